Source: an optimization exercise on an open RTL-to-GDS flow (aim: small area). Production flows keep margins and buffers that such runs may drop.
Where RTL was checked, it was by simulation tests only, not by an equivalence proof against the original.
The runs stand in the order in which they began. Some may have run side by side, so a run need not build on the results above it, and the first need not be the original design.
Not every run is shown, and edits may drop behaviour that the tests do not exercise.
For run 5, only the layout was checked, not whether the RTL still works.
Power figures rest on the tool's default switching activity, not on a simulated workload.

==> design/flow/design.v <==
`timescale 1ns/100ps
package arm_isa_pkg;
    typedef logic [31:0] word_t;
    typedef logic [3:0]  reg_idx_t;
    typedef logic [10:0] pc_t;       
    localparam reg_idx_t LR_IDX = 4'd14;     
    typedef enum logic [2:0] {
        ADD = 3'd0,      
        SUB = 3'd1,      
        RSB = 3'd2,      
        AND = 3'd3,
        ORR = 3'd4,
        EOR = 3'd5,
        MOV = 3'd6,      
        MVN = 3'd7       
    } alu_op_e;
    typedef enum logic [1:0] {
        LSL = 2'd0,
        LSR = 2'd1,
        ASR = 2'd2,
        ROR = 2'd3
    } shift_op_e;
    typedef struct packed {
        logic n;
        logic z;
        logic c;
        logic v;
    } flags_t;
endpackage
`timescale 1ns/100ps
package dp_ctrl_pkg;
    typedef enum logic [1:0] {
        FWD_RF         = 2'b00,
        FWD_ALU        = 2'b01,
        FWD_ZERO_OR_RF = 2'b10,
        FWD_ALT        = 2'b11      
    } fwd_sel_e;
    typedef enum logic [1:0] {
        PC_NEXT  = 2'b00,
        PC_ALU   = 2'b01,
        PC_START = 2'b10
    } pc_sel_e;
    typedef struct packed {
        logic     en;          
        logic [3:0] addr;
        logic     sel_lr;      
        logic     ldr_en;      
        logic [3:0] ldr_addr;
        logic [31:0] ldr_data;
        logic     en2;         
        logic [3:0] addr2;
    } rf_wr_t;
    typedef struct packed {
        logic    load;
        pc_sel_e sel;
        logic [10:0]     start;
    } pc_ctrl_t;
    typedef struct packed {
        logic [3:0] a_addr;
        logic [3:0] b_addr;
        logic [3:0] s_addr;
        logic [3:0] str_addr;
        fwd_sel_e sel_a_in;
        fwd_sel_e sel_b_in;
        fwd_sel_e sel_s_in;
        logic     en_a;
        logic     en_b;
        logic     en_s;
        logic     sel_s_reg;        
        logic [31:0] shift_imm;
        logic     zero_a;
        logic     sel_imm;          
        logic     sel_branch_imm;   
        logic [31:0] imm12;
        logic [31:0] imm24;
    } operand_ctrl_t;
    typedef struct packed {
        rf_wr_t        rf_wr;
        pc_ctrl_t      pc;
        operand_ctrl_t operands;
        logic [1:0]     shift_op;
        logic [2:0]       alu_op;
        logic          en_status;
        logic          status_rdy;
        logic          sel_post_index;   
    } dp_ctrl_t;
endpackage
`timescale 1ns/100ps
import arm_isa_pkg::*;
import dp_ctrl_pkg::*;
module regfile (
    input  logic     clk,
    input  logic     arst_n,
    input  arm_isa_pkg::word_t    w_data1,
    input  arm_isa_pkg::reg_idx_t w_addr1,
    input  logic     w_en1,
    input  arm_isa_pkg::word_t    w_data2,
    input  arm_isa_pkg::reg_idx_t w_addr2,
    input  logic     w_en2,
    input  arm_isa_pkg::word_t    ldr_data,
    input  arm_isa_pkg::reg_idx_t ldr_addr,
    input  logic     ldr_en,
    input  dp_ctrl_pkg::pc_ctrl_t pc_ctrl,
    input  arm_isa_pkg::pc_t      dp_pc,
    input  arm_isa_pkg::reg_idx_t a_addr,
    input  arm_isa_pkg::reg_idx_t b_addr,
    input  arm_isa_pkg::reg_idx_t s_addr,
    input  arm_isa_pkg::reg_idx_t str_addr,
    output arm_isa_pkg::word_t    a_data,
    output arm_isa_pkg::word_t    b_data,
    output arm_isa_pkg::word_t    s_data,
    output arm_isa_pkg::word_t    str_data,
    output arm_isa_pkg::pc_t      pc
);
    arm_isa_pkg::word_t regs [16];
    arm_isa_pkg::pc_t   pc_q;
    always_ff @(posedge clk or negedge arst_n) begin
        if (!arst_n) begin
            for (int i = 0; i < 16; i++) begin
                regs[i] <= '0;
            end
        end else begin
            if (w_en1) regs[w_addr1] <= w_data1;
            if (w_en2) regs[w_addr2] <= w_data2;
            if (ldr_en) regs[ldr_addr] <= ldr_data;
        end
    end
    always_ff @(posedge clk or negedge arst_n) begin
        if (!arst_n) begin
            pc_q <= '0;
        end else if (pc_ctrl.load) begin
            case (pc_ctrl.sel)
                PC_NEXT:  pc_q <= pc_q + 11'd1;     
                PC_ALU:   pc_q <= dp_pc;
                PC_START: pc_q <= pc_ctrl.start;
                default:  pc_q <= pc_q;             
            endcase
        end
    end
    assign a_data   = regs[a_addr];
    assign b_data   = regs[b_addr];
    assign s_data   = regs[s_addr];
    assign str_data = regs[str_addr];
    assign pc       = pc_q;
endmodule
`timescale 1ns/100ps
import arm_isa_pkg::*;
module shifter (
    input  arm_isa_pkg::word_t     value,
    input  arm_isa_pkg::shift_op_e op,
    input  arm_isa_pkg::word_t     amount,
    output arm_isa_pkg::word_t     shifted
);
    logic [4:0]  amt;
    logic [63:0] rot;
    assign amt = amount[4:0];    
    assign rot = {value, value} >> amt;
    always_comb begin
        case (op)
            LSL:     shifted = value << amt;
            LSR:     shifted = value >> amt;
            ASR:     shifted = arm_isa_pkg::word_t'($signed(value) >>> amt);   
            ROR:     shifted = rot[31:0];
            default: shifted = value;
        endcase
    end
endmodule
`timescale 1ns/100ps
import arm_isa_pkg::*;
module alu (
    input  arm_isa_pkg::word_t   a,
    input  arm_isa_pkg::word_t   b,
    input  arm_isa_pkg::alu_op_e op,
    output arm_isa_pkg::word_t   y,
    output arm_isa_pkg::flags_t  flags
);
    arm_isa_pkg::word_t       add_x;
    arm_isa_pkg::word_t       add_y;
    logic        add_cin;
    logic [32:0] sum;
    logic        arith;
    always_comb begin
        add_x   = a;
        add_y   = b;
        add_cin = 1'b0;
        case (op)
            SUB: begin
                add_y   = ~b;
                add_cin = 1'b1;
            end
            RSB: begin
                add_x   = b;
                add_y   = ~a;
                add_cin = 1'b1;
            end
            default: ;
        endcase
    end
    assign sum   = {1'b0, add_x} + {1'b0, add_y} + 33'(add_cin);
    assign arith = (op == ADD) || (op == SUB) || (op == RSB);
    always_comb begin
        case (op)
            AND:     y = a & b;
            ORR:     y = a | b;
            EOR:     y = a ^ b;
            MOV:     y = b;
            MVN:     y = ~b;
            default: y = sum[31:0];      
        endcase
    end
    assign flags.n = y[31];
    assign flags.z = (y == '0);
    assign flags.c = arith & sum[32];
    assign flags.v = arith & (add_x[31] == add_y[31]) & (sum[31] != add_x[31]);
endmodule
`timescale 1ns/100ps
import arm_isa_pkg::*;
import dp_ctrl_pkg::*;
module datapath (
    input  logic     clk,
    input  logic     arst_n,
    input  dp_ctrl_pkg::dp_ctrl_t ctrl,
    input  arm_isa_pkg::word_t    lr_in,
    output arm_isa_pkg::word_t    result,
    output arm_isa_pkg::word_t    status,
    output arm_isa_pkg::word_t    str_data,
    output arm_isa_pkg::pc_t      pc
);
    dp_ctrl_pkg::operand_ctrl_t op_ctrl;
    arm_isa_pkg::word_t    a_data;
    arm_isa_pkg::word_t    b_data;
    arm_isa_pkg::word_t    s_data;
    arm_isa_pkg::word_t    w_data1;
    arm_isa_pkg::reg_idx_t w_addr1;
    arm_isa_pkg::pc_t      dp_pc;
    arm_isa_pkg::word_t  a_in;
    arm_isa_pkg::word_t  b_in;
    arm_isa_pkg::word_t  s_in;
    arm_isa_pkg::word_t  s_next;
    arm_isa_pkg::word_t  a_reg;
    arm_isa_pkg::word_t  b_reg;
    arm_isa_pkg::word_t  s_reg;
    arm_isa_pkg::word_t  shift_out;
    arm_isa_pkg::word_t  imm;
    arm_isa_pkg::word_t  val_a;
    arm_isa_pkg::word_t  val_b;
    arm_isa_pkg::word_t  alu_y;
    arm_isa_pkg::flags_t alu_flags;
    arm_isa_pkg::flags_t status_q;
    assign op_ctrl = ctrl.operands;
    assign w_data1 = ctrl.rf_wr.sel_lr ? lr_in : alu_y;
    assign w_addr1 = ctrl.rf_wr.sel_lr ? LR_IDX : ctrl.rf_wr.addr;
    assign dp_pc   = alu_y[10:0];
    regfile u_regfile (
        .clk      (clk),
        .arst_n   (arst_n),
        .w_data1  (w_data1),
        .w_addr1  (w_addr1),
        .w_en1    (ctrl.rf_wr.en),
        .w_data2  (alu_y),
        .w_addr2  (ctrl.rf_wr.addr2),
        .w_en2    (ctrl.rf_wr.en2),
        .ldr_data (ctrl.rf_wr.ldr_data),
        .ldr_addr (ctrl.rf_wr.ldr_addr),
        .ldr_en   (ctrl.rf_wr.ldr_en),
        .pc_ctrl  (ctrl.pc),
        .dp_pc    (dp_pc),
        .a_addr   (op_ctrl.a_addr),
        .b_addr   (op_ctrl.b_addr),
        .s_addr   (op_ctrl.s_addr),
        .str_addr (op_ctrl.str_addr),
        .a_data   (a_data),
        .b_data   (b_data),
        .s_data   (s_data),
        .str_data (str_data),
        .pc       (pc)
    );
    always_comb begin
        case (op_ctrl.sel_a_in)
            FWD_ALU: a_in = alu_y;
            FWD_ALT: a_in = arm_isa_pkg::word_t'(pc);
            default: a_in = a_data;
        endcase
        case (op_ctrl.sel_b_in)
            FWD_ALU: b_in = alu_y;
            FWD_ALT: b_in = val_b;       
            default: b_in = b_data;
        endcase
        case (op_ctrl.sel_s_in)
            FWD_ALU: s_in = alu_y;
            FWD_ALT: s_in = '0;
            default: s_in = s_data;
        endcase
    end
    assign s_next = op_ctrl.sel_s_reg ? s_in : op_ctrl.shift_imm;
    always_ff @(posedge clk or negedge arst_n) begin
        if (!arst_n) begin
            a_reg <= '0;
            b_reg <= '0;
            s_reg <= '0;
        end else begin
            if (op_ctrl.en_a) a_reg <= a_in;
            if (op_ctrl.en_b) b_reg <= b_in;
            if (op_ctrl.en_s) s_reg <= s_next;
        end
    end
    shifter u_shifter (
        .value   (b_reg),
        .op      (ctrl.shift_op),
        .amount  (s_reg),
        .shifted (shift_out)
    );
    assign imm   = op_ctrl.sel_branch_imm ? op_ctrl.imm24 : op_ctrl.imm12;
    assign val_a = op_ctrl.zero_a ? '0 : a_reg;
    assign val_b = op_ctrl.sel_imm ? imm : shift_out;
    alu u_alu (
        .a     (val_a),
        .b     (val_b),
        .op    (ctrl.alu_op),
        .y     (alu_y),
        .flags (alu_flags)
    );
    always_ff @(posedge clk or negedge arst_n) begin
        if (!arst_n) begin
            status_q <= '0;
        end else if (ctrl.en_status && ctrl.status_rdy) begin
            status_q <= alu_flags;
        end
    end
    assign status = {status_q, 28'd0};      
    assign result = ctrl.sel_post_index ? val_a : alu_y;   
endmodule
`timescale 1ns/100ps
module arm_dp_top (
    input  logic         clk,
    input  logic         arst_n,
    input  logic [194:0] ctrl,
    input  logic [31:0]  lr_in,
    output logic [31:0]  result,
    output logic [31:0]  status,
    output logic [31:0]  str_data,
    output logic [10:0]  pc
);
    datapath u_datapath (
        .clk      (clk),
        .arst_n   (arst_n),
        .ctrl     (ctrl),
        .lr_in    (lr_in),
        .result   (result),
        .status   (status),
        .str_data (str_data),
        .pc       (pc)
    );
endmodule
==> design/flow/run.sh <==
#!/bin/bash
# synth_recipe.tcl (not shown) runs the flow's synth.tcl, then flattens the netlist and writes it again
# the make line also repeats each setting of config.mk as NAME=value (left out here)
make -C /OpenROAD-flow-scripts/flow DESIGN_CONFIG=/design/flow/config.mk WORK_HOME=/design/flow/orfs CLKGATE_MAP_FILE= SYNTH_SCRIPT=/design/flow/synth_recipe.tcl finish
==> design/flow/config.mk <==
export PLATFORM = sky130hd
export DESIGN_NAME = arm_dp_top
export DESIGN_NICKNAME = arm_dp_top
export VERILOG_FILES = /design/flow/design.v
export SDC_FILE = /design/flow/constraint.sdc
export NUM_CORES = 4
export LEC_CHECK = 0
export CAP_MARGIN = 20
export CELL_PAD_IN_SITES_GLOBAL_PLACEMENT = 2
export CORE_MARGIN = 2
export CORE_UTILIZATION = 40
export PLACE_DENSITY = 0.5
export SLEW_MARGIN = 20
==> design/flow/constraint.sdc <==
create_clock -name core_clock -period 12.0 [get_ports {clk}]
set_input_delay 2.4000 -clock core_clock [delete_from_list [all_inputs] [get_ports {clk}]]
set_output_delay 2.4000 -clock core_clock [all_outputs]
set_load 0.01 [all_outputs]
==> results by group, run 1 <==
Synthesis
  • Mapped Cells: ~6600
  • Yosys reg bits: slightly below 600
  • Mean Syn Cell Area: ~7.7 um2
  • Syn. warnings: 5
  • Async SR Flop Fraction: 100%
  • Synthesized area: just over 50000 um2
  • Post-synth EDFFs: 0
  • Main synth FF type: dfrtp_1
  • Seq/Total Area, Yosys: roughly 29%
  • Cell variety after synth: just over 100

STA
  • Max Freq: around 86 MHz
  • Relative slew margins: between 10 and 15%
  • Fin crit share: 97.3%
  • Worst Max-Slew Pin Slew: roughly 1300 ps
  • Final hold slack: 484 ps
  • Unrepaired setup endpoints after global routing: no
  • Final hold vios: 0
  • Final WS setup: between 300 and 400 ps
  • Final Skew: between 20 and 25 ps
  • Setup TNS: 0 ps
  • Final setup vio count: 0
  • Tmin final: between 10000 and 15000 ps
  • Final-report max-slew violation count: 0

Critical path
  • Most used cell, CP: a21oi_1
  • R2r endpoint: u_datapath.u_regfile.regs[5][23]
  • CP Data Required Time: roughly 9600 ps
  • CP Launch Point: ctrl[7]
  • Slowest-stage cell, CP: clkdlybuf4s50_1
  • Worst path bufs/invs: 4
  • Crit path max-delay family: compound AO/OA/AOI/OAI gates
  • CP Launch Type: input port
  • Crit path DAT: between 9000 and 10000 ps
  • Crit Reg-Reg Startpoint: u_datapath.s_reg[2]
  • CP Cell Sequence: clkdlybuf4s50_1, nand3_1, or3_1, a21oi_1, o21ai_0, a221oi_1, buf_4, nand2b_1, inv_1, nand2_1, o221ai_1, ha_1, a21o_1, a311oi_1, o31ai_1, a221o_1, o21ai_0, nand2b_1, a21oi_1, nand4_1, nand3_1, nor2_1, a21oi_1, clkdlybuf4s50_1
  • Critical path class: input port to primary output
  • Critical Path Sink: result[27]
  • Crit path largest cell delay: 940 ps
  • Reg2reg path depth: 22
  • R2R Setup Slk: between 3000 and 4000 ps
  • Crit path capture type: primary output
  • Critical path fanouts, max: 15
  • Crit path depth: 24

Finish
  • Nets@finish: 6871
  • Layout Cells excl Fill: between 8000 and 9000
  • Layout area overhead: 13.7%
  • Share of cells above drive strength 1: between 10% and 20%
  • Post-route design area: around 58000 um2
  • Most common cell after layout, fill and taps aside: nor2_1
  • Most frequent cells in the layout: nor2_1, a21oi_1, nand2_1
  • Max reg flops: between 500 and 600

Clocking
  • CTS root buf: clkbuf_16
  • Setup bufs post-CTS: 0
  • Cts hold-fix bufs: 0
  • Cts repair resizes: 0
  • Clk latency of the worst-skew pair: around 670 ps
  • Clock Tree Buf Depth: 3
  • CTS Buf Count: 73
  • H-tree depth: 3
  • Clk sinks: between 500 and 600
  • Clock Pin Slew Worst Setup and Hold Paths: 60 ps
  • CTS tree: done

Placement
  • Post-DP HPWL: between 200 and 250 mm
  • Cell Count Post-Placement: about 8100
  • Dpl ws: ~510 ps
  • Area after DPL: approximately 56000 um2
  • I/O Buffers: 280
  • Gp weighted congestion: roughly 1

Global routing
  • GRT Residual Overflow: 0
  • Total global-route track usage: around half
  • Number of global-route vias before repair: 55369
  • Pin count of the biggest net entering global routing: roughly 160
  • Global-route wire length before repair: between 400 and 500 mm
  • Initial antenna violation count: 27

Route
  • Number of vias in the routed layout: ~61000
  • First-pass detailed-route iteration total: 9
  • DR DRC count: 0
  • Initial DRC Count: 11498
  • Total wire length: between 300 and 400 mm
  • DR vias/cell: about 7.4
  • ANT nets after route: 0
  • Drt wl/cell: around 40 um

Power and ir drop
  • Leakage: between 20 and 25 nW
  • Cell area power density: 175 nW/um2
  • Worst vdd ir: ~0.00012 V

Floorplan
  • Die Area: ~130000 um2
  • Row cnt: approximately 130
  • Height of the die: 361 um
  • Die W: 361 um
  • I/O pin total: 336
  • Initial cell density of the core: about two fifths
  • Core area: 127000 um2

Min path
  • Cell depth of the worst hold path: 2
  • Hold Crit Class: flop to flop

Status
  • Status: complete, no violations

Job
  • Max-Cap Viols: 0
[cells by family (layout without fill, tap and decap cells)]
group | after synthesis | after routing | synth area share, %
compound gates | 2607 | 2607 | 33.4
simple gates | 2032 | 2032 | 17.4
buf+inv | 811 | 746 | 6.51
flops | 596 | 596 | 29.2
mux | 461 | 461 | 10.5
fa+ha+maj | 101 | 101 | 2.50
xor+xnor | 27 | 27 | 0.463
other cells | 1 | 38 | 0.00734
[metal layers]
| metal | global-route usage [%] | part of all wire [%] |
|---|---|---|
| met5 | 0.444 | 0.090 |
| met4 | 33.6 | 8.9 |
| met3 | 20.8 | 14 |
| met2 | 68.9 | 40 |
| met1 | 60.0 | 37 |
[worst min path at each step]
stage | startpoint | endpoint | slack (ps)
3_5_place_dp | u_datapath.status_q[1] | u_datapath.status_q[1] | 480
5_1_grt | u_datapath.a_reg[15] | u_datapath.a_reg[15] | 520
2_1_floorplan | u_datapath.a_reg[11] | u_datapath.a_reg[11] | 470
6_report | u_datapath.status_q[1] | u_datapath.status_q[1] | 480
4_1_cts | u_datapath.status_q[1] | u_datapath.status_q[1] | 490
3_3_place_gp | u_datapath.status_q[1] | u_datapath.status_q[1] | 460
[where the power goes]
group / switching (W) / internal, W
Clock: 0.00103 / 0.00139
Sequential: 0.00104 / 0.00263
Combinational: 0.00255 / 0.00153
[cell type report]
class | count | area, um2
diodes | 10 | 25.0
clock buffers | 97 | 2040
clock inverters | 35 | 459
fillers | 12725 | 69100
inverters | 96 | 362
multi-input cells | 5256 | 33600
flip-flops and latches | 596 | 14900
well taps | 1662 | 2080
repair buffers | 518 | 4580
[through the flow]
| stage | total power [W] | util [%] |
|---|---|---|
| final | 0.0102 | 45.6 |
| after global routing | 0.0105 | 45.6 |
| after CTS | 0.00992 | 45.6 |
| after detailed placement | 0.00751 | 43.6 |
| after global placement | 0.00749 | 43.6 |
| after floorplan | 0.00566 | - |
[synth_stat cells (all sizes together), types with 109 or more instances]
library cell | instances | area share, %
nor2 | 750 | 5.5
nand2 | 705 | 5.2
a21oi | 694 | 6.8
dfrtp | 596 | 29
a22oi | 594 | 8.7
clkbuf | 535 | 3.9
o21ai | 482 | 4.7
mux2i | 318 | 6.2
buf | 180 | 1.9
nand3 | 145 | 1.4
nand4 | 127 | 1.6
o22ai | 124 | 1.5
a221oi | 123 | 2.1
a22o | 109 | 1.9
[tightest hold or removal path, cell delays in order (launching register included)]
cell and delay, ps:
dfrtp_1 350, nand2_1 50, o31ai_1 50
==> inputs of run 2 (changes only) <==
==> design/flow/design.v (replaced) <==
`timescale 1ns/100ps
package arm_isa_pkg;
    typedef logic [31:0] word_t;
    typedef logic [3:0]  reg_idx_t;
    typedef logic [10:0] pc_t;       
    localparam reg_idx_t LR_IDX = 4'd14;     
    typedef enum logic [2:0] {
        ADD = 3'd0,      
        SUB = 3'd1,      
        RSB = 3'd2,      
        AND = 3'd3,
        ORR = 3'd4,
        EOR = 3'd5,
        MOV = 3'd6,      
        MVN = 3'd7       
    } alu_op_e;
    typedef enum logic [1:0] {
        LSL = 2'd0,
        LSR = 2'd1,
        ASR = 2'd2,
        ROR = 2'd3
    } shift_op_e;
    typedef struct packed {
        logic n;
        logic z;
        logic c;
        logic v;
    } flags_t;
endpackage
`timescale 1ns/100ps
package dp_ctrl_pkg;
    typedef enum logic [1:0] {
        FWD_RF         = 2'b00,
        FWD_ALU        = 2'b01,
        FWD_ZERO_OR_RF = 2'b10,
        FWD_ALT        = 2'b11      
    } fwd_sel_e;
    typedef enum logic [1:0] {
        PC_NEXT  = 2'b00,
        PC_ALU   = 2'b01,
        PC_START = 2'b10
    } pc_sel_e;
    typedef struct packed {
        logic     en;          
        logic [3:0] addr;
        logic     sel_lr;      
        logic     ldr_en;      
        logic [3:0] ldr_addr;
        logic [31:0] ldr_data;
        logic     en2;         
        logic [3:0] addr2;
    } rf_wr_t;
    typedef struct packed {
        logic    load;
        pc_sel_e sel;
        logic [10:0]     start;
    } pc_ctrl_t;
    typedef struct packed {
        logic [3:0] a_addr;
        logic [3:0] b_addr;
        logic [3:0] s_addr;
        logic [3:0] str_addr;
        fwd_sel_e sel_a_in;
        fwd_sel_e sel_b_in;
        fwd_sel_e sel_s_in;
        logic     en_a;
        logic     en_b;
        logic     en_s;
        logic     sel_s_reg;        
        logic [31:0] shift_imm;
        logic     zero_a;
        logic     sel_imm;          
        logic     sel_branch_imm;   
        logic [31:0] imm12;
        logic [31:0] imm24;
    } operand_ctrl_t;
    typedef struct packed {
        rf_wr_t        rf_wr;
        pc_ctrl_t      pc;
        operand_ctrl_t operands;
        logic [1:0]     shift_op;
        logic [2:0]       alu_op;
        logic          en_status;
        logic          status_rdy;
        logic          sel_post_index;   
    } dp_ctrl_t;
endpackage
`timescale 1ns/100ps
import arm_isa_pkg::*;
import dp_ctrl_pkg::*;
module regfile (
    input  logic     clk,
    input  logic     arst_n,
    input  arm_isa_pkg::word_t    y,           
    input  arm_isa_pkg::word_t    lr_in,
    input  logic     sel_lr,
    input  arm_isa_pkg::reg_idx_t w_addr1,
    input  logic     w_en1,
    input  arm_isa_pkg::reg_idx_t w_addr2,
    input  logic     w_en2,
    input  arm_isa_pkg::word_t    ldr_data,
    input  arm_isa_pkg::reg_idx_t ldr_addr,
    input  logic     ldr_en,
    input  arm_isa_pkg::reg_idx_t a_addr,
    input  arm_isa_pkg::reg_idx_t b_addr,
    input  arm_isa_pkg::reg_idx_t s_addr,
    input  arm_isa_pkg::reg_idx_t str_addr,
    output arm_isa_pkg::word_t    a_data,
    output arm_isa_pkg::word_t    b_data,
    output logic [4:0]            s_data,
    output arm_isa_pkg::word_t    str_data
);
    arm_isa_pkg::word_t regs [16];
    logic [15:0] valid;
    logic [15:0] wl, wy, hold;
    logic        wlr;        
    always_comb begin
        for (int i = 0; i < 16; i++) begin
            logic w1, w2;
            w1      = w_en1 & (sel_lr ? (i == 14) : (w_addr1 == 4'(i)));
            w2      = w_en2 & (w_addr2 == 4'(i));
            wl[i]   = ldr_en & (ldr_addr == 4'(i));
            wy[i]   = ~wl[i] & (w2 | (w1 & ~sel_lr));
            hold[i] = ~(wl[i] | w1 | w2);
        end
        wlr = ~wl[14] & ~(w_en2 & (w_addr2 == 4'd14)) & w_en1 & sel_lr;
    end
    always_ff @(posedge clk or negedge arst_n) begin
        if (!arst_n) valid <= '0;
        else         valid <= valid | ~hold;
    end
    always_ff @(posedge clk) begin
        for (int i = 0; i < 16; i++) begin
            if (i == 14)
                regs[i] <= ({32{wl[i]}} & ldr_data) | ({32{wy[i]}} & y) |
                           ({32{wlr}} & lr_in) | ({32{hold[i]}} & regs[i]);
            else
                regs[i] <= ({32{wl[i]}} & ldr_data) | ({32{wy[i]}} & y) |
                           ({32{hold[i]}} & regs[i]);
        end
    end
    logic [15:0] sa, sb, ss, st;
    always_comb begin
        for (int i = 0; i < 16; i++) begin
            sa[i] = valid[i] & (a_addr   == 4'(i));
            sb[i] = valid[i] & (b_addr   == 4'(i));
            ss[i] = valid[i] & (s_addr   == 4'(i));
            st[i] = valid[i] & (str_addr == 4'(i));
        end
        a_data   = '0;
        b_data   = '0;
        s_data   = '0;
        str_data = '0;
        for (int i = 0; i < 16; i++) begin
            a_data   = a_data   | ({32{sa[i]}} & regs[i]);
            b_data   = b_data   | ({32{sb[i]}} & regs[i]);
            s_data   = s_data   | ({5{ss[i]}}  & regs[i][4:0]);
            str_data = str_data | ({32{st[i]}} & regs[i]);
        end
    end
endmodule
`timescale 1ns/100ps
import arm_isa_pkg::*;
module shifter (
    input  arm_isa_pkg::word_t     value,
    input  logic                   valid,     
    input  arm_isa_pkg::shift_op_e op,
    input  logic [4:0]             amount,
    output arm_isa_pkg::word_t     shifted
);
    logic [4:0]  amt;
    logic [31:0] rot;
    logic [31:0] keep_l;     
    logic [31:0] keep;
    logic        fill;
    assign amt = (op == LSL) ? (5'd0 - amount) : amount;
    assign rot = ({value, value} >> amt);
    always_comb begin
        for (int j = 0; j < 32; j++) keep_l[j] = (5'(j) >= amount);
        for (int j = 0; j < 32; j++) begin
            case (op)
                LSL:     keep[j] = keep_l[j];
                ROR:     keep[j] = 1'b1;
                default: keep[j] = keep_l[31 - j];
            endcase
        end
    end
    assign fill    = valid & (op == ASR) & value[31];
    assign shifted = ({32{valid}} & keep & rot) | (~keep & {32{fill}});
endmodule
`timescale 1ns/100ps
import arm_isa_pkg::*;
module alu (
    input  arm_isa_pkg::word_t   a,
    input  arm_isa_pkg::word_t   b,
    input  arm_isa_pkg::alu_op_e op,
    output arm_isa_pkg::word_t   y,
    output arm_isa_pkg::flags_t  flags
);
    arm_isa_pkg::word_t x, z, g, p;
    logic        inv_a, inv_b, cin, arith;
    logic [32:0] c;          
    logic [31:0] gg, pp;     
    assign inv_a = (op == RSB);
    assign inv_b = (op == SUB);
    assign cin   = inv_a | inv_b;
    assign arith = (op == ADD) | inv_a | inv_b;
    assign x = a ^ {32{inv_a}};
    assign z = b ^ {32{inv_b}};
    assign g = x & z;
    assign p = x ^ z;
    always_comb begin
        gg = g;
        pp = p;
        gg[0] = g[0] | (p[0] & cin);
        for (int l = 0; l < 5; l++) begin
            for (int i = 0; i < 32; i++) begin
                if ((i + 1) % (2 << l) == 0) begin
                    gg[i] = gg[i] | (pp[i] & gg[i - (1 << l)]);
                    pp[i] = pp[i] & pp[i - (1 << l)];
                end
            end
        end
        for (int l = 3; l >= 0; l--) begin
            for (int i = 0; i < 32; i++) begin
                if ((i + 1) % (2 << l) == (1 << l) && i >= (2 << l)) begin
                    gg[i] = gg[i] | (pp[i] & gg[i - (1 << l)]);
                    pp[i] = pp[i] & pp[i - (1 << l)];
                end
            end
        end
        c = {gg, cin};
    end
    always_comb begin
        case (op)
            AND:     y = g;
            ORR:     y = g | p;
            EOR:     y = p;
            MOV:     y = z;
            MVN:     y = ~z;
            default: y = p ^ c[31:0];
        endcase
    end
    assign flags.n = y[31];
    assign flags.z = (y == '0);
    assign flags.c = arith & c[32];
    assign flags.v = arith & (x[31] == z[31]) & (p[31] ^ c[31] ^ x[31]);
endmodule
`timescale 1ns/100ps
import arm_isa_pkg::*;
import dp_ctrl_pkg::*;
module datapath (
    input  logic     clk,
    input  logic     arst_n,
    input  dp_ctrl_pkg::dp_ctrl_t ctrl,
    input  arm_isa_pkg::word_t    lr_in,
    output arm_isa_pkg::word_t    result,
    output arm_isa_pkg::word_t    status,
    output arm_isa_pkg::word_t    str_data,
    output arm_isa_pkg::pc_t      pc
);
    dp_ctrl_pkg::operand_ctrl_t op_ctrl;
    assign op_ctrl = ctrl.operands;
    arm_isa_pkg::word_t  a_data, b_data;
    logic [4:0]          s_data;
    arm_isa_pkg::word_t  a_in, b_in;
    logic [4:0]          s_in, s_next;
    arm_isa_pkg::word_t  a_reg, b_reg;
    logic [4:0]          s_reg;      
    logic                a_ok, b_ok;   
    arm_isa_pkg::pc_t    pc_q;
    arm_isa_pkg::word_t  shift_out, imm, val_a, val_b, alu_y;
    arm_isa_pkg::flags_t alu_flags, status_q;
    regfile u_regfile (
        .clk      (clk),
        .arst_n   (arst_n),
        .y        (alu_y),
        .lr_in    (lr_in),
        .sel_lr   (ctrl.rf_wr.sel_lr),
        .w_addr1  (ctrl.rf_wr.addr),
        .w_en1    (ctrl.rf_wr.en),
        .w_addr2  (ctrl.rf_wr.addr2),
        .w_en2    (ctrl.rf_wr.en2),
        .ldr_data (ctrl.rf_wr.ldr_data),
        .ldr_addr (ctrl.rf_wr.ldr_addr),
        .ldr_en   (ctrl.rf_wr.ldr_en),
        .a_addr   (op_ctrl.a_addr),
        .b_addr   (op_ctrl.b_addr),
        .s_addr   (op_ctrl.s_addr),
        .str_addr (op_ctrl.str_addr),
        .a_data   (a_data),
        .b_data   (b_data),
        .s_data   (s_data),
        .str_data (str_data)
    );
    always_comb begin
        case (op_ctrl.sel_a_in)
            FWD_ALU: a_in = alu_y;
            FWD_ALT: a_in = arm_isa_pkg::word_t'(pc_q);
            default: a_in = a_data;
        endcase
        case (op_ctrl.sel_b_in)
            FWD_ALU: b_in = alu_y;
            FWD_ALT: b_in = val_b;
            default: b_in = b_data;
        endcase
        case (op_ctrl.sel_s_in)
            FWD_ALU: s_in = alu_y[4:0];
            FWD_ALT: s_in = '0;
            default: s_in = s_data;
        endcase
    end
    assign s_next = op_ctrl.sel_s_reg ? s_in : op_ctrl.shift_imm[4:0];
    always_ff @(posedge clk or negedge arst_n) begin
        if (!arst_n) begin
            a_ok  <= 1'b0;
            b_ok  <= 1'b0;
            s_reg <= '0;
        end else begin
            if (op_ctrl.en_a) a_ok  <= 1'b1;
            if (op_ctrl.en_b) b_ok  <= 1'b1;
            if (op_ctrl.en_s) s_reg <= s_next;
        end
    end
    always_ff @(posedge clk) begin
        if (op_ctrl.en_a) a_reg <= a_in;
        if (op_ctrl.en_b) b_reg <= b_in;
    end
    shifter u_shifter (
        .value   (b_reg),
        .valid   (b_ok),
        .op      (arm_isa_pkg::shift_op_e'(ctrl.shift_op)),
        .amount  (s_reg),
        .shifted (shift_out)
    );
    assign imm   = op_ctrl.sel_branch_imm ? op_ctrl.imm24 : op_ctrl.imm12;
    assign val_a = (op_ctrl.zero_a | ~a_ok) ? '0 : a_reg;
    assign val_b = op_ctrl.sel_imm ? imm : shift_out;
    alu u_alu (
        .a     (val_a),
        .b     (val_b),
        .op    (arm_isa_pkg::alu_op_e'(ctrl.alu_op)),
        .y     (alu_y),
        .flags (alu_flags)
    );
    always_ff @(posedge clk or negedge arst_n) begin
        if (!arst_n) begin
            pc_q <= '0;
        end else if (ctrl.pc.load) begin
            case (ctrl.pc.sel)
                PC_NEXT:  pc_q <= pc_q + 11'd1;
                PC_ALU:   pc_q <= alu_y[10:0];
                PC_START: pc_q <= ctrl.pc.start;
                default:  pc_q <= pc_q;
            endcase
        end
    end
    always_ff @(posedge clk or negedge arst_n) begin
        if (!arst_n) begin
            status_q <= '0;
        end else if (ctrl.en_status && ctrl.status_rdy) begin
            status_q <= alu_flags;
        end
    end
    assign pc     = pc_q;
    assign status = {status_q, 28'd0};
    assign result = ctrl.sel_post_index ? val_a : alu_y;
endmodule
`timescale 1ns/100ps
module arm_dp_top (
    input  logic         clk,
    input  logic         arst_n,
    input  logic [194:0] ctrl,
    input  logic [31:0]  lr_in,
    output logic [31:0]  result,
    output logic [31:0]  status,
    output logic [31:0]  str_data,
    output logic [10:0]  pc
);
    datapath u_datapath (
        .clk      (clk),
        .arst_n   (arst_n),
        .ctrl     (ctrl),
        .lr_in    (lr_in),
        .result   (result),
        .status   (status),
        .str_data (str_data),
        .pc       (pc)
    );
endmodule
==> run 2 against run 1 <==
Against the previous run: utilization increased by 2.0 points; sequential power decreased by 2%; final cell count decreased by 13%; via count decreased by 17%; first-iteration DRC count decreased by 15%; largest power group is now registers; cell area decreased by 11%; sequential cell count increased by 18; sequential share of layout area decreased by 0.42 points; synthesized cell count decreased by 15%; global-route usage decreased by 3.0 points.
==> results by group, run 2 <==
STA
  • Final hold vios: 0 (unchanged)
  • Final setup vio count: 0 (unchanged)
  • Final-report max-slew violation count: 0 (unchanged)
  • Max Freq: 85.1 MHz (-0.58%)
  • Fin crit share: 97.9% (+0.57 points)
  • Unrepaired setup endpoints after global routing: yes
  • Worst Max-Slew Pin Slew: 1390 ps (+43.3 ps)
  • Relative slew margins: 6.79% (-3.3 points)
  • Final Skew: 37.8 ps (+14.7 ps)
  • Final hold slack: 481 ps (-3.78 ps)
  • Setup TNS: 0 ps (unchanged)
  • Tmin final: 11740 ps (+68.2 ps)

Global routing
  • Initial antenna violation count: 17 (-37%)
  • GRT Residual Overflow: 0 (unchanged)
  • Global-route wire length before repair: 368 mm (-19%)
  • Total global-route track usage: 45.9% (-3.0 points)
  • Number of global-route vias before repair: 46405 (-16%)
  • Pin count of the biggest net entering global routing: 66 (-57%)

Synthesis
  • Seq/Total Area, Yosys: 29.8% (+0.58 points)
  • Async SR Flop Fraction: 6.19% (-94 points)
  • Post-synth EDFFs: 64 (+64)
  • Cell variety after synth: 91 (-11%)
  • Main synth FF type: dfxtp_1
  • Synth area leader: dfxtp_1
  • Synthesized area: 44100 um2 (-14%)
  • Most frequent cells after synthesis: o21ai_0, nand2_1, dfxtp_1, clkbuf_1, mux2i_1
  • Most numerous cell in the Yosys netlist: o21ai_0
  • Mean Syn Cell Area: 7.84 um2 (+1.9%)
  • Yosys reg bits: 614 (+3.0%)
  • Largest cells by area after synthesis: dfxtp_1, mux2i_1, o21ai_0
  • Syn. warnings: 5 (unchanged)
  • Mapped Cells: 5621 (-15%)
  • Share of the synthesized area in the top cell type: 23.3% (-5.9 points)

Route
  • Drt wl/cell: 37.6 um (-6.3%)
  • DR vias/cell: 7.08 (-3.9%)
  • Number of vias in the routed layout: 50733 (-17%)
  • Total wire length: 270 mm (-19%)
  • ANT nets after route: 0 (unchanged)
  • Initial DRC Count: 9731 (-15%)
  • First-pass detailed-route iteration total: 9 (unchanged)
  • DR DRC count: 0 (unchanged)

Floorplan
  • I/O pin total: 336 (unchanged)
  • Row cnt: 121 (-7.6%)
  • Initial cell density of the core: 40.4% (+0.27 points)
  • Die W: 336 um (-7.0%)
  • Height of the die: 336 um (-7.0%)
  • Core area: 109000 um2 (-14%)
  • Die Area: 113000 um2 (-14%)

Clocking
  • H-tree depth: 3 (unchanged)
  • CTS root buf: clkbuf_16
  • Clock Pin Slew Worst Setup and Hold Paths: 70 ps (about the same)
  • Cts hold-fix bufs: 0 (unchanged)
  • CTS tree: done
  • CTS Buf Count: 79 (+8.2%)
  • Clock Tree Buf Depth: 3 (unchanged)
  • Clk sinks: 614 (+3.0%)
  • Clk latency of the worst-skew pair: 680 ps (about the same)

Placement
  • Cell Count Post-Placement: 7012 (-14%)
  • Gp weighted congestion: 1.01 (-0.58%)
  • Post-DP HPWL: 159 mm (-23%)
  • I/O Buffers: 280 (unchanged)

Finish
  • Area of the multi-input gates: 28600 um2 (-15%)
  • Most common cell after layout, fill and taps aside: o21ai_0
  • Layout area overhead: 17.8%
  • Layout Cells excl Fill: 7167 (-13%)
  • Reg area: 13100 um2 (-12%)
  • Filler cells: 10808 (-15%)
  • Share of cells above drive strength 1: 11.9% (+1.6 points)
  • Nets@finish: 6005 (-13%)
  • Most frequent cells in the layout: o21ai_0, nand2_1, dfxtp_1
  • Max reg flops: 512 (unchanged)

Critical path
  • Critical path fanouts, max: 6 (-9)
  • R2R Setup Slk: 3730 ps (-80 ps)
  • Critical Path Sink: result[31]
  • CP Data Required Time: 9600 ps (about the same)
  • CP Launch Type: input port
  • Reg2reg path depth: 31 (+41%)
  • Crit path DAT: 9340 ps (+60 ps)
  • CP Launch Point: ctrl[6]
  • R2r endpoint: u_datapath.status_q[2]
  • Crit path largest cell delay: 480 ps (-460 ps)
  • Critical path class: input port to primary output
  • Crit Reg-Reg Startpoint: u_datapath.s_reg[1]
  • Crit path capture type: primary output
  • Slowest-stage cell, CP: clkdlybuf4s50_1
  • Most used cell, CP: mux2i_1

Power and ir drop
  • Comb pwr share: 35.8% (-4.2 points)
  • Worst vdd ir: 0.000114 V (-2.6%)
  • Final Power: 0.00959 W (-5.7%)
  • Switching Power: 0.00395 W (-14%)
  • P_int: 0.00564 W (+1.6%)
  • Clk pwr share: 26.6% (+2.7 points)
  • Sequential Power Share: 37.6% (+1.5 points)
  • Cell area power density: 185 nW/um2 (+5.5%)
  • Leakage: 19.3 nW (-14%)
  • Switch share: 41.2% (-4.2 points)

Status
  • Status: complete, no violations

Job
  • Max-Cap Viols: 0 (unchanged)

Min path
  • Hold Crit Class: flop to flop
run 2: per-layer routing:
metal | routed length (um) | part of all wire (%) | track usage (%)
met1 | 101000 | 37 | 56.4
met2 | 111000 | 41 | 67.1
met3 | 35700 | 13 | 16.2
met4 | 21700 | 8.0 | 30.8
met5 | 394 | 0.15 | 1.53
run 2: cell families (layout without fill, tap and decap cells):
kind of cell / count (synthesis) / after routing / synth area share (%)
AND/OR/NAND/NOR: 1514 / 1514 / 15.6
XOR/XNOR: 85 / 85 / 1.74
other: 1 / 35 / 0.00851
adder cells (fa/ha/maj): 91 / 91 / 2.87
AO/OA/AOI/OAI: 2079 / 2079 / 31.8
buffers and inverters: 764 / 861 / 7.02
flip-flops: 614 / 614 / 29.8
multiplexers: 473 / 474 / 11.1
run 2: stage by stage:
stage          worst slack, ps  util [%]  instance area [um2]
2_1_floorplan              616         -                44200
3_3_place_gp              -412      45.0                49000
3_5_place_dp              -398      45.0                49000
4_1_cts                   23.0      47.5                51800
5_1_grt                  -45.2      47.6                51900
6_report                   256      47.6                51900
run 2: what timing repair did:
item | CTS | global route
setup buffers | 1 | 3
pin swaps | 2 | 11
cloned | 1 | 0
gates resized for setup | 10 | 15
endpoints found under the setup margin | 7 | 8
run 2: how the worst min path moves through the flow:
stage                                start                     end  slack (ps)  cells past startpoint
floorplan                  u_datapath.a_ok         u_datapath.a_ok         430                      1
global placement           u_datapath.a_ok         u_datapath.a_ok         450                      1
detailed placement         u_datapath.a_ok         u_datapath.a_ok         460                      1
CTS                 u_datapath.status_q[3]  u_datapath.status_q[3]         490                      2
global route        u_datapath.status_q[0]  u_datapath.status_q[0]         510                      2
finish              u_datapath.status_q[3]  u_datapath.status_q[3]         480                      2
run 2: cell type report:
| cell class | count | area share [%] |
|---|---|---|
| tap | 1414 | 3.41 |
| clock inverter | 30 | 0.588 |
| inverter | 95 | 0.687 |
| sequential | 614 | 25.3 |
| multi-input combinational | 4271 | 55.0 |
| antenna | 7 | 0.0338 |
| timing repair buffer | 624 | 10.3 |
| clock buffer | 112 | 4.64 |
run 2: power by group through the flow:
| stage | registers, W | clock network (W) | logic [W] |
|---|---|---|---|
| floorplan | 0.00326 | 0 | 0.00193 |
| global route | 0.00364 | 0.00264 | 0.00362 |
| CTS | 0.00353 | 0.00255 | 0.00330 |
| global placement | 0.00358 | 0 | 0.00324 |
| finish | 0.00361 | 0.00255 | 0.00343 |
| detailed placement | 0.00357 | 0 | 0.00328 |
run 2: worst max-delay path: cells and delay by family:
kind	cells	cell delay [ps]
AOI/OAI and AO/OA	10	2260
adders and majority gates	4	1450
muxes	6	1310
buffers and inverters	4	1050
and+or+nand+nor	5	500
xor gates and xnor gates	2	350
==> inputs of run 3 (changes only) <==
==> design/flow/flow/run.sh (new file) <==
#!/bin/bash
# Standard ORFS layout, except: the combinational logic is mapped by an
# area-oriented ABC script (registers are mapped exactly as in the standard
# synthesis, before ABC runs), and port buffers use buf_1.
set -euo pipefail
W=$PWD
{
  head -1 synth_recipe.tcl
  cat <<EOF2
proc abc {args} {
  set i [lsearch -exact \$args -script]
  if {\$i >= 0} { set args [lreplace \$args [expr {\$i+1}] [expr {\$i+1}] $W/flow/area.script] }
  puts "area abc: \$args"
  yosys abc {*}\$args
}
EOF2
  tail -n +2 synth_recipe.tcl
} > $W/area_synth.tcl
bash standard.sh finish SYNTH_SCRIPT=$W/area_synth.tcl \
  BUFFER_PORTS_ARGS="-buffer_cell sky130_fd_sc_hd__buf_1" > $W/make_finish.log 2>&1
==> design/flow/flow/area.script (new file) <==
strash
&get -n
&st
&synch2
&dch -f
&nf -a
&put
topo
==> design/flow/standard.sh (new file) <==
#!/bin/bash
# synth_recipe.tcl (not shown) runs the flow's synth.tcl, then flattens the netlist and writes it again
# the make line also repeats each setting of config.mk as NAME=value (left out here)
make -C /OpenROAD-flow-scripts/flow DESIGN_CONFIG=/design/flow/config.mk WORK_HOME=/design/flow/orfs CLKGATE_MAP_FILE= SYNTH_SCRIPT=/design/flow/synth_recipe.tcl "${@:-finish}"
--- a/design/flow/config.mk
+++ b/design/flow/config.mk
@@ -10,4 +10,4 @@
 export CORE_MARGIN = 2
-export CORE_UTILIZATION = 40
-export PLACE_DENSITY = 0.5
+export CORE_UTILIZATION = 55
+export PLACE_DENSITY = 0.65
 export SLEW_MARGIN = 20
removed: design/flow/run.sh
==> run 3 against run 2 <==
Against the previous run: the run now fails in global placement without I/O (3_1_place_gp_skip_io); area after synthesis shrank 15%; synthesized cell count shrank 26%.
==> results by group, run 3 <==
Synthesis
  • Post-synth EDFFs: 64 (unchanged)
  • Synth area leader: dfxtp_1
  • Most numerous cell in the Yosys netlist: a22oi_1
  • Seq/Total Area, Yosys: 34.9% (+5.1 points)
  • Async SR Flop Fraction: 6.19% (unchanged)
  • Mean Syn Cell Area: 9.04 um2 (+15%)
  • Most frequent cells after synthesis: a22oi_1, o21ai_0, dfxtp_1, a222oi_1, nand2_1
  • Yosys reg bits: 614 (unchanged)
  • Synthesized area: 37600 um2 (-15%)
  • Syn. warnings: 5 (unchanged)
  • Cell variety after synth: 65 (-29%)
  • Largest cells by area after synthesis: dfxtp_1, a222oi_1, a22oi_1
  • Main synth FF type: dfxtp_1
  • Mapped Cells: 4166 (-26%)
  • Share of the synthesized area in the top cell type: 27.2% (+4.0 points)

Floorplan
  • Die W: 266 um (-21%)
  • Initial cell density of the core: 55.8% (+15 points)
  • Row cnt: 95 (-21%)
  • Height of the die: 266 um (-21%)

Status
  • Status: stopped before the end
  • Fail Step: global placement without I/O (3_1_place_gp_skip_io)
  • Tool error: [ERROR GPL-0301] Utilization 101.672 % exceeds 100%.
## run 3: cells by family after synthesis
kind of cell    synth area share, %
simple gates                   11.3
compound gates                 40.8
mux                            4.47
xor+xnor                       2.61
buf+inv                        2.63
fa+ha+maj                      3.36
flops                          34.9
other cells                 0.00996
==> inputs of run 4 (changes only) <==
--- a/design/flow/design.v
+++ b/design/flow/design.v
@@ -107,2 +107,5 @@
     input  arm_isa_pkg::reg_idx_t str_addr,
+    input  logic     a_en,       
+    input  logic     b_en,
+    input  logic     s_en,
     output arm_isa_pkg::word_t    a_data,
@@ -144,5 +147,5 @@
         for (int i = 0; i < 16; i++) begin
-            sa[i] = valid[i] & (a_addr   == 4'(i));
-            sb[i] = valid[i] & (b_addr   == 4'(i));
-            ss[i] = valid[i] & (s_addr   == 4'(i));
+            sa[i] = a_en & valid[i] & (a_addr == 4'(i));
+            sb[i] = b_en & valid[i] & (b_addr == 4'(i));
+            ss[i] = s_en & valid[i] & (s_addr == 4'(i));
             st[i] = valid[i] & (str_addr == 4'(i));
@@ -199,14 +202,12 @@
 );
-    arm_isa_pkg::word_t x, z, g, p;
-    logic        inv_a, inv_b, cin, arith;
-    logic [32:0] c;          
-    logic [31:0] gg, pp;     
-    assign inv_a = (op == RSB);
-    assign inv_b = (op == SUB);
-    assign cin   = inv_a | inv_b;
-    assign arith = (op == ADD) | inv_a | inv_b;
-    assign x = a ^ {32{inv_a}};
-    assign z = b ^ {32{inv_b}};
-    assign g = x & z;
-    assign p = x ^ z;
+    arm_isa_pkg::word_t z, g, p, s;
+    logic        sub, rsb, arith;
+    logic [32:0] c;
+    logic [31:0] gg, pp;
+    assign sub   = (op == SUB);
+    assign rsb   = (op == RSB);
+    assign arith = (op == ADD) | sub | rsb;
+    assign z = b ^ {32{sub | rsb}};
+    assign g = a & z;
+    assign p = a ^ z;
     always_comb begin
@@ -214,5 +215,5 @@
         pp = p;
-        gg[0] = g[0] | (p[0] & cin);
-        for (int l = 0; l < 5; l++) begin
-            for (int i = 0; i < 32; i++) begin
+        gg[0] = g[0] | (p[0] & sub);
+        for (int l = 0; l < 5; l++)
+            for (int i = 0; i < 32; i++)
                 if ((i + 1) % (2 << l) == 0) begin
@@ -221,6 +222,4 @@
                 end
-            end
-        end
-        for (int l = 3; l >= 0; l--) begin
-            for (int i = 0; i < 32; i++) begin
+        for (int l = 3; l >= 0; l--)
+            for (int i = 0; i < 32; i++)
                 if ((i + 1) % (2 << l) == (1 << l) && i >= (2 << l)) begin
@@ -229,6 +228,5 @@
                 end
-            end
-        end
-        c = {gg, cin};
+        c = {gg, sub};
     end
+    assign s = p ^ c[31:0];
     always_comb begin
@@ -240,3 +238,4 @@
             MVN:     y = ~z;
-            default: y = p ^ c[31:0];
+            RSB:     y = ~s;
+            default: y = s;
         endcase
@@ -245,4 +244,4 @@
     assign flags.z = (y == '0);
-    assign flags.c = arith & c[32];
-    assign flags.v = arith & (x[31] == z[31]) & (p[31] ^ c[31] ^ x[31]);
+    assign flags.c = arith & (c[32] ^ rsb);
+    assign flags.v = arith & (a[31] == z[31]) & (s[31] != a[31]);
 endmodule
@@ -290,2 +289,5 @@
         .str_addr (op_ctrl.str_addr),
+        .a_en     (~op_ctrl.sel_a_in[0]),
+        .b_en     (~op_ctrl.sel_b_in[0]),
+        .s_en     (~op_ctrl.sel_s_in[0]),
         .a_data   (a_data),
@@ -295,19 +297,7 @@
     );
-    always_comb begin
-        case (op_ctrl.sel_a_in)
-            FWD_ALU: a_in = alu_y;
-            FWD_ALT: a_in = arm_isa_pkg::word_t'(pc_q);
-            default: a_in = a_data;
-        endcase
-        case (op_ctrl.sel_b_in)
-            FWD_ALU: b_in = alu_y;
-            FWD_ALT: b_in = val_b;
-            default: b_in = b_data;
-        endcase
-        case (op_ctrl.sel_s_in)
-            FWD_ALU: s_in = alu_y[4:0];
-            FWD_ALT: s_in = '0;
-            default: s_in = s_data;
-        endcase
-    end
+    assign a_in = a_data | ({32{op_ctrl.sel_a_in == FWD_ALU}} & alu_y)
+                         | ({32{op_ctrl.sel_a_in == FWD_ALT}} & arm_isa_pkg::word_t'(pc_q));
+    assign b_in = b_data | ({32{op_ctrl.sel_b_in == FWD_ALU}} & alu_y)
+                         | ({32{op_ctrl.sel_b_in == FWD_ALT}} & val_b);
+    assign s_in = s_data | ({5{op_ctrl.sel_s_in == FWD_ALU}} & alu_y[4:0]);
     assign s_next = op_ctrl.sel_s_reg ? s_in : op_ctrl.shift_imm[4:0];
--- a/design/flow/config.mk
+++ b/design/flow/config.mk
@@ -10,4 +10,5 @@
 export CORE_MARGIN = 2
-export CORE_UTILIZATION = 55
-export PLACE_DENSITY = 0.65
+export CORE_UTILIZATION = 40
+export CTS_BUF_LIST = sky130_fd_sc_hd__clkbuf_4
+export PLACE_DENSITY = 0.5
 export SLEW_MARGIN = 20
==> run 4 against run 3 <==
Against the previous run: area after synthesis decreased by 1.2%; synthesized cell count decreased by 1.7%; the run now finishes clean.
==> results by group, run 4 <==
Finish
  • Share of cells above drive strength 1: around 12%
  • Layout area overhead: 18.3%
  • Filler cells: 9273
  • Most common cell after layout, fill and taps aside: a22oi_1
  • Layout Cells excl Fill: about 6100
  • Nets@finish: between 5000 and 6000
  • Max reg flops: about 510
  • Most frequent cells in the layout: a22oi_1, o21ai_0, dfxtp_1

Min path
  • HP Start: u_datapath.a_ok
  • Cell depth of the worst hold path: 1
  • Worst-case hold path end point: u_datapath.a_ok
  • Hold Crit Class: flop to flop

Global routing
  • Initial antenna violation count: 23
  • Global-route wire length before repair: between 300 and 400 mm
  • Pin count of the biggest net entering global routing: 65
  • Total global-route track usage: about half
  • GRT Residual Overflow: 0
  • Number of global-route vias before repair: ~44000

Critical path
  • Crit Reg-Reg Startpoint: u_datapath.s_reg[0]
  • Critical path fanouts, max: 14
  • Critical path class: input port to primary output
  • CP Launch Type: input port
  • CP Data Required Time: ~9600 ps
  • CP Launch Point: ctrl[7]
  • Slowest-stage cell, CP: fa_1
  • Crit path largest cell delay: around 430 ps
  • R2R Setup Slk: approximately 2700 ps
  • R2r endpoint: u_datapath.b_reg[30]
  • Crit path capture type: primary output
  • Reg2reg path depth: 33
  • Crit path DAT: just over 9000 ps

Synthesis
  • Syn. warnings: 5 (unchanged)
  • Synthesized area: 37200 um2 (-1.2%)
  • Main synth FF type: dfxtp_1
  • Yosys reg bits: 614 (unchanged)
  • Post-synth EDFFs: 64 (unchanged)
  • Seq/Total Area, Yosys: 35.3% (+0.42 points)
  • Synth area leader: dfxtp_1
  • Mapped Cells: 4097 (-1.7%)
  • Mean Syn Cell Area: 9.08 um2 (+0.48%)
  • Share of the synthesized area in the top cell type: 27.6% (+0.33 points)
  • Async SR Flop Fraction: 6.19% (unchanged)
  • Cell variety after synth: 61 (-6.2%)
  • Largest cells by area after synthesis: dfxtp_1, a22oi_1, o21ai_0
  • Most frequent cells after synthesis: a22oi_1, o21ai_0, dfxtp_1, nand2_1, a222oi_1
  • Most numerous cell in the Yosys netlist: a22oi_1

STA
  • Final hold vios: 0
  • Tmin final: ~12000 ps
  • Final hold slack: ~470 ps
  • Unrepaired setup endpoints after global routing: no
  • Final setup vio count: 0
  • Final-report max-slew violation count: 0
  • Fin crit share: 96.6%
  • Relative slew margins: 11.6%
  • Setup TNS: 0 ps
  • Max Freq: 86.3 MHz
  • Final WS setup: 413 ps
  • Worst Max-Slew Pin Slew: 1310 ps
  • Final Skew: between 90 and 100 ps

Clocking
  • CTS root buf: clkbuf_4
  • Clk sinks: roughly 610
  • Clock Tree Buf Depth: 3
  • H-tree depth: 4
  • Clock Pin Slew Worst Setup and Hold Paths: ~60 ps
  • Setup bufs post-CTS: 0
  • CTS Buf Count: about 180
  • Clk latency of the worst-skew pair: ~1200 ps
  • CTS tree: done

Floorplan
  • Height of the die: 309 um (+16%)
  • I/O pin total: 336
  • Die Area: between 90000 and 100000 um2
  • Row cnt: 111 (+17%)
  • Die W: 309 um (+16%)
  • Initial cell density of the core: 40.5% (-15 points)
  • Core area: approximately 90000 um2

Placement
  • Post-DP HPWL: 144 mm
  • Cell Count Post-Placement: slightly below 6000
  • I/O Buffers: 280
  • Dpl ws: between 300 and 400 ps
  • Gp weighted congestion: around 1.0

Route
  • First-pass detailed-route iteration total: 12
  • Initial DRC Count: roughly 12000
  • DR vias/cell: between 7 and 8
  • Total wire length: 253 mm
  • ANT nets after route: 0
  • DR DRC count: 0
  • Number of vias in the routed layout: roughly 48000
  • Drt wl/cell: between 40 and 50 um

Power and ir drop
  • Clk pwr share: about 25%
  • Leakage: 16.3 nW
  • Sequential Power Share: between 40% and 50%
  • Switch share: a little over two fifths
  • Cell area power density: around 190 nW/um2
  • Comb pwr share: between 30% and 40%
  • Worst vdd ir: 0.000109 V
  • P_int: between 0.004 and 0.005 W
  • Switching Power: approximately 0.0036 W
  • Final Power: 0.00826 W

Status
  • Status: complete, no violations

Job
  • Max-Cap Viols: 0
## run 4: cell types whose count changed after synthesis, moves of 32 or more
cell and change:
xnor2_1 -60, a222oi_1 -147, nor2_1 -32, mux2i_1 +60
a22o_1 +44, o22ai_1 -36, o21ai_0 +82, clkinv_1 -117
a22oi_1 +85
## run 4: cell type report
type	count	area, um2	area share [%]
sequential	614	13100	29.8
timing repair buffer	469	2520	5.73
tap	1243	1560	3.53
antenna	17	42.5	0.0966
multi-input combinational	3391	24200	55.0
clock inverter	52	333	0.756
clock buffer	250	1880	4.26
inverter	91	342	0.776
## run 4: logic make-up after synthesis
kind of cell,count (synthesis),synth area share (%)
compound gates,2120,40.8
xor+xnor,79,1.86
fa+ha+maj,93,3.47
buf+inv,119,1.48
flops,614,35.3
mux,192,5.32
other cells,1,0.0101
simple gates,879,11.8
## run 4: power groups by stage
stage,clock [W],sequential (W),combinational [W]
finish,0.00205,0.00345,0.00275
global route,0.00216,0.00348,0.00291
CTS,0.00204,0.00337,0.00261
detailed placement,0,0.00341,0.00260
global placement,0,0.00342,0.00257
floorplan,0,0.00317,0.00155
## run 4: worst max-delay path by stage
stage / to / slack, ps / depth (start not counted)
floorplan: result[30] / 7 / 32
global placement: result[30] / 420 / 35
detailed placement: result[26] / 350 / 35
CTS: result[26] / 300 / 35
global route: result[28] / 20 / 35
finish: result[23] / 410 / 35
## run 4: critical path, delay by kind of cell
family                   cells  cell delay, ps
AO/OA/AOI/OAI               14            2520
multiplexers                 4            1070
buffers and inverters        7            1040
adder cells (fa/ha/maj)      3            1030
XOR/XNOR                     3             650
AND/OR/NAND/NOR              4             430
## run 4: stage by stage
step | area [um2] | util, %
after detailed placement | 41700 | 45.4
after floorplan | 37400 | -
after CTS | 43900 | 47.8
after global placement | 41700 | 45.4
final | 44000 | 47.9
after global routing | 44000 | 47.9
## run 4: what timing repair did
item | 4_1_cts | 5_1_grt
hold buffers | 0 | 0
setup endpoints to repair | 0 | 10
endpoints found under the hold margin | 0 | 0
gates resized for setup | 0 | 6
## run 4: metal layers
metal	up-vias	GRT usage [%]	part of all wire, %
li1	18756	-	-
met1	22495	60.4	35
met2	4768	70.1	39
met3	1489	27.5	17
met4	24	35.0	8.8
met5	-	2.07	0.16
==> inputs of run 5 (changes only) <==
--- a/design/flow/design.v
+++ b/design/flow/design.v
@@ -202,6 +202,7 @@
 );
-    arm_isa_pkg::word_t z, g, p, s;
-    logic        sub, rsb, arith;
-    logic [32:0] c;
-    logic [31:0] gg, pp;
+    arm_isa_pkg::word_t x, z, g, p, t, u;
+    logic        sub, rsb, arith, cin;
+    logic        c_t, c_g, c_o, c_z;
+    logic [32:0] c;          
+    logic [31:0] gg, pp;     
     assign sub   = (op == SUB);
@@ -209,5 +210,7 @@
     assign arith = (op == ADD) | sub | rsb;
-    assign z = b ^ {32{sub | rsb}};
-    assign g = a & z;
-    assign p = a ^ z;
+    assign cin   = sub | rsb;
+    assign x = a ^ {32{rsb}};
+    assign z = b ^ {32{sub | (op == MVN)}};
+    assign g = x & z;
+    assign p = x ^ z;
     always_comb begin
@@ -215,3 +218,3 @@
         pp = p;
-        gg[0] = g[0] | (p[0] & sub);
+        gg[0] = g[0] | (p[0] & cin);
         for (int l = 0; l < 5; l++)
@@ -228,20 +231,15 @@
                 end
-        c = {gg, sub};
-    end
-    assign s = p ^ c[31:0];
-    always_comb begin
-        case (op)
-            AND:     y = g;
-            ORR:     y = g | p;
-            EOR:     y = p;
-            MOV:     y = z;
-            MVN:     y = ~z;
-            RSB:     y = ~s;
-            default: y = s;
-        endcase
+        c = {gg, cin};
     end
+    assign c_t = arith | (op == EOR);
+    assign c_g = (op == AND);
+    assign c_o = (op == ORR);
+    assign c_z = (op == MOV) | (op == MVN);
+    assign t   = p ^ (c[31:0] & {32{arith}});
+    assign u   = ({32{c_t}} & t) | (z & ({32{c_o | c_z}} | ({32{c_g}} & x))) | ({32{c_o}} & x);
+    assign y   = u;
     assign flags.n = y[31];
     assign flags.z = (y == '0);
-    assign flags.c = arith & (c[32] ^ rsb);
-    assign flags.v = arith & (a[31] == z[31]) & (s[31] != a[31]);
+    assign flags.c = arith & c[32];
+    assign flags.v = arith & (x[31] == z[31]) & (t[31] != x[31]);
 endmodule
==> design/flow/flow/run.sh (replaced) <==
#!/bin/bash
# Standard ORFS layout (standard.sh), except:
#  - the combinational logic is mapped by an area-oriented ABC script
#    (registers are mapped exactly as in the standard synthesis, before ABC);
#  - port buffers use buf_1;
#  - CTS uses clkbuf_4 with small sink clusters and no dummy loads.
set -euo pipefail
W=$PWD
{
  head -1 synth_recipe.tcl
  cat <<EOF2
proc abc {args} {
  set i [lsearch -exact \$args -script]
  if {\$i >= 0} { set args [lreplace \$args [expr {\$i+1}] [expr {\$i+1}] $W/flow/area.script] }
  puts "area abc: \$args"
  yosys abc {*}\$args
}
EOF2
  tail -n +2 synth_recipe.tcl
} > $W/area_synth.tcl
bash standard.sh finish SYNTH_SCRIPT=$W/area_synth.tcl \
  BUFFER_PORTS_ARGS="-buffer_cell sky130_fd_sc_hd__buf_1" \
  CTS_ARGS="-sink_clustering_enable -repair_clock_nets -buf_list sky130_fd_sc_hd__clkbuf_4 -sink_clustering_size 8 -sink_clustering_max_diameter 40 -dont_use_dummy_load" \
  > $W/make_finish.log 2>&1
==> design/flow/flow/area.script (replaced) <==
&get -n
&st
&dch -f
&nf -a -p -F 8 -A 6 -C 32
&put
topo
--- a/design/flow/config.mk
+++ b/design/flow/config.mk
@@ -11,3 +11,2 @@
 export CORE_UTILIZATION = 40
-export CTS_BUF_LIST = sky130_fd_sc_hd__clkbuf_4
 export PLACE_DENSITY = 0.5
==> run 5 against run 4 <==
Against the previous run: global-route usage shrank 3.4 points; combinational power grew 7%; cell area shrank 5.3%; utilization shrank 1.6 points; maximum frequency grew 1.5%; clock skew grew 87 ps; worst hold slack gained 6.7 ps; sequential share of layout area grew 1.7 points; final cell count shrank 7.2%; setup slack gained 170 ps; synthesized cell count shrank 3.7%.
==> results by group, run 5 <==
Synthesis
  • Most frequent cells after synthesis: a222oi_1, dfxtp_1, clkinv_1, nand2_1, a22oi_1
  • Mean Syn Cell Area: 9.25 um2 (+1.9%)
  • Syn. warnings: 5 (unchanged)
  • Largest cells by area after synthesis: dfxtp_1, a222oi_1, edfxtp_1
  • Cell variety after synth: 64 (+4.9%)
  • Most numerous cell in the Yosys netlist: a222oi_1
  • Main synth FF type: dfxtp_1
  • Share of the synthesized area in the top cell type: 28.1% (+0.55 points)
  • Mapped Cells: 3944 (-3.7%)
  • Synthesized area: 36500 um2 (-1.9%)
  • Yosys reg bits: 614 (unchanged)
  • Async SR Flop Fraction: 6.19% (unchanged)
  • Post-synth EDFFs: 64 (unchanged)
  • Seq/Total Area, Yosys: 36.0% (+0.70 points)
  • Synth area leader: dfxtp_1

Critical path
  • Crit path capture type: primary output
  • Crit Reg-Reg Startpoint: u_datapath.s_reg[0]
  • Most used cell, CP: o21ai_0
  • Crit path largest cell delay: 820 ps (+390 ps)
  • Slowest-stage cell, CP: xnor2_4
  • Critical path class: input port to primary output
  • R2r endpoint: u_datapath.a_reg[31]
  • Reg2reg path depth: 26 (-21%)
  • R2R Setup Slk: 3170 ps (+440 ps)
  • CP Launch Type: input port
  • CP Data Required Time: 9600 ps (about the same)
  • Critical path fanouts, max: 24 (+10)
  • Crit path DAT: 9010 ps (-180 ps)

STA
  • Tmin final: 11410 ps (-172 ps)
  • Unrepaired setup endpoints after global routing: no
  • Final WS setup: 586 ps (+172 ps)
  • Final hold vios: 0 (unchanged)
  • Worst Max-Slew Pin Slew: 1300 ps (-13.9 ps)
  • Setup TNS: 0 ps (unchanged)
  • Final setup vio count: 0 (unchanged)
  • Fin crit share: 95.1% (-1.4 points)
  • Max Freq: 87.6 MHz (+1.5%)
  • Relative slew margins: 13.5% (+1.8 points)
  • Final-report max-slew violation count: 0 (unchanged)
  • Final Skew: 185 ps (+87.2 ps)

Finish
  • Layout area overhead: 14.3%
  • Max reg flops: 512 (unchanged)
  • Most common cell after layout, fill and taps aside: a222oi_1
  • Filler cells: 9127 (-1.6%)
  • Share of cells above drive strength 1: 9.84% (-2.5 points)
  • Nets@finish: 4776 (-5.7%)
  • Most frequent cells in the layout: a222oi_1, dfxtp_1, clkinv_1
  • Post-route design area: 41700 um2 (-5.3%)

Clocking
  • Cts hold-fix bufs: 0 (unchanged)
  • H-tree depth: 3 (-1)
  • Clock Tree Buf Depth: 3 (unchanged)
  • Clk latency of the worst-skew pair: 1080 ps (-100 ps)
  • Clock Pin Slew Worst Setup and Hold Paths: 60 ps (about the same)
  • CTS Buf Count: 113 (-36%)
  • CTS root buf: clkbuf_4
  • Cts repair resizes: 0 (unchanged)
  • Clk sinks: 614 (unchanged)
  • Setup bufs post-CTS: 0 (unchanged)
  • CTS tree: done

Status
  • Status: complete, no violations

Global routing
  • Total global-route track usage: 47.7% (-3.4 points)
  • Pin count of the biggest net entering global routing: 65 (unchanged)
  • Initial antenna violation count: 23 (unchanged)
  • GRT Residual Overflow: 0 (unchanged)
  • Global-route wire length before repair: 320 mm (-6.6%)
  • Number of global-route vias before repair: 41408 (-5.7%)

Min path
  • Cell depth of the worst hold path: 2 (+1)
  • Hold Crit Class: flop to flop
  • Worst-case hold path end point: u_datapath.status_q[1]
  • HP Start: u_datapath.status_q[1]

Power and ir drop
  • Switch share: 45.5% (+2.2 points)
  • Sequential Power Share: 45.6% (+3.8 points)
  • Worst vdd ir: 0.0000950 V (-13%)
  • Leakage: 15.4 nW (-5.4%)
  • P_int: 0.00419 W (-11%)
  • Switching Power: 0.00350 W (-2.1%)
  • Clk pwr share: 16.2% (-8.7 points)
  • Cell area power density: 184 nW/um2 (-1.7%)
  • Comb pwr share: 38.2% (+4.9 points)

Floorplan
  • Die W: 306 um (-0.96%)
  • Row cnt: 110 (-0.90%)
  • Core area: 90100 um2 (-1.9%)
  • Height of the die: 306 um (-0.96%)
  • Die Area: 93600 um2 (-1.9%)
  • I/O pin total: 336 (unchanged)
  • Initial cell density of the core: 40.5% (about the same)

Placement
  • I/O Buffers: 280 (unchanged)
  • Gp weighted congestion: 0.945 (-5.0%)
  • Area after DPL: 40800 um2 (-2.2%)
  • Dpl ws: 629 ps (+278 ps)
  • Post-DP HPWL: 137 mm (-4.5%)

Route
  • Total wire length: 235 mm (-7.2%)
  • Drt wl/cell: 41.3 um (about the same)
  • First-pass detailed-route iteration total: 17 (+5)
  • ANT nets after route: 0 (unchanged)
  • Number of vias in the routed layout: 45336 (-4.6%)
  • DR DRC count: 0 (unchanged)
  • Initial DRC Count: 12831 (+11%)
  • DR vias/cell: 7.97 (+2.8%)

Job
  • Max-Cap Viols: 0 (unchanged)
-- run 5: kinds of logic after synthesis --
group	count (synthesis)	share of synthesized area, %
multiplexers	163	5.18
other	1	0.0103
adder cells (fa/ha/maj)	44	1.51
AO/OA/AOI/OAI	1632	37.4
AND/OR/NAND/NOR	941	12.7
flip-flops	614	36.0
buffers and inverters	453	4.95
XOR/XNOR	96	2.31
-- run 5: area by class of cell --
class                      instances  area (um2)  area share [%]
clock buffer                     113         848            2.04
sequential                       614       13100            31.5
tap                             1176        1470            3.53
multi-input combinational       2904       22300            53.6
timing repair buffer             445        2290            5.51
inverter                         425        1600            3.83
antenna                           10        25.0          0.0600
-- run 5: worst max path at each step --
stage | start | endpoint | cells past startpoint
floorplan | ctrl[6] | result[30] | 22
global placement | ctrl[6] | result[31] | 24
detailed placement | ctrl[6] | result[31] | 24
CTS | ctrl[6] | result[31] | 24
global route | ctrl[6] | result[31] | 25
finish | ctrl[6] | result[31] | 26
-- run 5: power groups by stage --
| stage | Sequential, W | Combinational [W] | Clock, W |
|---|---|---|---|
| 6_report | 0.00351 | 0.00294 | 0.00124 |
| 5_1_grt | 0.00355 | 0.00310 | 0.00131 |
| 4_1_cts | 0.00344 | 0.00282 | 0.00123 |
| 3_5_place_dp | 0.00348 | 0.00281 | 0 |
| 3_3_place_gp | 0.00348 | 0.00278 | 0 |
| 2_1_floorplan | 0.00326 | 0.00174 | 0 |
-- run 5: through the flow --
| step | hold WS, ps | std cells | power [W] | util, % |
|---|---|---|---|---|
| 6_report | 476 | 5687 | 0.00769 | 46.2 |
| 5_1_grt | 502 | 5681 | 0.00796 | 46.2 |
| 4_1_cts | 476 | 5676 | 0.00749 | 46.2 |
| 3_5_place_dp | 466 | 5563 | 0.00628 | 45.2 |
| 3_3_place_gp | 457 | 5562 | 0.00626 | 45.2 |
| 2_1_floorplan | 435 | 3971 | 0.00500 | - |
-- run 5: layer usage --
metal	GRT usage (%)	part of all wire (%)
met1	57.9	35
met2	68.2	41
met3	21.2	16
met4	30.4	7.8
met5	0.672	0.15
-- run 5: critical path: cells and delay by family --
kind | cells | cell delay (ps)
compound gates | 12 | 2970
xor+xnor | 3 | 1340
fa+ha+maj | 2 | 640
buf+inv | 4 | 740
mux | 2 | 580
simple gates | 3 | 330
==> inputs of run 6 (changes only) <==
--- a/design/flow/design.v
+++ b/design/flow/design.v
@@ -287,4 +287,4 @@
         .str_addr (op_ctrl.str_addr),
-        .a_en     (~op_ctrl.sel_a_in[0]),
-        .b_en     (~op_ctrl.sel_b_in[0]),
+        .a_en     (op_ctrl.en_a & ~op_ctrl.sel_a_in[0]),
+        .b_en     (op_ctrl.en_b & ~op_ctrl.sel_b_in[0]),
         .s_en     (~op_ctrl.sel_s_in[0]),
@@ -295,6 +295,8 @@
     );
-    assign a_in = a_data | ({32{op_ctrl.sel_a_in == FWD_ALU}} & alu_y)
-                         | ({32{op_ctrl.sel_a_in == FWD_ALT}} & arm_isa_pkg::word_t'(pc_q));
-    assign b_in = b_data | ({32{op_ctrl.sel_b_in == FWD_ALU}} & alu_y)
-                         | ({32{op_ctrl.sel_b_in == FWD_ALT}} & val_b);
+    assign a_in = a_data | ({32{op_ctrl.en_a & (op_ctrl.sel_a_in == FWD_ALU)}} & alu_y)
+                         | ({32{op_ctrl.en_a & (op_ctrl.sel_a_in == FWD_ALT)}} & arm_isa_pkg::word_t'(pc_q))
+                         | ({32{~op_ctrl.en_a}} & a_reg);
+    assign b_in = b_data | ({32{op_ctrl.en_b & (op_ctrl.sel_b_in == FWD_ALU)}} & alu_y)
+                         | ({32{op_ctrl.en_b & (op_ctrl.sel_b_in == FWD_ALT)}} & val_b)
+                         | ({32{~op_ctrl.en_b}} & b_reg);
     assign s_in = s_data | ({5{op_ctrl.sel_s_in == FWD_ALU}} & alu_y[4:0]);
@@ -313,4 +315,4 @@
     always_ff @(posedge clk) begin
-        if (op_ctrl.en_a) a_reg <= a_in;
-        if (op_ctrl.en_b) b_reg <= b_in;
+        a_reg <= a_in;
+        b_reg <= b_in;
     end
==> run 6 against run 5 <==
Against the previous run: still clean on timing, DRC and antenna; maximum frequency is 1.5% lower; routed wire length up 11%; area after synthesis is 1.0% lower; utilization hardly changed; sequential share of layout area is 1.4 points lower; setup slack lost 180 ps; synthesized cell count increased by 0.48%; sequential power is 3% higher; die area is 1.0% lower; clock skew decreased by 14 ps.
==> results by group, run 6 <==
Clocking
  • Cts hold-fix bufs: 0 (unchanged)
  • Setup bufs post-CTS: 0 (unchanged)
  • Clock Tree Buf Depth: 3 (unchanged)
  • CTS Buf Count: 130 (+15%)
  • H-tree depth: 4 (+1)
  • Clk latency of the worst-skew pair: 1180 ps (+100 ps)
  • Cts repair resizes: 0 (unchanged)
  • Clock Pin Slew Worst Setup and Hold Paths: 50 ps (about the same)
  • CTS tree: done
  • CTS root buf: clkbuf_4
  • Clk sinks: 614 (unchanged)

STA
  • Setup TNS: 0 ps (unchanged)
  • Unrepaired setup endpoints after global routing: no
  • Final Skew: 171 ps (-14.0 ps)
  • Max Freq: 86.3 MHz (-1.5%)
  • Tmin final: 11590 ps (+179 ps)
  • Relative slew margins: 21.2% (+7.7 points)
  • Final hold vios: 0 (unchanged)
  • Final setup vio count: 0 (unchanged)
  • Fin crit share: 96.6% (+1.5 points)
  • Worst Max-Slew Pin Slew: 1180 ps (-115 ps)
  • Final-report max-slew violation count: 0 (unchanged)

Placement
  • Gp weighted congestion: 1.06 (+12%)
  • I/O Buffers: 280 (unchanged)
  • Post-DP HPWL: 149 mm (+8.3%)
  • Cell Count Post-Placement: 5601 (+0.68%)
  • Area after DPL: 40500 um2 (-0.71%)

Floorplan
  • I/O pin total: 336 (unchanged)
  • Row cnt: 110 (unchanged)
  • Height of the die: 304 um (-0.51%)
  • Die W: 304 um (-0.51%)
  • Die Area: 92700 um2 (-1.0%)
  • Core area: 89700 um2 (-0.46%)
  • Initial cell density of the core: 40.2% (-0.23 points)

Power and ir drop
  • Cell area power density: 192 nW/um2 (+4.0%)
  • Leakage: 15.4 nW (+0.12%)
  • Worst vdd ir: 0.000115 V (+21%)

Finish
  • Layout area overhead: 15.0%
  • Post-route design area: 41500 um2 (-0.38%)
  • Share of cells above drive strength 1: 10.0% (+0.17 points)
  • Filler cells: 9112 (-0.16%)
  • Layout Cells excl Fill: 5747 (+1.1%)
  • Max reg flops: 512 (unchanged)
  • Most frequent cells in the layout: a222oi_1, dfxtp_1, clkinv_1
  • Most common cell after layout, fill and taps aside: a222oi_1
  • Nets@finish: 4830 (+1.1%)

Synthesis
  • Most frequent cells after synthesis: a222oi_1, dfxtp_1, clkinv_1, nand2_1, a22oi_1
  • Largest cells by area after synthesis: dfxtp_1, a222oi_1, clkinv_1
  • Synthesized area: 36100 um2 (-1.0%)
  • Async SR Flop Fraction: 6.19% (unchanged)
  • Main synth FF type: dfxtp_1
  • Most numerous cell in the Yosys netlist: a222oi_1
  • Share of the synthesized area in the top cell type: 31.9% (+3.8 points)
  • Synth area leader: dfxtp_1
  • Syn. warnings: 5 (unchanged)
  • Seq/Total Area, Yosys: 34.6% (-1.4 points)
  • Yosys reg bits: 614 (unchanged)
  • Mapped Cells: 3963 (+0.48%)
  • Post-synth EDFFs: 0 (-100%)
  • Cell variety after synth: 66 (+3.1%)
  • Mean Syn Cell Area: 9.11 um2 (-1.5%)

Route
  • DR vias/cell: 8.29 (+4.0%)
  • First-pass detailed-route iteration total: 20 (+3)
  • ANT nets after route: 0 (unchanged)
  • Initial DRC Count: 16309 (+27%)
  • DR DRC count: 0 (unchanged)
  • Number of vias in the routed layout: 47636 (+5.1%)
  • Total wire length: 261 mm (+11%)
  • Drt wl/cell: 45.3 um (+9.8%)

Global routing
  • GRT Residual Overflow: 0 (unchanged)
  • Pin count of the biggest net entering global routing: 65 (unchanged)
  • Total global-route track usage: 53.6% (+6.0 points)
  • Initial antenna violation count: 11 (-52%)
  • Number of global-route vias before repair: 43381 (+4.8%)
  • Global-route wire length before repair: 350 mm (+9.3%)

Min path
  • Hold Crit Class: flop to flop
  • HP Start: u_datapath.status_q[3]

Status
  • Status: complete, no violations

Critical path
  • Critical path fanouts, max: 38 (+58%)
  • Crit Reg-Reg Startpoint: u_datapath.s_reg[0]
  • CP Data Required Time: 9600 ps (about the same)
  • CP Launch Type: input port
  • Crit path largest cell delay: 560 ps (-260 ps)
  • CP Launch Point: ctrl[7]
  • Slowest-stage cell, CP: o21ai_0
  • Crit path capture type: primary output
  • Critical path class: input port to primary output
  • Crit path DAT: 9190 ps (+180 ps)

Job
  • Max-Cap Viols: 0 (unchanged)
run 6: worst max-delay path, delay by kind of cell:
family          cells  cell delay [ps]
buf+inv             8             1480
simple gates        2              430
fa+ha+maj           2              550
xor+xnor            3              560
compound gates     12             3020
mux                 2              720
run 6: cell families (layout without fill, tap and decap cells):
family	after synthesis	count (layout)	share of synthesized area (%)
XOR/XNOR	92	92	2.23
flip-flops	614	614	34.6
adder cells (fa/ha/maj)	44	44	1.52
multiplexers	161	161	5.00
other	1	44	0.0104
buffers and inverters	540	1105	5.91
AND/OR/NAND/NOR	914	914	12.6
AO/OA/AOI/OAI	1597	1597	38.2
run 6: worst paths after layout:
| kind | to | slack, ps | cells after the start |
|---|---|---|---|
| min in group asynchronous | u_datapath.u_regfile.valid[14] | 1380 | 2 |
| worst min register to register | u_datapath.status_q[3] | 490 | 2 |
| worst max register to register | u_datapath.status_q[2] | 2980 | 26 |
| worst max-delay path | result[31] | 410 | 29 |
| worst min-delay path | u_datapath.status_q[3] | 490 | 2 |
| max in group asynchronous | u_datapath.s_reg[0] | 9940 | 2 |
run 6: where the power goes:
| group | total, W | internal, W | leakage, nW | switching (W) |
|---|---|---|---|---|
| sequential | 0.00363 | 0.00271 | 5.23 | 0.000919 |
| clock | 0.00137 | 0.000494 | 0.598 | 0.000872 |
| combinational | 0.00297 | 0.00110 | 9.60 | 0.00187 |
| total | 0.00796 | 0.00430 | 15.4 | 0.00366 |
run 6: metrics by stage:
stage                     total power, W  hold slack (ps)  setup WS [ps]  utilization [%]
after global placement           0.00639              464            401             45.1
after detailed placement         0.00641              469            385             45.1
after global routing             0.00824              511           71.9             46.2
after floorplan                  0.00510              435            266                -
final                            0.00796              489            407             46.3
after CTS                        0.00773              484            332             46.2
run 6: layer usage:
metal	routed length, um	GRT usage [%]	up-vias
li1	-	-	18247
met1	88800	63.4	22669
met2	100000	72.9	5140
met3	44200	25.0	1570
met4	27200	45.1	10
met5	179	0.362	-
run 6: cell type report:
cell class	count	area, um2	area share [%]
Antenna cell	16	40.0	0.0964
Inverter	512	1920	4.63
Tap cell	1176	1470	3.54
Sequential cell	614	12500	30.1
Multi-Input combinational cell	2836	22200	53.4
Timing Repair Buffer	463	2440	5.88
Clock buffer	130	976	2.35
==> inputs of run 7 (changes only) <==
--- a/design/flow/design.v
+++ b/design/flow/design.v
@@ -171,2 +171,4 @@
     input  logic [4:0]             amount,
+    input  logic                   sel_imm,   
+    input  arm_isa_pkg::word_t     imm,
     output arm_isa_pkg::word_t     shifted
@@ -191,3 +193,5 @@
     assign fill    = valid & (op == ASR) & value[31];
-    assign shifted = ({32{valid}} & keep & rot) | (~keep & {32{fill}});
+    assign shifted = ({32{sel_imm}} & imm)
+                   | ({32{~sel_imm & valid}} & keep & rot)
+                   | ({32{~sel_imm}} & ~keep & {32{fill}});
 endmodule
@@ -323,2 +327,4 @@
         .amount  (s_reg),
+        .sel_imm (op_ctrl.sel_imm),
+        .imm     (imm),
         .shifted (shift_out)
@@ -327,3 +333,3 @@
     assign val_a = (op_ctrl.zero_a | ~a_ok) ? '0 : a_reg;
-    assign val_b = op_ctrl.sel_imm ? imm : shift_out;
+    assign val_b = shift_out;
     alu u_alu (
--- a/design/flow/flow/run.sh
+++ b/design/flow/flow/run.sh
@@ -5,3 +5,4 @@
 #  - port buffers use buf_1;
-#  - CTS uses clkbuf_4 with small sink clusters and no dummy loads.
+#  - CTS uses clkbuf_4 with small sink clusters and no dummy loads;
+#  - gates with timing slack are downsized after global routing.
 set -euo pipefail
@@ -22,2 +23,3 @@
   BUFFER_PORTS_ARGS="-buffer_cell sky130_fd_sc_hd__buf_1" \
+  RECOVER_POWER=100 \
   CTS_ARGS="-sink_clustering_enable -repair_clock_nets -buf_list sky130_fd_sc_hd__clkbuf_4 -sink_clustering_size 8 -sink_clustering_max_diameter 40 -dont_use_dummy_load" \
==> run 7 against run 6 <==
Against the previous run: count of clock-buffer cells in the layout decreased by 13; sequential share of layout area increased by 0.39 points; now fails the layout checks on max-capacitance violations, max-slew violations; critical path depth unchanged; die area decreased by 0.52%; routed wire length decreased by 0.85%; critical path type unchanged; synthesized cell count increased by 0.50%; sequential cell count unchanged; total power decreased by 3.4%; global-route usage decreased by 0.68 points; sequential power decreased by 1%; clock power decreased by 6%; via count increased by 1.6%.
==> results by group, run 7 <==
Status
  • Status: complete, but fails checks
  • Layout check faults: max-capacitance violations, max-slew violations

Placement
  • Post-DP HPWL: 145 mm (-2.9%)
  • I/O Buffers: 280 (unchanged)
  • Dpl ws: 741 ps (+356 ps)
  • Cell Count Post-Placement: 5590 (-0.20%)
  • Gp weighted congestion: 1.01 (-4.4%)
  • Area after DPL: 40300 um2 (-0.41%)

Finish
  • Post-route design area: 41000 um2 (-1.3%)
  • Layout area overhead: 14.1%
  • Layout Cells excl Fill: 5736 (-0.19%)
  • Max reg flops: 512 (unchanged)
  • Nets@finish: 4817 (-0.27%)
  • Most frequent cells in the layout: a222oi_1, dfxtp_1, clkinv_1
  • Share of cells above drive strength 1: 7.90% (-2.1 points)
  • Filler cells: 8970 (-1.6%)
  • Most common cell after layout, fill and taps aside: a222oi_1

Synthesis
  • Synth area leader: dfxtp_1
  • Synthesized area: 35900 um2 (-0.53%)
  • Most numerous cell in the Yosys netlist: a222oi_1
  • Syn. warnings: 5 (unchanged)
  • Cell variety after synth: 62 (-6.1%)
  • Post-synth EDFFs: 0 (unchanged)
  • Share of the synthesized area in the top cell type: 32.1% (+0.17 points)
  • Mean Syn Cell Area: 9.02 um2 (-1.0%)
  • Most frequent cells after synthesis: a222oi_1, dfxtp_1, clkinv_1, nand2_1, o21ai_0
  • Main synth FF type: dfxtp_1
  • Async SR Flop Fraction: 6.19% (unchanged)
  • Mapped Cells: 3983 (+0.50%)
  • Largest cells by area after synthesis: dfxtp_1, a222oi_1, clkinv_1
  • Yosys reg bits: 614 (unchanged)
  • Seq/Total Area, Yosys: 34.8% (+0.18 points)

Global routing
  • Busiest layer in global routing: met2
  • Total global-route track usage: 52.9% (-0.68 points)
  • Met1 Use GR: 66.6% (+3.2 points)
  • Global-route wire length before repair: 347 mm (-0.89%)
  • Met3 Track Usage GR: 27.9% (+3.0 points)
  • Initial antenna violation count: 20 (+9)
  • Pin count of the biggest net entering global routing: 65 (unchanged)
  • Met2 Usage GRT: 67.5% (-5.4 points)
  • Number of global-route vias before repair: 42731 (-1.5%)
  • GRT Residual Overflow: 0 (unchanged)

Clocking
  • CTS root buf: clkbuf_4
  • CTS tree: done
  • Clock Pin Slew Worst Setup and Hold Paths: 70 ps (+20 ps)
  • Clk latency of the worst-skew pair: 1130 ps (-50 ps)
  • Setup bufs post-CTS: 0 (unchanged)
  • Clock Tree Buf Depth: 3 (unchanged)
  • Cts repair resizes: 0 (unchanged)
  • Cts hold-fix bufs: 0 (unchanged)
  • CTS Buf Count: 117 (-10%)
  • Clk sinks: 614 (unchanged)
  • H-tree depth: 3 (-1)

STA
  • Final hold slack: 489 ps (+0.340 ps)
  • Final hold vios: 0 (unchanged)
  • Tmin final: 11560 ps (-30.5 ps)
  • Worst Max-Slew Pin Slew: 4770 ps (+3590 ps)
  • Unrepaired setup endpoints after global routing: no
  • Fin crit share: 96.4% (-0.25 points)
  • Final-report max-slew violation count: 682 (+682)
  • Max Freq: 86.5 MHz (+0.26%)
  • Final WS setup: 437 ps (+30.5 ps)
  • Relative slew margins: -218% (-240 points)
  • Setup TNS: 0 ps (unchanged)
  • Final Skew: 197 ps (+25.7 ps)
  • Final setup vio count: 0 (unchanged)

Floorplan
  • Core area: 88600 um2 (-1.2%)
  • Row cnt: 109 (-0.91%)
  • Die Area: 92200 um2 (-0.52%)
  • Die W: 304 um (-0.26%)
  • Height of the die: 304 um (-0.26%)
  • Initial cell density of the core: 40.5% (+0.28 points)
  • I/O pin total: 336 (unchanged)

Route
  • Drt wl/cell: 45.0 um (-0.66%)
  • Number of vias in the routed layout: 48391 (+1.6%)
  • DR vias/cell: 8.44 (+1.8%)
  • First-pass detailed-route iteration total: 22 (+10%)
  • DR DRC count: 0 (unchanged)
  • ANT nets after route: 0 (unchanged)
  • Initial DRC Count: 17091 (+4.8%)
  • Total wire length: 258 mm (-0.85%)

Critical path
  • CP Launch Type: input port
  • Crit path DAT: 9160 ps (-30 ps)
  • Critical path fanouts, max: 32 (-16%)
  • Crit path capture type: primary output
  • Slowest-stage cell, CP: mux4_2
  • Worst path bufs/invs: 9 (+1)
  • Crit path largest cell delay: 500 ps (-60 ps)
  • Crit path max-delay family: compound AO/OA/AOI/OAI gates
  • Most used cell, CP: mux2_1
  • Critical path class: input port to primary output
  • CP Data Required Time: 9600 ps (about the same)

Job
  • Max-Cap Viols: 23 (+23)

Min path
  • Hold Crit Class: flop to flop

Power and ir drop
  • Worst vdd ir: 0.000116 V (+0.95%)
  • Cell area power density: 188 nW/um2 (-2.1%)
  • Leakage: 14.7 nW (-4.8%)
run 7: changes by cell type after synthesis, sizes merged, moves of 14 or more:
cell / before / now
mux2i: 124 / 90
nand2: 358 / 373
a21oi: 112 / 147
nand4: 105 / 91
a31oi: 5 / 24
o211ai: 21 / 6
a211o: 39 / 23
a222oi: 916 / 902
nor2b: 33 / 51
o221ai: 9 / 31
run 7: kinds of logic (layout without fill, tap and decap cells):
logic type               count (synthesis)  after routing  synth area share, %
adder cells (fa/ha/maj)                 44             44                 1.53
buffers and inverters                  540           1072                 5.94
AND/OR/NAND/NOR                        931            931                 12.9
multiplexers                           124            124                 3.76
XOR/XNOR                               101            101                 2.46
AO/OA/AOI/OAI                         1628           1628                 38.7
other                                    1             57               0.0104
flip-flops                             614            614                 34.8
run 7: tightest hold or removal path, cell delays in order, from the launching register on:
cell     delay (ps)
dfxtp_1         350
nand2_1          70
nand2_1          40
run 7: layer usage:
layer,part of all wire (%),vias to the layer above
met5,0.071,-
met1,35,22774
met2,36,5784
met4,9.2,12
li1,-,18216
met3,19,1605
run 7: layout make-up:
| cell class | count | area (um2) | area share (%) |
|---|---|---|---|
| Multi-Input combinational cell | 2856 | 22100 | 53.9 |
| Timing Repair Buffer | 443 | 2100 | 5.12 |
| Tap cell | 1165 | 1460 | 3.56 |
| Sequential cell | 614 | 12500 | 30.5 |
| Inverter | 512 | 1920 | 4.69 |
| Antenna cell | 29 | 72.6 | 0.177 |
| Clock buffer | 117 | 878 | 2.14 |
run 7: where the power goes:
part | switching, W | total [W] | internal [W]
registers | 0.000886 | 0.00359 | 0.00270
logic | 0.00182 | 0.00282 | 0.000999
clock network | 0.000849 | 0.00129 | 0.000439
total | 0.00356 | 0.00770 | 0.00414
run 7: worst paths after layout:
kind                                                      to  cells past startpoint                               from  slack (ps)
max in group asynchronous                u_datapath.s_reg[0]                      2                             arst_n        7780
min                        u_datapath.u_regfile.regs[14][13]                      2  u_datapath.u_regfile.regs[14][13]         490
min in group asynchronous      u_datapath.u_regfile.valid[9]                      2                             arst_n        2320
max                                               result[30]                     29                            ctrl[6]         440
max reg2reg                           u_datapath.status_q[2]                     27                u_datapath.s_reg[0]        3440
min reg2reg                u_datapath.u_regfile.regs[14][13]                      2  u_datapath.u_regfile.regs[14][13]         490
run 7: per-stage QoR:
step	power (W)	utilization, %
floorplan	0.00499	-
global placement	0.00624	45.5
finish	0.00770	46.2
global route	0.00792	46.2
CTS	0.00749	46.5
detailed placement	0.00627	45.5

==> static timing again, ports no longer ideal <==
No port has a modelled driver above. Below, the same layouts with a new extraction and two added sets of constraints. Step 1 (the two cells are an assumption about what drives the block):
set clk [get_ports {clk}]
set_driving_cell -lib_cell sky130_fd_sc_hd__clkbuf_16 $clk
set_driving_cell -lib_cell sky130_fd_sc_hd__buf_2 [delete_from_list [all_inputs] $clk]
Step 2 also shifts input and output timing later by t, the mid clock arrival at the registers, as if the neighbouring blocks saw the same clock. Three values: no drivers, after step 1, after step 2; two values: the first two.
run | shift t [ns] | setup slack, ns | worst setup path at the end | pins driven straight from the clock port
run 1 | 0.734 | 0.324 / 0.294 / 0.294 | input to output | 1
run 2 | 0.727 | 0.256 / 0.232 / 0.232 | input to output | 1
run 4 | 1.203 | 0.413 / 0.391 / 0.391 | input to output | 1
run 5 | 1.049 | 0.586 / 0.564 / 0.564 | input to output | 1
run 6 | 1.168 | 0.407 / 0.380 / 0.380 | input to output | 1
run 7 | 1.103 | 0.437 / 0.410 / -0.371 | input to register | 1
For run 7, which loses most, drivers alone change the setup slack by -0.027 ns; drivers and shift together by -0.808 ns.
